This is an optimization exercise on Yosys and OpenROAD, whose aim is small area, a short achievable clock period and few clock cycles, not a production implementation. At most, simulation tests tie the RTL to the original design; equivalence was not proved. The runs stand in the order in which they began. Some may have run side by side, so a run need not build on the results above it, and the first need not be the original design. Not every run is shown, and edits may drop behaviour that the tests do not exercise. Only the layout flow was run in runs 2 and 3; the RTL was not checked for function there.

$ cat design/flow/config.mk
export PLATFORM = sky130hd
export DESIGN_NAME = periodic_wavelet_analysis
export DESIGN_NICKNAME = periodic_wavelet_analysis
export VERILOG_FILES = /design/flow/design.v
export SDC_FILE = /design/flow/constraint.sdc
export NUM_CORES = 4
export LEC_CHECK = 0
export CAP_MARGIN = 20
export CORE_MARGIN = 2
export CORE_UTILIZATION = 40
export SLEW_MARGIN = 20
$ cat design/flow/constraint.sdc
create_clock -name core_clock -period 10.0 [get_ports {i_clk}]
set_input_delay 2.0000 -clock core_clock [delete_from_list [all_inputs] [get_ports {i_clk}]]
set_output_delay 2.0000 -clock core_clock [all_outputs]
set_load 0.01 [all_outputs]
$ cat design/flow/design.v
package pwa_pkg;
    localparam int SAMPLE_WIDTH = 16;
    localparam int COEF_WIDTH   = 16;
    localparam int PROD_W       = SAMPLE_WIDTH + COEF_WIDTH;
    localparam int ACC_W        = 40;
    localparam int OUT_FRAC     = 15;
    localparam int OUT_W        = 20;
    localparam int OUT_IDX_W    = 6;
    localparam int COEF_IDX_W   = 5;
    localparam int FILL_W       = 8;
    localparam int TAPCNT_W     = 6;
    localparam int PHASE_W      = 6;
    localparam int LEN_W        = 3;
    localparam int CFG_DATA_W   = 6;
    localparam int CFG_IDX_W    = 2;
    localparam logic [CFG_IDX_W-1:0] CFG_TAP_COUNT    = 2'd0;
    localparam logic [CFG_IDX_W-1:0] CFG_PHASE_OFFSET = 2'd1;
    localparam logic [CFG_IDX_W-1:0] CFG_LENGTH_LOG2  = 2'd2;
    localparam logic [TAPCNT_W-1:0] TAPCNT_RST = 6'd4;
    localparam logic [PHASE_W-1:0]  PHASE_RST  = 6'd0;
    localparam logic [LEN_W-1:0]    LEN_RST    = 3'd7;
    localparam logic MODE_COEF   = 1'b0;
    localparam logic MODE_SAMPLE = 1'b1;
    localparam int SH = (SAMPLE_WIDTH - 1) + (COEF_WIDTH - 1) - OUT_FRAC;
    localparam int QW = ACC_W - SH;
    typedef enum logic [1:0] {
        ST_IDLE,
        ST_PAIR,
        ST_MAC,
        ST_DRAIN
    } t_pwa_state;
    typedef struct packed {
        logic in_ready;
        logic pair_init;
        logic mac_issue;
        logic finish;
    } t_pwa_cmd;
    typedef struct packed {
        logic vec_done;
        logic taps_zero;
        logic k_last;
        logic j_last;
        logic pipe_busy;
        logic out_free;
    } t_pwa_status;
    function automatic logic signed [OUT_W-1:0] round_sat(
        input logic signed [ACC_W-1:0] acc
    );
        logic signed [ACC_W-1:0] v;
        logic signed [QW-1:0]    q;
        logic signed [QW-1:0]    q_max;
        logic signed [QW-1:0]    q_min;
        q_max = QW'((2 ** (OUT_W - 1)) - 1);
        q_min = QW'(-(2 ** (OUT_W - 1)));
        v = acc + (ACC_W'(1) << (SH - 1));
        q = v[ACC_W-1:SH];
        if (q > q_max) begin
            round_sat = OUT_W'(q_max);
        end else if (q < q_min) begin
            round_sat = OUT_W'(q_min);
        end else begin
            round_sat = OUT_W'(q);
        end
    endfunction
endpackage
module pwa_ctrl (
    input  logic                 i_clk,
    input  logic                 i_rst_n,
    input  pwa_pkg::t_pwa_status i_status,
    output pwa_pkg::t_pwa_cmd    o_cmd
);
    pwa_pkg::t_pwa_state r_state, n_state;
    always_ff @(posedge i_clk) begin
        if (!i_rst_n) begin
            r_state <= pwa_pkg::ST_IDLE;
        end else begin
            r_state <= n_state;
        end
    end
    always_comb begin
        n_state = r_state;
        o_cmd   = '0;
        unique case (r_state)
            pwa_pkg::ST_IDLE: begin
                o_cmd.in_ready = 1'b1;
                if (i_status.vec_done) begin
                    n_state = pwa_pkg::ST_PAIR;
                end
            end
            pwa_pkg::ST_PAIR: begin
                o_cmd.pair_init = 1'b1;
                n_state = i_status.taps_zero ? pwa_pkg::ST_DRAIN : pwa_pkg::ST_MAC;
            end
            pwa_pkg::ST_MAC: begin
                o_cmd.mac_issue = 1'b1;
                if (i_status.k_last) begin
                    n_state = pwa_pkg::ST_DRAIN;
                end
            end
            pwa_pkg::ST_DRAIN: begin
                if (!i_status.pipe_busy && i_status.out_free) begin
                    o_cmd.finish = 1'b1;
                    n_state = i_status.j_last ? pwa_pkg::ST_IDLE : pwa_pkg::ST_PAIR;
                end
            end
            default: begin
                n_state = pwa_pkg::ST_IDLE;
            end
        endcase
    end
endmodule
module pwa_dp #(
    parameter int MAX_LEN  = 128,
    parameter int MAX_TAPS = 32
) (
    input  logic                             i_clk,
    input  logic                             i_rst_n,
    input  logic                                   i_in_valid,
    output logic                                   o_in_ready,
    input  logic                                   i_in_mode,
    input  logic [pwa_pkg::COEF_IDX_W-1:0]         i_in_coef_index,
    input  logic signed [pwa_pkg::COEF_WIDTH-1:0]  i_in_low_coef,
    input  logic signed [pwa_pkg::COEF_WIDTH-1:0]  i_in_high_coef,
    input  logic signed [pwa_pkg::SAMPLE_WIDTH-1:0] i_in_sample,
    output logic                                   o_out_valid,
    input  logic                                   i_out_ready,
    output logic signed [pwa_pkg::OUT_W-1:0]       o_out_low,
    output logic signed [pwa_pkg::OUT_W-1:0]       o_out_high,
    output logic [pwa_pkg::OUT_IDX_W-1:0]          o_out_index,
    output logic                                   o_out_last,
    input  logic                             i_cfg_we,
    input  logic [pwa_pkg::CFG_IDX_W-1:0]    i_cfg_index,
    input  logic [pwa_pkg::CFG_DATA_W-1:0]   i_cfg_data,
    input  pwa_pkg::t_pwa_cmd                i_cmd,
    output pwa_pkg::t_pwa_status             o_status
);
    localparam int SW  = pwa_pkg::SAMPLE_WIDTH;
    localparam int CW  = pwa_pkg::COEF_WIDTH;
    localparam int AW  = $clog2(MAX_LEN + 1) - 1;    
    localparam int TW  = (MAX_TAPS > 1) ? $clog2(MAX_TAPS) : 1;
    localparam int TCW = $clog2(MAX_TAPS + 1);
    localparam int FW  = pwa_pkg::FILL_W;
    logic [pwa_pkg::TAPCNT_W-1:0] r_tap_count;
    logic [pwa_pkg::PHASE_W-1:0]  r_phase;
    logic [pwa_pkg::LEN_W-1:0]    r_len_log2;
    always_ff @(posedge i_clk) begin
        if (!i_rst_n) begin
            r_tap_count <= pwa_pkg::TAPCNT_RST;
            r_phase     <= pwa_pkg::PHASE_RST;
            r_len_log2  <= pwa_pkg::LEN_RST;
        end else if (i_cfg_we) begin
            unique case (i_cfg_index)
                pwa_pkg::CFG_TAP_COUNT:    r_tap_count <= i_cfg_data;
                pwa_pkg::CFG_PHASE_OFFSET: r_phase     <= i_cfg_data;
                pwa_pkg::CFG_LENGTH_LOG2:  r_len_log2  <= i_cfg_data[pwa_pkg::LEN_W-1:0];
                default: ;
            endcase
        end
    end
    logic [pwa_pkg::LEN_W-1:0] lg1, eff_lg;
    logic [AW-1:0]             mask, half_m1;
    logic [FW-1:0]             len_n;
    logic [TCW-1:0]            taps_eff, taps_m1;
    always_comb begin
        lg1     = (r_len_log2 == '0) ? pwa_pkg::LEN_W'(1) : r_len_log2;
        eff_lg  = (lg1 > pwa_pkg::LEN_W'(AW)) ? pwa_pkg::LEN_W'(AW) : lg1;
        len_n   = FW'(1) << eff_lg;
        mask    = AW'(len_n - FW'(1));
        half_m1 = mask >> 1;
        taps_eff = ({1'b0, r_tap_count} > (pwa_pkg::TAPCNT_W + 1)'(MAX_TAPS))
                 ? TCW'(MAX_TAPS) : TCW'(r_tap_count);
        taps_m1 = taps_eff - TCW'(1);
    end
    logic          in_xfer, smp_we, tap_we, vec_done;
    logic [FW-1:0] r_fill, fill_next;
    logic [AW-1:0] smp_waddr;
    logic [TW-1:0] tap_waddr;
    assign o_in_ready = i_cmd.in_ready;
    assign in_xfer    = i_in_valid && o_in_ready;
    assign smp_we     = in_xfer && (i_in_mode == pwa_pkg::MODE_SAMPLE);
    assign tap_we     = in_xfer && (i_in_mode == pwa_pkg::MODE_COEF)
                     && (32'(i_in_coef_index) < MAX_TAPS);
    assign fill_next  = r_fill + FW'(1);
    assign vec_done   = smp_we && ((fill_next >= len_n) || (fill_next == '0));
    assign smp_waddr  = AW'(r_fill) & mask;
    assign tap_waddr  = TW'(i_in_coef_index);
    always_ff @(posedge i_clk) begin
        if (!i_rst_n) begin
            r_fill <= '0;
        end else if (smp_we) begin
            r_fill <= vec_done ? '0 : fill_next;
        end
    end
    logic [AW-1:0] r_j;
    logic [TW-1:0] r_k;
    logic [AW-1:0] smp_raddr;
    always_ff @(posedge i_clk) begin
        if (!i_rst_n) begin
            r_j <= '0;
            r_k <= '0;
        end else begin
            if (vec_done) begin
                r_j <= '0;
            end else if (i_cmd.finish) begin
                r_j <= r_j + AW'(1);
            end
            if (i_cmd.pair_init) begin
                r_k <= '0;
            end else if (i_cmd.mac_issue) begin
                r_k <= r_k + TW'(1);
            end
        end
    end
    assign smp_raddr = ((r_j << 1) + AW'(r_k) - AW'(r_phase)) & mask;
    logic signed [SW-1:0] r_smp_mem  [1 << AW];
    logic signed [CW-1:0] r_low_mem  [1 << TW];
    logic signed [CW-1:0] r_high_mem [1 << TW];
    logic signed [SW-1:0] r_smp_q;
    logic signed [CW-1:0] r_low_q, r_high_q;
    always_ff @(posedge i_clk) begin
        if (smp_we) begin
            r_smp_mem[smp_waddr] <= i_in_sample;
        end
        r_smp_q <= r_smp_mem[smp_raddr];
    end
    always_ff @(posedge i_clk) begin
        if (tap_we) begin
            r_low_mem[tap_waddr]  <= i_in_low_coef;
            r_high_mem[tap_waddr] <= i_in_high_coef;
        end
        r_low_q  <= r_low_mem[r_k];
        r_high_q <= r_high_mem[r_k];
    end
    logic                              r_v1, r_v2;
    logic signed [pwa_pkg::PROD_W-1:0] r_prod_l, r_prod_h;
    logic signed [pwa_pkg::ACC_W-1:0]  r_acc_l, r_acc_h;
    always_ff @(posedge i_clk) begin
        if (!i_rst_n) begin
            r_v1 <= 1'b0;
            r_v2 <= 1'b0;
        end else begin
            r_v1 <= i_cmd.mac_issue;
            r_v2 <= r_v1;
        end
    end
    always_ff @(posedge i_clk) begin
        r_prod_l <= r_low_q * r_smp_q;
        r_prod_h <= r_high_q * r_smp_q;
    end
    always_ff @(posedge i_clk) begin
        if (!i_rst_n || i_cmd.pair_init) begin
            r_acc_l <= '0;
            r_acc_h <= '0;
        end else if (r_v2) begin
            r_acc_l <= r_acc_l + pwa_pkg::ACC_W'(r_prod_l);
            r_acc_h <= r_acc_h + pwa_pkg::ACC_W'(r_prod_h);
        end
    end
    logic                                r_out_valid;
    logic signed [pwa_pkg::OUT_W-1:0]    r_low_out, r_high_out;
    logic [pwa_pkg::OUT_IDX_W-1:0]       r_out_index;
    logic                                r_last_out;
    logic                                out_free;
    assign out_free = !r_out_valid || i_out_ready;
    always_ff @(posedge i_clk) begin
        if (!i_rst_n) begin
            r_out_valid <= 1'b0;
        end else if (i_cmd.finish) begin
            r_out_valid <= 1'b1;
        end else if (i_out_ready) begin
            r_out_valid <= 1'b0;
        end
    end
    always_ff @(posedge i_clk) begin
        if (i_cmd.finish) begin
            r_low_out   <= pwa_pkg::round_sat(r_acc_l);
            r_high_out  <= pwa_pkg::round_sat(r_acc_h);
            r_out_index <= pwa_pkg::OUT_IDX_W'(r_j);
            r_last_out  <= (r_j == half_m1);
        end
    end
    assign o_out_valid = r_out_valid;
    assign o_out_low   = r_low_out;
    assign o_out_high  = r_high_out;
    assign o_out_index = r_out_index;
    assign o_out_last  = r_last_out;
    always_comb begin
        o_status.vec_done  = vec_done;
        o_status.taps_zero = (taps_eff == '0);
        o_status.k_last    = (TCW'(r_k) == taps_m1);
        o_status.j_last    = (r_j == half_m1);
        o_status.pipe_busy = r_v1 || r_v2;
        o_status.out_free  = out_free;
    end
endmodule
module periodic_wavelet_analysis #(
    parameter int MAX_LEN  = 128,
    parameter int MAX_TAPS = 32
) (
    input  logic                           i_clk,
    input  logic                           i_rst_n,
    input  logic                                   i_in_valid,
    output logic                                   o_in_ready,
    input  logic                                   i_in_mode,
    input  logic [pwa_pkg::COEF_IDX_W-1:0]         i_in_coef_index,
    input  logic signed [pwa_pkg::COEF_WIDTH-1:0]  i_in_low_coef,
    input  logic signed [pwa_pkg::COEF_WIDTH-1:0]  i_in_high_coef,
    input  logic signed [pwa_pkg::SAMPLE_WIDTH-1:0] i_in_sample,
    output logic                                   o_out_valid,
    input  logic                                   i_out_ready,
    output logic signed [pwa_pkg::OUT_W-1:0]       o_out_low,
    output logic signed [pwa_pkg::OUT_W-1:0]       o_out_high,
    output logic [pwa_pkg::OUT_IDX_W-1:0]          o_out_index,
    output logic                                   o_out_last,
    input  logic                           i_cfg_we,
    input  logic [pwa_pkg::CFG_IDX_W-1:0]  i_cfg_index,
    input  logic [pwa_pkg::CFG_DATA_W-1:0] i_cfg_data
);
    pwa_pkg::t_pwa_cmd    cmd;
    pwa_pkg::t_pwa_status status;
    pwa_ctrl u_ctrl (
        .i_clk    (i_clk),
        .i_rst_n  (i_rst_n),
        .i_status (status),
        .o_cmd    (cmd)
    );
    pwa_dp #(
        .MAX_LEN  (MAX_LEN),
        .MAX_TAPS (MAX_TAPS)
    ) u_dp (
        .i_clk       (i_clk),
        .i_rst_n     (i_rst_n),
        .i_in_valid      (i_in_valid),
        .o_in_ready      (o_in_ready),
        .i_in_mode       (i_in_mode),
        .i_in_coef_index (i_in_coef_index),
        .i_in_low_coef   (i_in_low_coef),
        .i_in_high_coef  (i_in_high_coef),
        .i_in_sample     (i_in_sample),
        .o_out_valid     (o_out_valid),
        .i_out_ready     (i_out_ready),
        .o_out_low       (o_out_low),
        .o_out_high      (o_out_high),
        .o_out_index     (o_out_index),
        .o_out_last      (o_out_last),
        .i_cfg_we    (i_cfg_we),
        .i_cfg_index (i_cfg_index),
        .i_cfg_data  (i_cfg_data),
        .i_cmd       (cmd),
        .o_status    (status)
    );
endmodule
$ cat design/flow/run.sh
#!/bin/bash
# synth_recipe.tcl (not shown) runs the flow's synth.tcl, then flattens the netlist and writes it again
# the make line also repeats each setting of config.mk as NAME=value (left out here)
make -C /OpenROAD-flow-scripts/flow DESIGN_CONFIG=/design/flow/config.mk WORK_HOME=/design/flow/orfs CLKGATE_MAP_FILE= SYNTH_SCRIPT=/design/flow/synth_recipe.tcl finish
==> flow_summary_export.csv, run 1 <==
group,metric,value,unit
run_status,run_status,"timing/DRC/antenna clean",
synth,synth-async-reset-ratio,0,
place,place_congestion,0.829,
layout,drive_gt1_frac,0.175,
clock_tree,cts_tree,"built",
clock_tree,cts_buffers,350,
synth,synthesis.area,152000,µm²
drt,via_per_inst,5.55,
floorplan,fp.dieH,620,µm
setup_path,critical_path_arrival,7.84,ns
drt,vias,80800,
sta,worst_clock_skew,0.0458,ns
sta,fin_crit_sh,0.702,
layout,synthToLayoutAreaGrowth,12.5,%
setup_path,critPathTopFamily,"adder cells",
floorplan,die-area,384000,µm²
synth,syn_inst,8993,
clock_tree,cts.htree.levels,5,
floorplan,ioPinCount,116,
synth,synth_seq_area_share,0.648,
setup_path,endpoint_kind,"flip-flop",
clock_tree,clock_sinks,3351,
setup_path,r2r-start,"u_dp.r_smp_q[1]",
sta,rsz0062_at_grt,"false",
synth,synthFlopType,"edfxtp_1",
setup_path,max_stage_delay,0.80,ns
layout,final_cell_mix,"3,119 x edfxtp_1, 880 x nand2_1, 838 x mux4_2, 639 x inv_1, 531 x fa_1",
setup_path,critPathMaxFanout,32,
grt,grt_first_pass_wirelength,566,mm
min_path,whs_endpoint,"u_dp.r_v2",
clock_tree,cts_setup_buffers,0,
synth,ys_ff_latch,3351,
setup_path,cp.buffers_inverters,1,
sta,hold_ws,0.446,ns
grt,antenna_found_initial,23,
flow_run,drv_cap,0,
setup_path,start_kind,"flip-flop",
grt,grt_max_degree,143,
sta,max_freq,142,MHz
setup_path,crit_chain,"nand2_1 -> fa_1 -> fa_1 -> fa_1 -> fa_1 -> inv_1 -> fa_1 -> fa_1 -> ha_1 -> nand2_1 -> nor3_1 -> o21a_1 -> nand2_1 -> a211oi_2 -> a211oi_1 -> o41ai_2 -> mux2i_1 -> a2111oi_0",
place,dp.final_hpwl,232,mm
layout,final_common_cell,"edfxtp_1",
clock_tree,clockRootBuffer,"clkbuf_16",
clock_tree,cts.path.max_buffers,4,
floorplan,fp.dieW,620,µm
grt,grt_use_total,0.199,
place,io_buffers,115,
synth,synth_comb_area_leader,"multiplexers",
drt,wl_per_cell,26.3,µm
setup_path,ff2ff_setup_slack,2.98,ns
synth,synth.area.mux_share,0.136,
clock_tree,cts_hold_buf,0,
drt,first_iter_violations,8205,
setup_path,worstSetupPathType,"reg2reg",
setup_path,reg2reg_to,"u_dp.r_prod_l[30]",
synth,synth-edff-count,3119,
min_path,worstHoldPathType,"reg2reg",
sta,slew_viol_final,0,
min_path,hold_depth,1,
layout,final_util,0.451,
layout,fillCellCount,32600,
layout,ff_latch_area,98300,µm²
drt,drtPass1Iterations,6,
grt,first_global_vias,83800,
sta,fin_crit,7.02,ns
synth,synth_fa_ha_area_frac,0.0923,
floorplan,initial_core_util,0.401,
drt,wirelength,384,mm
synth,synth_xor_area_frac,0.0121,
floorplan,placementRows,226,
layout,multiInputGateArea,49700,µm²
sta,tightest_slew,1.20,ns
synth,yosysUniqueCellTypes,84,
setup_path,worstPathRequired,10.82,ns
layout,fin_nets,10100,
clock_tree,path_clk_slew,0.07,ns
sta,timing.final.hold_violations,0,
sta,setup_violations,0,
grt,overflow,0,
synth,ys_warn_count,2,
min_path,hp-start,"u_dp.r_v1",
synth,synth.avg_cell_area,16.9,µm²
sta,final.setup.tns,0,ns
clock_tree,cts.repair.resized,0,
setup_path,reg2regPathDepth,18,
sta,maxSlewHeadroom,0.198,
drt,ant_nets,0,
setup_path,cpMostUsedCell,"fa_1",
setup_path,crit_slowest_cell,"dfxtp_2",
place,dp.cells,13900,
synth,synth_compound_area_frac,0.0258,
layout,fin_cells,14600,
floorplan,core-area,378000,µm²
drt,drc,0,
synth,synthSimpleGateAreaFrac,0.0591,
clock_tree,clkLatencyLatePin,0.94,ns
## Yosys cell counts (172+ instances only)
cell	number	area (µm²)
ha_1	270	3380
inv_1	640	2400
mux2i_1	172	1720
clkbuf_1	320	1200
fa_1	531	10600
and2_1	258	1610
nor2_1	350	1310
nand3_1	236	1180
nand2_1	881	3310
edfxtp_1	3119	93700
mux4_2	838	18900
dfxtp_1	232	4640
## worst register-to-register path: cells and delay by family, from the launching register on
| kind | cells | cell delay, ns |
|---|---|---|
| AND/OR/NAND/NOR | 4 | 0.66 |
| multiplexers | 1 | 0.14 |
| AO/OA/AOI/OAI | 5 | 1.88 |
| buffers and inverters | 1 | 0.06 |
| flip-flops | 1 | 0.80 |
| adder cells (fa/ha/maj) | 7 | 3.36 |
## layer usage
metal	GRT usage	wire length (µm)	vias to the layer above
met5	0	13	-
met4	0.0573	11400	2
met3	0.0306	26200	569
met2	0.322	183000	2786
met1	0.280	163000	43100
li1	-	-	34400
## state kept, by name, indices dropped and copies added, names as in the netlist, 20 cells and up
signal,flops
u_dp.r_acc_h,40
u_dp.r_acc_l,40
u_dp.r_high_mem,512
u_dp.r_high_out,20
u_dp.r_low_mem,512
u_dp.r_low_out,20
u_dp.r_prod_h,32
u_dp.r_prod_l,32
u_dp.r_smp_mem,2048
## worst max path at each step
stage / startpoint / endpoint / slack [ns] / cells past startpoint
after floorplan: u_dp.r_high_q[11] / u_dp.r_prod_h[30] / 3.87 / 21
after global placement: u_dp.r_smp_q[1] / u_dp.r_prod_l[30] / 2.65 / 18
after detailed placement: u_dp.r_smp_q[4] / u_dp.r_prod_l[30] / 2.76 / 19
after CTS: u_dp.r_smp_q[4] / u_dp.r_prod_l[30] / 2.76 / 19
after global routing: u_dp.r_smp_q[1] / u_dp.r_prod_l[30] / 2.49 / 18
final: u_dp.r_smp_q[1] / u_dp.r_prod_l[30] / 2.98 / 18
## per-stage QoR
stage	setup slack (ns)	cell area, µm²
floorplan	3.87	152000
global placement	2.65	160000
detailed placement	2.76	160000
CTS	2.76	171000
global route	2.49	171000
finish	2.98	171000
## final cells by class
cell class                      count  area share
Antenna cell                       12    0.000176
Clock buffer                      459      0.0546
Clock inverter                    173     0.00928
Inverter                          642      0.0142
Multi-Input combinational cell   4579       0.292
Sequential cell                  3351       0.576
Tap cell                         5016      0.0368
Timing Repair Buffer              347      0.0173
## kinds of logic (layout without fill, tap and decap cells)
family,Yosys count,after routing
fa+ha+maj,801,801
simple gates,1968,1968
compound gates,588,588
mux,1011,1011
flops,3351,3351
buf+inv,1064,1621
xor+xnor,208,208
other cells,2,15
Testbench counts, summed over its fixed seeds: cycles 89,200.
Power of run 1 is left out: the tool's default activity adds up to more than one toggle a clock period on the data nets, which glitch-free logic cannot reach.
==> inputs of run 2 (changes only) <==
==> design/flow/design.v (replaced) <==
package pwa_pkg;
    localparam int SAMPLE_WIDTH = 16;
    localparam int COEF_WIDTH   = 16;
    localparam int OUT_W        = 20;
    localparam int OUT_IDX_W    = 6;
    localparam int COEF_IDX_W   = 5;
    localparam int ACC_W        = 37;    
    localparam int PROD_W       = 32;    
    localparam int TAPCNT_W     = 6;
    localparam int PHASE_W      = 6;
    localparam int LEN_W        = 3;
    localparam int CFG_DATA_W   = 6;
    localparam int CFG_IDX_W    = 2;
    localparam logic [CFG_IDX_W-1:0] CFG_TAP_COUNT    = 2'd0;
    localparam logic [CFG_IDX_W-1:0] CFG_PHASE_OFFSET = 2'd1;
    localparam logic [CFG_IDX_W-1:0] CFG_LENGTH_LOG2  = 2'd2;
    localparam logic [TAPCNT_W-1:0] TAPCNT_RST = 6'd4;
    localparam logic [PHASE_W-1:0]  PHASE_RST  = 6'd0;
    localparam logic [LEN_W-1:0]    LEN_RST    = 3'd7;
    localparam logic [ACC_W-1:0] PROD_BIAS = 37'd1431633920;
endpackage
module pwa_outq #(
    parameter int D = 4
) (
    input  logic        i_clk,
    input  logic        i_rst_n,
    input  logic        i_push,
    input  logic [19:0] i_lo,
    input  logic [19:0] i_hi,
    input  logic [5:0]  i_half_m1,
    input  logic        i_out_ready,
    output logic        o_pop,
    output logic        o_valid,
    output logic [19:0] o_lo,
    output logic [19:0] o_hi,
    output logic [5:0]  o_index,
    output logic        o_last
);
    localparam int CW = $clog2(D + 1);
    logic [19:0]   e_lo [D];
    logic [19:0]   e_hi [D];
    logic [CW-1:0] cntq;
    logic          vq;
    logic [5:0]    oj;
    logic [CW-1:0] pos;
    logic          load0;
    assign o_pop   = vq & i_out_ready;
    assign o_valid = vq;
    assign o_lo    = e_lo[0];
    assign o_hi    = e_hi[0];
    assign pos     = cntq - CW'(o_pop);
    assign load0   = i_push ? (pos == '0) : (o_pop && cntq > CW'(1));
    logic [19:0] k_lo [D], k_hi [D], s_lo [D], s_hi [D];
    logic [D-1:0] k_en, s_en;
    always_comb begin
        for (int i = 0; i < D; i++) begin
            k_en[i] = i_push && (cntq == CW'(i));
            k_lo[i] = i_lo;
            k_hi[i] = i_hi;
            s_en[i] = 1'b1;
            if (i_push && (cntq == CW'(i + 1))) begin
                s_lo[i] = i_lo;
                s_hi[i] = i_hi;
            end else begin
                s_lo[i] = e_lo[(i < D - 1) ? i + 1 : i];
                s_hi[i] = e_hi[(i < D - 1) ? i + 1 : i];
            end
        end
    end
    always_ff @(posedge i_clk) begin
        for (int i = 0; i < D; i++) begin
            if (o_pop) begin
                e_lo[i] <= s_lo[i];
                e_hi[i] <= s_hi[i];
            end else if (k_en[i]) begin
                e_lo[i] <= k_lo[i];
                e_hi[i] <= k_hi[i];
            end
        end
        if (load0 || (o_pop && cntq > CW'(1))) begin
            o_index <= oj;
            o_last  <= (oj == i_half_m1);
        end
    end
    always_ff @(posedge i_clk) begin
        if (!i_rst_n) begin
            cntq <= '0;
            vq   <= 1'b0;
            oj   <= '0;
        end else begin
            cntq <= pos + CW'(i_push);
            vq   <= (pos + CW'(i_push)) != '0;
            if (load0 || (o_pop && cntq > CW'(1)))
                oj <= (oj == i_half_m1) ? 6'd0 : oj + 6'd1;
        end
    end
endmodule
module pwa_csa #(
    parameter int W = 32
) (
    input  logic [W-1:0] i_a,
    input  logic [W-1:0] i_b,
    input  logic [W-1:0] i_c,
    output logic [W-1:0] o_s,
    output logic [W-1:0] o_c
);
    logic [W-1:0] maj;
    assign o_s = i_a ^ i_b ^ i_c;
    assign maj = (i_a & i_b) | (i_a & i_c) | (i_b & i_c);
    assign o_c = {maj[W-2:0], 1'b0};
endmodule
module pwa_bmul2 (
    input  logic [15:0] i_x,
    input  logic [15:0] i_a,
    input  logic [15:0] i_b,
    output logic [31:0] o_as,
    output logic [31:0] o_ac,
    output logic [31:0] o_bs,
    output logic [31:0] o_bc
);
    logic [16:0] xe;
    logic [7:0]  one, two, neg;
    assign xe = {i_x, 1'b0};
    always_comb begin
        for (int i = 0; i < 8; i++) begin
            one[i] = xe[2*i] ^ xe[2*i+1];
            two[i] = (xe[2*i+2] & ~xe[2*i+1] & ~xe[2*i]) |
                     (~xe[2*i+2] & xe[2*i+1] & xe[2*i]);
            neg[i] = xe[2*i+2];
        end
    end
    pwa_bmul_rows u_a (.i_m(i_a), .i_one(one), .i_two(two), .i_neg(neg), .o_s(o_as), .o_c(o_ac));
    pwa_bmul_rows u_b (.i_m(i_b), .i_one(one), .i_two(two), .i_neg(neg), .o_s(o_bs), .o_c(o_bc));
endmodule
module pwa_bmul_rows (
    input  logic [15:0] i_m,
    input  logic [7:0]  i_one,
    input  logic [7:0]  i_two,
    input  logic [7:0]  i_neg,
    output logic [31:0] o_s,
    output logic [31:0] o_c
);
    logic [31:0] r [9];
    always_comb begin
        logic [16:0] pp;
        r[8] = '0;
        for (int i = 0; i < 8; i++) begin
            pp = (({i_m[15], i_m} & {17{i_one[i]}}) | ({i_m, 1'b0} & {17{i_two[i]}}))
               ^ {17{i_neg[i]}};
            r[i] = 32'({~pp[16], pp[15:0]}) << (2 * i);
            r[8][2*i] = i_neg[i];
        end
    end
    logic [31:0] a0, b0, a1, b1, a2, b2, c0, d0, c1, d1, e0, f0;
    pwa_csa #(32) u_l1a (.i_a(r[0]), .i_b(r[1]), .i_c(r[2]), .o_s(a0), .o_c(b0));
    pwa_csa #(32) u_l1b (.i_a(r[3]), .i_b(r[4]), .i_c(r[5]), .o_s(a1), .o_c(b1));
    pwa_csa #(32) u_l1c (.i_a(r[6]), .i_b(r[7]), .i_c(r[8]), .o_s(a2), .o_c(b2));
    pwa_csa #(32) u_l2a (.i_a(a0), .i_b(b0), .i_c(a1), .o_s(c0), .o_c(d0));
    pwa_csa #(32) u_l2b (.i_a(b1), .i_b(a2), .i_c(b2), .o_s(c1), .o_c(d1));
    pwa_csa #(32) u_l3  (.i_a(c0), .i_b(d0), .i_c(c1), .o_s(e0), .o_c(f0));
    pwa_csa #(32) u_l4  (.i_a(e0), .i_b(f0), .i_c(d1), .o_s(o_s), .o_c(o_c));
endmodule
module pwa_acc_tree (
    input  logic [pwa_pkg::ACC_W-1:0] i_as,
    input  logic [pwa_pkg::ACC_W-1:0] i_ac,
    input  logic [8*32-1:0]           i_p,
    output logic [pwa_pkg::ACC_W-1:0] o_s,
    output logic [pwa_pkg::ACC_W-1:0] o_c
);
    localparam int W = pwa_pkg::ACC_W;
    logic [W-1:0] p [8];
    always_comb for (int i = 0; i < 8; i++) p[i] = W'(i_p[32*i +: 32]);
    logic [W-1:0] a0, b0, a1, b1, a2, b2, c0, d0, c1, d1, e0, f0, g0, h0;
    pwa_csa #(W) u_l1a (.i_a(p[0]), .i_b(p[1]), .i_c(p[2]), .o_s(a0), .o_c(b0));
    pwa_csa #(W) u_l1b (.i_a(p[3]), .i_b(p[4]), .i_c(p[5]), .o_s(a1), .o_c(b1));
    pwa_csa #(W) u_l1c (.i_a(p[6]), .i_b(p[7]), .i_c(i_as), .o_s(a2), .o_c(b2));
    pwa_csa #(W) u_l2a (.i_a(a0), .i_b(b0), .i_c(a1), .o_s(c0), .o_c(d0));
    pwa_csa #(W) u_l2b (.i_a(b1), .i_b(a2), .i_c(b2), .o_s(c1), .o_c(d1));
    pwa_csa #(W) u_l3  (.i_a(c0), .i_b(d0), .i_c(c1), .o_s(e0), .o_c(f0));
    pwa_csa #(W) u_l4  (.i_a(e0), .i_b(f0), .i_c(d1), .o_s(g0), .o_c(h0));
    pwa_csa #(W) u_l5  (.i_a(g0), .i_b(h0), .i_c(i_ac), .o_s(o_s), .o_c(o_c));
endmodule
module periodic_wavelet_analysis (
    input  logic                                   i_clk,
    input  logic                                   i_rst_n,
    input  logic                                   i_in_valid,
    output logic                                   o_in_ready,
    input  logic                                   i_in_mode,
    input  logic [pwa_pkg::COEF_IDX_W-1:0]         i_in_coef_index,
    input  logic signed [pwa_pkg::COEF_WIDTH-1:0]  i_in_low_coef,
    input  logic signed [pwa_pkg::COEF_WIDTH-1:0]  i_in_high_coef,
    input  logic signed [pwa_pkg::SAMPLE_WIDTH-1:0] i_in_sample,
    output logic                                   o_out_valid,
    input  logic                                   i_out_ready,
    output logic signed [pwa_pkg::OUT_W-1:0]       o_out_low,
    output logic signed [pwa_pkg::OUT_W-1:0]       o_out_high,
    output logic [pwa_pkg::OUT_IDX_W-1:0]          o_out_index,
    output logic                                   o_out_last,
    input  logic                                   i_cfg_we,
    input  logic [pwa_pkg::CFG_IDX_W-1:0]          i_cfg_index,
    input  logic [pwa_pkg::CFG_DATA_W-1:0]         i_cfg_data
);
    localparam int AW = pwa_pkg::ACC_W;
    localparam int QD = 4;    
    logic        rdy_q;
    logic        stg_v, stg_mode;
    logic [4:0]  stg_ci;
    logic [15:0] stg_lo, stg_hi, stg_smp;
    logic        cfg_we_q;
    logic [1:0]  cfg_idx_q;
    logic [5:0]  cfg_dat_q;
    assign o_in_ready = rdy_q;
    always_ff @(posedge i_clk) begin
        if (rdy_q) begin
            stg_mode <= i_in_mode;
            stg_ci   <= i_in_coef_index;
            stg_lo   <= i_in_low_coef;
            stg_hi   <= i_in_high_coef;
            stg_smp  <= i_in_sample;
        end
        cfg_idx_q <= i_cfg_index;
        cfg_dat_q <= i_cfg_data;
    end
    logic [5:0] r_tc, r_ph;
    logic [2:0] r_lg;
    logic [5:0] nx_tc, nx_ph;
    logic [2:0] nx_lg;
    always_comb begin
        nx_tc = r_tc;
        nx_ph = r_ph;
        nx_lg = r_lg;
        if (!i_rst_n) begin
            nx_tc = pwa_pkg::TAPCNT_RST;
            nx_ph = pwa_pkg::PHASE_RST;
            nx_lg = pwa_pkg::LEN_RST;
        end else if (cfg_we_q) begin
            case (cfg_idx_q)
                pwa_pkg::CFG_TAP_COUNT:    nx_tc = cfg_dat_q;
                pwa_pkg::CFG_PHASE_OFFSET: nx_ph = cfg_dat_q;
                pwa_pkg::CFG_LENGTH_LOG2:  nx_lg = cfg_dat_q[2:0];
                default: ;
            endcase
        end
    end
    logic [2:0] d_lg;
    logic [6:0] d_mask;
    logic [5:0] d_taps;
    logic [5:0] d_ph;
    logic [2:0] d_steps;
    logic [1:0] d_pad;
    logic [6:0] d_sbase;
    always_comb begin
        d_lg    = (r_lg == 3'd0) ? 3'd1 : r_lg;
        d_mask  = 7'((8'd1 << d_lg) - 8'd1);
        d_taps  = (r_tc > 6'd32) ? 6'd32 : r_tc;
        d_ph    = r_ph;
        d_steps = (d_taps == 6'd0) ? 3'd0 : 3'(((d_taps - 6'd1) >> 2));
        d_pad   = 2'(r_ph + 6'd2 - d_taps);
        d_sbase = 7'(7'(d_taps) + 7'd1 - 7'(r_ph));
    end
    logic [6:0] mask;
    logic [5:0] half_m1;
    logic [5:0] taps;
    logic [2:0] steps_m1;
    logic       n128;
    logic [5:0] thr;
    logic [4:0] finc;
    logic [6:0] neg_ph;
    logic [AW-1:0] acc_init;
    always_ff @(posedge i_clk) begin
        r_tc     <= nx_tc;
        r_ph     <= nx_ph;
        r_lg     <= nx_lg;
        mask     <= d_mask;
        half_m1  <= 6'(d_mask >> 1);
        taps     <= d_taps;
        steps_m1 <= d_steps;
        n128     <= (d_lg == 3'd7);
        thr      <= d_taps + 6'(d_pad);
        finc     <= (d_lg == 3'd7) ? d_sbase[6:2]    
                  : ((d_lg == 3'd1) ? 5'd1 : 5'(d_mask[6:2] + 5'd1));
        neg_ph   <= 7'(-d_ph);
        case (d_steps)
            3'd0: acc_init <= AW'(1 << 14) - AW'(4)  * pwa_pkg::PROD_BIAS;
            3'd1: acc_init <= AW'(1 << 14) - AW'(8)  * pwa_pkg::PROD_BIAS;
            3'd2: acc_init <= AW'(1 << 14) - AW'(12) * pwa_pkg::PROD_BIAS;
            3'd3: acc_init <= AW'(1 << 14) - AW'(16) * pwa_pkg::PROD_BIAS;
            3'd4: acc_init <= AW'(1 << 14) - AW'(20) * pwa_pkg::PROD_BIAS;
            3'd5: acc_init <= AW'(1 << 14) - AW'(24) * pwa_pkg::PROD_BIAS;
            3'd6: acc_init <= AW'(1 << 14) - AW'(28) * pwa_pkg::PROD_BIAS;
            default: acc_init <= AW'(1 << 14) - AW'(32) * pwa_pkg::PROD_BIAS;
        endcase
    end
    logic       can_smp_q, can_tap_q;
    logic [6:0] r_f;
    logic [4:0] r_bf;
    logic       smp_proc, tap_proc, proc, cmp_ev;
    logic [6:0] waddr;
    assign smp_proc = stg_v & stg_mode & can_smp_q;
    assign tap_proc = stg_v & ~stg_mode & can_tap_q;
    assign proc     = smp_proc | tap_proc;
    assign cmp_ev   = smp_proc & (((r_f & ~mask) != 7'd0) | ((r_f & mask) == mask));
    assign waddr    = {r_bf, 2'b00} + (r_f & mask);
    logic [6:0] f_nx;
    logic [4:0] bf_nx;
    assign f_nx  = cmp_ev ? 7'd0 : (r_f + 7'(smp_proc));
    assign bf_nx = cmp_ev ? (r_bf + finc) : r_bf;
    logic [15:0] sbank [4][32];
    always_ff @(posedge i_clk) begin
        if (smp_proc) sbank[waddr[1:0]][waddr[6:2]] <= stg_smp;
    end
    logic [15:0] lbank [4][8];
    logic [15:0] hbank [4][8];
    always_ff @(posedge i_clk) begin
        if (tap_proc) begin
            lbank[stg_ci[1:0]][stg_ci[4:2]] <= stg_lo;
            hbank[stg_ci[1:0]][stg_ci[4:2]] <= stg_hi;
        end
    end
    logic       a_act, a_pend;
    logic [5:0] a_j;
    logic [2:0] a_s;
    logic [6:0] a_wj, a_wr;      
    logic [4:0] a_bc, a_bp;      
    logic [2:0] cnt;             
    logic       pop;
    logic iss, a_lstep, a_lout, a_fin;
    assign iss     = a_act & ((a_s != 3'd0) | (cnt < 3'(QD)));
    assign a_lstep = (a_s == steps_m1);
    assign a_lout  = (a_j == half_m1);
    assign a_fin   = iss & a_lstep & a_lout;
    logic       a_act_nx, a_pend_nx;
    logic [5:0] a_j_nx;
    always_comb begin
        a_act_nx  = a_act;
        a_pend_nx = a_pend;
        a_j_nx    = a_j;
        if (iss && a_lstep) a_j_nx = a_j + 6'd1;
        if (a_fin) begin
            a_j_nx = 6'd0;
            if (a_pend) a_pend_nx = 1'b0;
            else        a_act_nx  = 1'b0;
        end
        if (cmp_ev) begin
            if (a_act && !a_fin) a_pend_nx = 1'b1;
            else begin
                a_act_nx = 1'b1;
                a_j_nx   = 6'd0;
            end
        end
    end
    always_ff @(posedge i_clk) begin
        if (!i_rst_n) begin
            a_act  <= 1'b0;
            a_pend <= 1'b0;
            a_j    <= '0;
            a_s    <= '0;
            cnt    <= '0;
            r_f    <= '0;
            r_bf   <= '0;
        end else begin
            a_act  <= a_act_nx;
            a_pend <= a_pend_nx;
            a_j    <= a_j_nx;
            cnt    <= cnt + 3'(iss && a_s == 3'd0) - 3'(pop);
            r_f    <= f_nx;
            r_bf   <= bf_nx;
            if (iss) a_s <= a_lstep ? 3'd0 : a_s + 3'd1;
        end
    end
    always_ff @(posedge i_clk) begin
        if (iss) begin
            if (a_lstep) begin
                a_wj <= a_wj + 7'd2;
                a_wr <= a_wj + 7'd2;
            end else begin
                a_wr <= a_wr + 7'd4;
            end
        end
        if (a_fin && a_pend) begin
            a_bc <= a_bp;
            a_wj <= neg_ph;
            a_wr <= neg_ph;
        end
        if (cmp_ev) begin
            if (a_act && !a_fin) begin
                a_bp <= r_bf;
            end else begin
                a_bc <= r_bf;
                a_wj <= neg_ph;
                a_wr <= neg_ph;
            end
        end
    end
    logic can_smp_nx, can_tap_nx, stg_v_nx, stg_mode_nx, rdy_nx, take;
    always_comb begin
        can_tap_nx = !a_act_nx && !a_pend_nx;
        can_smp_nx = !a_pend_nx && !cfg_we_q &&
                     !(n128 && a_act_nx && ({1'b0, a_j_nx, 1'b0} < 8'(thr) + 8'(f_nx)));
        take        = i_in_valid & rdy_q;
        stg_v_nx    = take | (stg_v & ~proc);
        stg_mode_nx = take ? i_in_mode : stg_mode;
        rdy_nx      = !stg_v_nx || (stg_mode_nx ? can_smp_nx : can_tap_nx);
    end
    always_ff @(posedge i_clk) begin
        if (!i_rst_n) begin
            stg_v     <= 1'b0;
            rdy_q     <= 1'b0;
            cfg_we_q  <= 1'b0;
            can_smp_q <= 1'b0;
            can_tap_q <= 1'b0;
        end else begin
            stg_v     <= stg_v_nx;
            rdy_q     <= rdy_nx;
            cfg_we_q  <= i_cfg_we;
            can_smp_q <= can_smp_nx;
            can_tap_q <= can_tap_nx;
        end
    end
    logic       r_v, r_first, r_last;
    logic [4:0] r_row [4];
    logic [1:0] r_sel [4];
    logic [3:0] r_lm;
    logic [2:0] r_s;
    always_ff @(posedge i_clk) begin
        if (!i_rst_n) r_v <= 1'b0;
        else          r_v <= iss;
        r_first <= (a_s == 3'd0);
        r_last  <= a_lstep;
        r_s     <= a_s;
        for (int q = 0; q < 4; q++) begin
            r_row[q] <= a_bc + ((a_wr[6:2] + 5'(q < int'(a_wr[1:0]))) & mask[6:2]);
            r_sel[q] <= 2'((a_wr + 7'(q)) & mask);
            r_lm[q]  <= ({a_s, 2'(q)} < taps);
        end
    end
    logic        m_v, m_first, m_last;
    logic [15:0] m_x [4], m_lo [4], m_hi [4];
    logic [15:0] bd [4];
    always_comb begin
        for (int q = 0; q < 4; q++) bd[q] = sbank[q][r_row[q]];
    end
    always_ff @(posedge i_clk) begin
        if (!i_rst_n) m_v <= 1'b0;
        else          m_v <= r_v;
        m_first <= r_first;
        m_last  <= r_last;
        for (int l = 0; l < 4; l++) begin
            m_x[l]  <= r_lm[l] ? bd[r_sel[l]] : 16'd0;
            m_lo[l] <= lbank[l][r_s];
            m_hi[l] <= hbank[l][r_s];
        end
    end
    logic [31:0] pl_s [4], pl_c [4], ph_s [4], ph_c [4];
    for (genvar l = 0; l < 4; l++) begin : g_mul
        pwa_bmul2 u_mul (
            .i_x  (m_x[l]),
            .i_a  (m_lo[l]),
            .i_b  (m_hi[l]),
            .o_as (pl_s[l]),
            .o_ac (pl_c[l]),
            .o_bs (ph_s[l]),
            .o_bc (ph_c[l])
        );
    end
    logic        p_v, p_first, p_last;
    logic [8*32-1:0] p_lo, p_hi;
    always_ff @(posedge i_clk) begin
        if (!i_rst_n) p_v <= 1'b0;
        else          p_v <= m_v;
        p_first <= m_first;
        p_last  <= m_last;
        for (int l = 0; l < 4; l++) begin
            p_lo[64*l +: 32]      <= pl_s[l];
            p_lo[64*l + 32 +: 32] <= pl_c[l];
            p_hi[64*l +: 32]      <= ph_s[l];
            p_hi[64*l + 32 +: 32] <= ph_c[l];
        end
    end
    logic [AW-1:0] acl_s, acl_c, ach_s, ach_c;
    logic [AW-1:0] nl_s, nl_c, nh_s, nh_c;
    pwa_acc_tree u_accl (
        .i_as (p_first ? acc_init : acl_s),
        .i_ac (p_first ? '0 : acl_c),
        .i_p  (p_lo),
        .o_s  (nl_s),
        .o_c  (nl_c)
    );
    pwa_acc_tree u_acch (
        .i_as (p_first ? acc_init : ach_s),
        .i_ac (p_first ? '0 : ach_c),
        .i_p  (p_hi),
        .o_s  (nh_s),
        .o_c  (nh_c)
    );
    logic f_v;
    always_ff @(posedge i_clk) begin
        if (!i_rst_n) f_v <= 1'b0;
        else          f_v <= p_v & p_last;
        if (p_v) begin
            acl_s <= nl_s;
            acl_c <= nl_c;
            ach_s <= nh_s;
            ach_c <= nh_c;
        end
    end
    function automatic logic [19:0] sat20(input logic [AW-1:0] v);
        logic [21:0] q;
        q = v[36:15];
        if (q[21:19] == 3'b000 || q[21:19] == 3'b111) sat20 = q[19:0];
        else if (q[21])                              sat20 = 20'h80000;
        else                                         sat20 = 20'h7FFFF;
    endfunction
    logic          g_v;
    logic [AW-1:0] g_lo, g_hi;
    always_ff @(posedge i_clk) begin
        if (!i_rst_n) g_v <= 1'b0;
        else          g_v <= f_v;
        g_lo <= acl_s + acl_c;
        g_hi <= ach_s + ach_c;
    end
    logic [19:0] res_lo, res_hi;
    assign res_lo = sat20(g_lo);
    assign res_hi = sat20(g_hi);
    pwa_outq #(.D(QD)) u_outq (
        .i_clk       (i_clk),
        .i_rst_n     (i_rst_n),
        .i_push      (g_v),
        .i_lo        (res_lo),
        .i_hi        (res_hi),
        .i_half_m1   (half_m1),
        .i_out_ready (i_out_ready),
        .o_pop       (pop),
        .o_valid     (o_out_valid),
        .o_lo        (o_out_low),
        .o_hi        (o_out_high),
        .o_index     (o_out_index),
        .o_last      (o_out_last)
    );
endmodule
==> run 2 against run 1 <==
- first-iteration DRC count is 110% higher
- core utilization is 0.83 points lower
- cell count grew 77%
- sequential cell count up 967
- register-to-register slack better by 1.8 ns
- synthesized cell count grew 100%
- critical endpoint is now p_lo[139]
==> flow_summary_export.csv, run 2 <==
group,metric,value,unit
floorplan,initial_core_util,0.401,
clock_tree,cts_setup_buffers,0,
floorplan,ioPinCount,116,
layout,largest_register_ffs,2048,
sta,worst_clock_skew,0.119,ns
sta,setup_violations,0,
sta,maxSlewHeadroom,0.155,
clock_tree,cts.repair.resized,0,
sta,max_freq,193,MHz
sta,final.setup.tns,0,ns
setup_path,r2r-start,"m_x[2][4]",
setup_path,cpMostUsedCell,"fa_1",
sta,slew_viol_final,0,
setup_path,start_kind,"flip-flop",
setup_path,crit_slowest_cell,"nor2_2",
synth,synth_compound_area_frac,0.0972,
drt,wirelength,688,mm
synth,yosysUniqueCellTypes,77,
place,place_congestion,0.942,
synth,synthSimpleGateAreaFrac,0.0643,
drt,wl_per_cell,26.7,µm
synth,synth.avg_cell_area,12.8,µm²
clock_tree,cts.htree.levels,5,
synth,synth_top_area_frac,0.437,
setup_path,worstSetupPathType,"reg2reg",
layout,fillCellCount,51500,
min_path,hold_depth,0,
sta,fin_ws,4.81,ns
synth,synthesis.area,231000,µm²
synth,syn_inst,18100,
clock_tree,path_clk_slew,0.07,ns
min_path,whs_endpoint,"m_last",
layout,final_cell_mix,"3,360 x edfxtp_1, 1,452 x nand2_1, 1,398 x inv_1, 1,152 x fa_1, 1,103 x a21oi_1",
floorplan,die-area,584000,µm²
sta,tightest_slew,1.23,ns
sta,fin_crit,5.19,ns
run_status,run_status,"timing/DRC/antenna clean",
synth,synth-edff-count,3360,
floorplan,fp.dieW,764,µm
synth,yosys-top-cells-area,"edfxtp_1 44%, fa_1 10%, mux4_2 9.3%",
floorplan,fp.dieH,764,µm
setup_path,crit_start,"m_x[2][4]",
layout,fin_nets,19400,
grt,overflow,0,
grt,grt_max_degree,151,
drt,first_iter_violations,17200,
synth,synth_fa_ha_area_frac,0.153,
clock_tree,cts_hold_buf,0,
synth,synth.most_common_cell,"edfxtp_1",
synth,synth_xor_area_frac,0.00861,
synth,synthFlopType,"edfxtp_1",
place,io_buffers,115,
sta,rsz0062_at_grt,"false",
synth,ys_ff_latch,4318,
setup_path,endpoint_kind,"flip-flop",
grt,antenna_found_initial,67,
synth,synth-async-reset-ratio,0,
sta,timing.final.hold_violations,0,
synth,synth.top_cells.by_count,"3,360 x edfxtp_1, 1,453 x nand2_1, 1,399 x inv_1",
synth,synth.area.mux_share,0.106,
setup_path,worstPathRequired,10.88,ns
place,dpl_worst_slack,4.32,ns
drt,drc,0,
setup_path,ff2ff_setup_slack,4.81,ns
floorplan,placementRows,279,
clock_tree,clockRootBuffer,"clkbuf_16",
sta,hold_ws,0.335,ns
grt,grt_use_total,0.231,
setup_path,critical_path_arrival,6.06,ns
setup_path,reg2reg_to,"p_lo[139]",
clock_tree,clkLatencyLatePin,1.09,ns
setup_path,critPathMaxFanout,53,
layout,synthToLayoutAreaGrowth,10.5,%
synth,synth_area_leader_cell,"edfxtp_1",
grt,first_global_vias,142000,
min_path,hp-start,"r_last",
sta,fin_crit_sh,0.519,
clock_tree,cts_tree,"built",
floorplan,core-area,576000,µm²
synth,synth_seq_area_share,0.520,
layout,drive_gt1_frac,0.138,
place,dp.final_hpwl,461,mm
drt,drtPass1Iterations,7,
drt,via_per_inst,5.72,
synth,ys_warn_count,31,
flow_run,drv_cap,0,
setup_path,max_stage_delay,0.66,ns
drt,ant_nets,0,
drt,vias,147000,
clock_tree,clock_sinks,4318,
layout,final_common_cell,"edfxtp_1",
min_path,worstHoldPathType,"reg2reg",
synth,synth_comb_area_leader,"adder cells",
setup_path,reg2regPathDepth,14,
clock_tree,cts_buffers,447,
grt,grt_first_pass_wirelength,1000,mm
clock_tree,cts.path.max_buffers,4,
setup_path,crit_chain,"buf_4 -> clkinv_1 -> buf_4 -> nor2_2 -> buf_4 -> a21oi_1 -> o22ai_1 -> a21oi_1 -> fa_1 -> inv_1 -> fa_1 -> fa_1 -> inv_1 -> fa_1",
[run 2: area by class of cell]
| type | count | area, µm² | area share |
|---|---|---|---|
| Sequential cell | 4318 | 120000 | 0.471 |
| Multi-Input combinational cell | 10700 | 99700 | 0.391 |
| Clock buffer | 595 | 12300 | 0.0481 |
| Tap cell | 7727 | 9670 | 0.0379 |
| Timing Repair Buffer | 674 | 5530 | 0.0217 |
| Inverter | 1408 | 5290 | 0.0207 |
| Clock inverter | 243 | 2390 | 0.00936 |
| Antenna cell | 37 | 92.6 | 0.000363 |
[run 2: cell families after synthesis]
kind of cell,after synthesis
XOR/XNOR,227
AO/OA/AOI/OAI,3659
flip-flops,4318
other,1
AND/OR/NAND/NOR,3377
multiplexers,1232
adder cells (fa/ha/maj),2234
buffers and inverters,3030
[run 2: worst max path at each step]
stage	end	cells after the start
CTS	p_lo[139]	14
detailed placement	u_outq.oj[5]	10
global route	p_hi[139]	14
finish	p_lo[139]	14
floorplan	u_outq.oj[5]	11
global placement	u_outq.oj[5]	11
[run 2: critical path, delay by kind of cell, from the launching register on]
kind / cells / cell delay [ns]
AOI/OAI and AO/OA: 3 / 0.34
adders and majority gates: 4 / 1.95
buffers and inverters: 6 / 1.75
DFF: 1 / 0.31
and+or+nand+nor: 1 / 0.66
[run 2: stage by stage]
stage / utilization / cells / area, µm²
finish: 0.443 / 25700 / 255000
global route: 0.443 / 25700 / 255000
CTS: 0.442 / 25700 / 255000
detailed placement: 0.417 / 24900 / 240000
global placement: 0.417 / 24900 / 240000
floorplan: - / 18100 / 231000
[run 2: metal layers]
metal	wire, µm	vias up	GRT usage
li1	-	64700	-
met1	279000	75000	0.316
met2	316000	6352	0.365
met3	59500	1146	0.0420
met4	33700	20	0.0977
met5	125	-	0
Power of run 2 is left out for the same reason.
==> inputs of run 3 (changes only) <==
--- a/design/flow/config.mk
+++ b/design/flow/config.mk
@@ -5,7 +5,9 @@
 export SDC_FILE = /design/flow/constraint.sdc
 export NUM_CORES = 4
 export LEC_CHECK = 0
+export ABC_CLOCK_PERIOD_IN_PS = 3500
 export CAP_MARGIN = 20
 export CORE_MARGIN = 2
 export CORE_UTILIZATION = 40
+export SETUP_SLACK_MARGIN = 5
 export SLEW_MARGIN = 20
==> run 3 against run 2 <==
- clock-buffer cell count did not move
- sequential share of layout area about the same
- cell area about the same
- synthesized cell count unchanged
- cell count about the same
- register-to-register slack gained 0.31 ns
- non-clock buffer count did not move
- now fails the layout checks on antenna rules
==> flow_summary_export.csv, run 3 <==
group,metric,value,unit
floorplan,initial_core_util,0.401,
place,io_buffers,115,
setup_path,crit_start,"m_x[2][5]",
synth,synth-edff-count,3360,
drt,first_iter_violations,17200,
synth,synth.most_common_cell,"edfxtp_1",
sta,final.setup.tns,0,ns
sta,maxSlewHeadroom,0.193,
setup_path,crit_chain,"buf_4 -> nand2_1 -> nand2_1 -> a21oi_1 -> o21ai_0 -> fa_1 -> fa_1 -> fa_1 -> inv_1 -> fa_1",
synth,synthFlopType,"edfxtp_1",
place,place_congestion,0.942,
sta,slew_viol_final,0,
drt,wirelength,688,mm
sta,fin_crit,4.87,ns
grt,overflow,0,
floorplan,ioPinCount,116,
setup_path,max_stage_delay,0.82,ns
layout,final_cell_mix,"3,360 x edfxtp_1, 1,452 x nand2_1, 1,398 x inv_1, 1,152 x fa_1, 1,103 x a21oi_1",
sta,worst_clock_skew,0.117,ns
sta,timing.final.hold_violations,0,
drt,via_per_inst,5.72,
grt,grt_first_pass_wirelength,1000,mm
synth,synth.top_cells.by_count,"3,360 x edfxtp_1, 1,453 x nand2_1, 1,399 x inv_1",
drt,vias,147000,
clock_tree,cts_buffers,447,
place,dpl_worst_slack,4.32,ns
clock_tree,cts.htree.levels,5,
layout,synthToLayoutAreaGrowth,10.5,%
grt,grt.met1_usage,0.316,
sta,setup_violations,0,
layout,largest_register_ffs,2048,
synth,synthesis.area,231000,µm²
setup_path,worstPathRequired,10.87,ns
sta,max_freq,205,MHz
synth,yosysUniqueCellTypes,77,
clock_tree,cts_tree,"built",
sta,rsz0062_at_grt,"false",
synth,yosys-top-cells-area,"edfxtp_1 44%, fa_1 10%, mux4_2 9.3%",
layout,ff_latch_area,120000,µm²
clock_tree,clock_sinks,4318,
clock_tree,clockRootBuffer,"clkbuf_16",
setup_path,critPathTopFamily,"adder cells",
grt,antenna_found_initial,68,
clock_tree,clkLatencyLatePin,1.09,ns
clock_tree,cts.path.max_buffers,4,
floorplan,die-area,584000,µm²
clock_tree,path_clk_slew,0.07,ns
grt,first_global_vias,142000,
synth,synth_area_leader_cell,"edfxtp_1",
setup_path,worstSetupPathType,"reg2reg",
synth,synth_seq_area_share,0.520,
setup_path,critPathMaxFanout,67,
floorplan,fp.dieH,764,µm
grt,grt_use_total,0.231,
layout,drive_gt1_frac,0.138,
floorplan,placementRows,279,
drt,drtPass1Iterations,7,
clock_tree,cts_setup_buffers,0,
floorplan,core-area,576000,µm²
grt,globalRouteMet2Util,0.364,
drt,wl_per_cell,26.7,µm
synth,synth_top_area_frac,0.437,
synth,ys_ff_latch,4318,
drt,ant_nets,1,
min_path,worstHoldPathType,"reg2reg",
grt,grt_use_met3,0.0419,
sta,tightest_slew,1.18,ns
layout,final_common_cell,"edfxtp_1",
sta,fin_ws,5.13,ns
synth,syn_inst,18100,
setup_path,crit_slowest_cell,"dfxtp_4",
setup_path,start_kind,"flip-flop",
drt,drc,0,
setup_path,critical_path_arrival,5.75,ns
min_path,hp-start,"r_last",
place,dp.final_hpwl,461,mm
layout,fin_cells,25700,
run_status,failed_checks,"antenna rules",
synth,synth-async-reset-ratio,0,
place,dp.cells,24900,
layout,fillCellCount,51500,
floorplan,fp.dieW,764,µm
layout,multiInputGateArea,99700,µm²
setup_path,cp.buffers_inverters,2,
synth,synth.avg_cell_area,12.8,µm²
grt,grt_max_degree,151,
grt,gr-max-usage-layer,"met2",
setup_path,cpMostUsedCell,"fa_1",
sta,fin_crit_sh,0.487,
flow_run,drv_cap,0,
synth,ys_warn_count,31,
run_status,run_status,"failed layout checks",
setup_path,endpoint_kind,"flip-flop",
layout,fin_nets,19400,
setup_path,r2r-start,"m_x[2][5]",
-- run 3: cell counts after synthesis --
No cell type changed its count.
-- run 3: kinds of logic after synthesis --
logic type	Yosys count	synth area share
flops	4318	0.520
buf+inv	3030	0.0507
fa+ha+maj	2234	0.153
compound gates	3659	0.0972
other cells	1	0.0000162
mux	1232	0.106
xor+xnor	227	0.00861
simple gates	3377	0.0643
-- run 3: final timing paths --
| path | end | slack, ns | cells past startpoint |
|---|---|---|---|
| max | p_lo[139] | 5.13 | 10 |
| min | m_last | 0.34 | 0 |
| max reg2reg | p_lo[139] | 5.13 | 10 |
| min reg2reg | m_last | 0.34 | 0 |
-- run 3: metrics by stage --
step            util  instance area (µm²)  hold WS (ns)
2_1_floorplan      -               231000         0.310
3_3_place_gp   0.417               240000         0.314
3_5_place_dp   0.417               240000         0.323
4_1_cts        0.442               255000         0.335
5_1_grt        0.443               255000         0.348
6_report       0.443               255000         0.337
-- run 3: what timing repair did --
| item | in CTS | in global routing |
|---|---|---|
| endpoints found under the setup margin | 3 | 45 |
| hold buffers | 0 | 0 |
| resized for setup | 1 | 12 |
-- run 3: layout make-up --
type                            count  area share
Multi-Input combinational cell  10700       0.391
Sequential cell                  4318       0.471
Inverter                         1408      0.0207
Tap cell                         7727      0.0379
Antenna cell                       42    0.000412
Clock buffer                      595      0.0481
Timing Repair Buffer              674      0.0218
Clock inverter                    243     0.00936
-- run 3: layer usage --
| metal | up-vias | share of wire |
|---|---|---|
| met3 | 1167 | 0.086 |
| li1 | 64700 | - |
| met4 | 20 | 0.050 |
| met1 | 74900 | 0.41 |
| met5 | - | 0.00018 |
| met2 | 6353 | 0.46 |
Power of run 3 is left out for the same reason.
==> inputs of run 4 (changes only) <==
--- a/design/flow/design.v
+++ b/design/flow/design.v
@@ -110,7 +110,9 @@
     assign o_c = {maj[W-2:0], 1'b0};
 endmodule
 module pwa_bmul2 (
-    input  logic [15:0] i_x,
+    input  logic [7:0]  i_one,
+    input  logic [7:0]  i_two,
+    input  logic [7:0]  i_neg,
     input  logic [15:0] i_a,
     input  logic [15:0] i_b,
     output logic [31:0] o_as,
@@ -118,19 +120,8 @@
     output logic [31:0] o_bs,
     output logic [31:0] o_bc
 );
-    logic [16:0] xe;
-    logic [7:0]  one, two, neg;
-    assign xe = {i_x, 1'b0};
-    always_comb begin
-        for (int i = 0; i < 8; i++) begin
-            one[i] = xe[2*i] ^ xe[2*i+1];
-            two[i] = (xe[2*i+2] & ~xe[2*i+1] & ~xe[2*i]) |
-                     (~xe[2*i+2] & xe[2*i+1] & xe[2*i]);
-            neg[i] = xe[2*i+2];
-        end
-    end
-    pwa_bmul_rows u_a (.i_m(i_a), .i_one(one), .i_two(two), .i_neg(neg), .o_s(o_as), .o_c(o_ac));
-    pwa_bmul_rows u_b (.i_m(i_b), .i_one(one), .i_two(two), .i_neg(neg), .o_s(o_bs), .o_c(o_bc));
+    pwa_bmul_rows u_a (.i_m(i_a), .i_one(i_one), .i_two(i_two), .i_neg(i_neg), .o_s(o_as), .o_c(o_ac));
+    pwa_bmul_rows u_b (.i_m(i_b), .i_one(i_one), .i_two(i_two), .i_neg(i_neg), .o_s(o_bs), .o_c(o_bc));
 endmodule
 module pwa_bmul_rows (
     input  logic [15:0] i_m,
@@ -392,11 +383,13 @@
             end
         end
     end
+    logic ovl_wait;
     logic can_smp_nx, can_tap_nx, stg_v_nx, stg_mode_nx, rdy_nx, take;
     always_comb begin
         can_tap_nx = !a_act_nx && !a_pend_nx;
-        can_smp_nx = !a_pend_nx && !cfg_we_q &&
-                     !(n128 && a_act_nx && ({1'b0, a_j_nx, 1'b0} < 8'(thr) + 8'(f_nx)));
+        if (cmp_ev || a_fin) ovl_wait = (thr != 6'd0);
+        else                 ovl_wait = ({1'b0, a_j, 1'b0} < 8'(thr) + 8'(r_f) + 8'd1);
+        can_smp_nx = !a_pend_nx && !cfg_we_q && !(n128 && a_act_nx && ovl_wait);
         take        = i_in_valid & rdy_q;
         stg_v_nx    = take | (stg_v & ~proc);
         stg_mode_nx = take ? i_in_mode : stg_mode;
@@ -435,7 +428,23 @@
         end
     end
     logic        m_v, m_first, m_last;
-    logic [15:0] m_x [4], m_lo [4], m_hi [4];
+    logic [15:0] m_lo [4], m_hi [4];
+    logic [7:0]  m_one [4], m_two [4], m_neg [4];
+    logic [15:0] xs [4];
+    logic [7:0]  e_one [4], e_two [4], e_neg [4];
+    always_comb begin
+        for (int l = 0; l < 4; l++) begin
+            logic [16:0] xe;
+            xs[l] = r_lm[l] ? bd[r_sel[l]] : 16'd0;
+            xe = {xs[l], 1'b0};
+            for (int i = 0; i < 8; i++) begin
+                e_one[l][i] = xe[2*i] ^ xe[2*i+1];
+                e_two[l][i] = (xe[2*i+2] & ~xe[2*i+1] & ~xe[2*i]) |
+                              (~xe[2*i+2] & xe[2*i+1] & xe[2*i]);
+                e_neg[l][i] = xe[2*i+2];
+            end
+        end
+    end
     logic [15:0] bd [4];
     always_comb begin
         for (int q = 0; q < 4; q++) bd[q] = sbank[q][r_row[q]];
@@ -446,7 +455,9 @@
         m_first <= r_first;
         m_last  <= r_last;
         for (int l = 0; l < 4; l++) begin
-            m_x[l]  <= r_lm[l] ? bd[r_sel[l]] : 16'd0;
+            m_one[l] <= e_one[l];
+            m_two[l] <= e_two[l];
+            m_neg[l] <= e_neg[l];
             m_lo[l] <= lbank[l][r_s];
             m_hi[l] <= hbank[l][r_s];
         end
@@ -454,7 +465,9 @@
     logic [31:0] pl_s [4], pl_c [4], ph_s [4], ph_c [4];
     for (genvar l = 0; l < 4; l++) begin : g_mul
         pwa_bmul2 u_mul (
-            .i_x  (m_x[l]),
+            .i_one(m_one[l]),
+            .i_two(m_two[l]),
+            .i_neg(m_neg[l]),
             .i_a  (m_lo[l]),
             .i_b  (m_hi[l]),
             .o_as (pl_s[l]),
--- a/design/flow/config.mk
+++ b/design/flow/config.mk
@@ -5,7 +5,6 @@
 export SDC_FILE = /design/flow/constraint.sdc
 export NUM_CORES = 4
 export LEC_CHECK = 0
-export ABC_CLOCK_PERIOD_IN_PS = 3500
 export CAP_MARGIN = 20
 export CORE_MARGIN = 2
 export CORE_UTILIZATION = 40
==> run 4 against run 3 <==
- now clean on timing, DRC and antenna
- clock skew about the same
- largest cell class unchanged
- critical path type unchanged
- die area decreased by 7.0%
- cell count decreased by 14%
==> flow_summary_export.csv, run 4 <==
group,metric,value,unit
setup_path,endpoint_kind,"flip-flop",
grt,grt_max_degree,129,
synth,ys_warn_count,42,
synth,synth_area_leader_cell,"edfxtp_1",
place,io_buffers,115,
setup_path,worstSetupPathType,"reg2reg",
synth,syn_inst,14600,
sta,tightest_slew,1.23,ns
setup_path,reg2regPathDepth,9,
synth,yosys-top-cells-area,"edfxtp_1 47%, fa_1 11%, dfxtp_1 9.2%",
setup_path,start_kind,"flip-flop",
grt,grt_first_pass_wirelength,885,mm
drt,first_iter_violations,13900,
clock_tree,cts.path.max_buffers,4,
setup_path,cp.depth,9,
sta,rsz0062_at_grt,"false",
setup_path,critical_path_arrival,5.65,ns
clock_tree,cts_setup_buffers,0,
setup_path,crit_slowest_cell,"dfxtp_4",
synth,synth.most_common_cell,"edfxtp_1",
layout,largest_register_ffs,2048,
clock_tree,path_clk_slew,0.06,ns
layout,final_cell_mix,"3,360 x edfxtp_1, 1,770 x inv_1, 1,152 x fa_1, 980 x a22oi_1, 927 x dfxtp_1",
sta,slew_viol_final,0,
floorplan,ioPinCount,116,
layout,final_common_cell,"edfxtp_1",
layout,ff_latch_area,121000,µm²
grt,first_global_vias,123000,
setup_path,max_stage_delay,0.85,ns
synth,synth.avg_cell_area,14.7,µm²
sta,fin_crit,4.69,ns
sta,worst_clock_skew,0.117,ns
floorplan,initial_core_util,0.401,
floorplan,die-area,543000,µm²
place,dp.final_hpwl,406,mm
min_path,hold_depth,0,
sta,final.setup.tns,0,ns
floorplan,fp.dieW,737,µm
drt,ant_nets,0,
setup_path,cp.buffers_inverters,1,
floorplan,core-area,536000,µm²
drt,wirelength,614,mm
flow_run,drv_cap,0,
layout,fin_nets,16400,
layout,drive_gt1_frac,0.148,
drt,drc,0,
clock_tree,cts.repair.resized,0,
setup_path,critPathTopFamily,"compound AO/OA/AOI/OAI gates",
setup_path,critPathMaxFanout,37,
setup_path,crit_chain,"buf_4 -> mux4_2 -> mux2i_1 -> o221ai_1 -> a21oi_1 -> a21o_1 -> o21ai_0 -> a21o_1 -> mux2_2",
layout,fillCellCount,47500,
setup_path,cpMostUsedCell,"a21o_1",
sta,timing.final.hold_violations,0,
clock_tree,cts.htree.levels,5,
sta,max_freq,213,MHz
synth,synth-async-reset-ratio,0,
floorplan,placementRows,269,
synth,synth_seq_area_share,0.562,
sta,fin_crit_sh,0.469,
run_status,run_status,"timing/DRC/antenna clean",
place,place_area,225000,µm²
grt,antenna_found_initial,43,
setup_path,worstPathRequired,10.96,ns
layout,final_cell_area,240000,µm²
synth,synth-edff-count,3360,
drt,drtPass1Iterations,8,
clock_tree,clkLatencyLatePin,1.10,ns
clock_tree,clockRootBuffer,"clkbuf_16",
floorplan,fp.dieH,737,µm
synth,synth_top_area_frac,0.470,
drt,via_per_inst,5.53,
place,place_congestion,0.928,
synth,synthesis.area,215000,µm²
synth,yosysUniqueCellTypes,78,
clock_tree,cts_hold_buf,0,
drt,vias,123000,
synth,synth.top_cells.by_count,"3,360 x edfxtp_1, 1,771 x inv_1, 1,152 x fa_1",
sta,setup_violations,0,
min_path,worstHoldPathType,"reg2reg",
grt,grt_use_total,0.223,
grt,overflow,0,
layout,synthToLayoutAreaGrowth,11.6,%
synth,ys_ff_latch,4350,
drt,wl_per_cell,27.7,µm
clock_tree,cts_tree,"built",
clock_tree,cts_buffers,460,
synth,synthFlopType,"edfxtp_1",
sta,maxSlewHeadroom,0.180,
clock_tree,clock_sinks,4350,
layout,multiInputGateArea,83800,µm²
-- run 4: cell count changes after synthesis, sizes merged, moves of 179 or more --
cell    change
o21ai     -539
nand2    -1139
xor2      +260
nor2b     -366
o22ai     -450
buf       -179
a22oi     +717
xnor2     +765
clkbuf    -433
nor2      -507
a21oi     -862
maj3      -461
inv       +370
-- run 4: final timing paths --
kind / start / to / slack [ns]
max: r_row[1][0] / m_two[1][1] / 5.31
min: m_last / p_last / 0.33
max reg2reg: r_row[1][0] / m_two[1][1] / 5.31
min reg2reg: m_last / p_last / 0.33
-- run 4: layout make-up --
cell class | instances | share of cell area
flip-flops and latches | 4350 | 0.504
multi-input cells | 7489 | 0.350
clock buffers | 614 | 0.0525
well taps | 7181 | 0.0375
inverters | 1776 | 0.0278
repair buffers | 518 | 0.0179
clock inverters | 232 | 0.0103
diodes | 11 | 0.000115
-- run 4: cells by family (layout without fill, tap and decap cells) --
group,Yosys count,in the layout,synth area share
xor gates and xnor gates,1252,1252,0.0511
muxes,1143,1143,0.100
and+or+nand+nor,1269,1269,0.0277
AOI/OAI and AO/OA,2050,2050,0.0652
buffers and inverters,2786,3140,0.0500
adders and majority gates,1773,1773,0.144
other,1,13,0.0000175
DFF,4350,4350,0.562
-- run 4: metal layers --
layer | track usage | vias to the layer above | wire (µm)
met3 | 0.0532 | 1167 | 58400
li1 | - | 52200 | -
met2 | 0.330 | 5605 | 267000
met1 | 0.319 | 63500 | 263000
met5 | 0 | - | 126
met4 | 0.0842 | 20 | 26100
-- run 4: through the flow --
step | hold WS [ns] | worst slack [ns] | cells | util
4_1_cts | 0.327 | 5.18 | 22200 | 0.447
3_5_place_dp | 0.313 | 4.79 | 21300 | 0.419
5_1_grt | 0.334 | 5.16 | 22200 | 0.447
3_3_place_gp | 0.314 | 4.79 | 21300 | 0.419
6_report | 0.328 | 5.31 | 22200 | 0.447
2_1_floorplan | 0.310 | 5.01 | 14600 | -
Testbench counts for the RTL of run 4, summed over its fixed seeds: cycles 22,640.
Power of run 4 is left out for the same reason.
==> inputs of run 5 (changes only) <==
--- a/design/flow/design.v
+++ b/design/flow/design.v
@@ -36,62 +36,52 @@
     output logic [5:0]  o_index,
     output logic        o_last
 );
-    localparam int CW = $clog2(D + 1);
-    logic [19:0]   e_lo [D];
-    logic [19:0]   e_hi [D];
-    logic [CW-1:0] cntq;
+    localparam int B  = D - 1;
+    localparam int PW = (B > 1) ? $clog2(B) : 1;
+    localparam int CW = $clog2(B + 1);
+    logic [19:0]   r_lo [B];
+    logic [19:0]   r_hi [B];
+    logic [PW-1:0] wp, rp;
+    logic [CW-1:0] bc;
     logic          vq;
     logic [5:0]    oj;
-    logic [CW-1:0] pos;
-    logic          load0;
-    assign o_pop   = vq & i_out_ready;
-    assign o_valid = vq;
-    assign o_lo    = e_lo[0];
-    assign o_hi    = e_hi[0];
-    assign pos     = cntq - CW'(o_pop);
-    assign load0   = i_push ? (pos == '0) : (o_pop && cntq > CW'(1));
-    logic [19:0] k_lo [D], k_hi [D], s_lo [D], s_hi [D];
-    logic [D-1:0] k_en, s_en;
-    always_comb begin
-        for (int i = 0; i < D; i++) begin
-            k_en[i] = i_push && (cntq == CW'(i));
-            k_lo[i] = i_lo;
-            k_hi[i] = i_hi;
-            s_en[i] = 1'b1;
-            if (i_push && (cntq == CW'(i + 1))) begin
-                s_lo[i] = i_lo;
-                s_hi[i] = i_hi;
-            end else begin
-                s_lo[i] = e_lo[(i < D - 1) ? i + 1 : i];
-                s_hi[i] = e_hi[(i < D - 1) ? i + 1 : i];
-            end
-        end
-    end
-    always_ff @(posedge i_clk) begin
-        for (int i = 0; i < D; i++) begin
-            if (o_pop) begin
-                e_lo[i] <= s_lo[i];
-                e_hi[i] <= s_hi[i];
-            end else if (k_en[i]) begin
-                e_lo[i] <= k_lo[i];
-                e_hi[i] <= k_hi[i];
-            end
-        end
-        if (load0 || (o_pop && cntq > CW'(1))) begin
+    logic          from_ring, head_take, bypass;
+    logic [19:0]   n_lo, n_hi;
+    assign o_pop     = vq & i_out_ready;
+    assign o_valid   = vq;
+    assign from_ring = (bc != '0);
+    assign head_take = (from_ring | i_push) & (o_pop | ~vq);
+    assign bypass    = i_push & ~from_ring & (o_pop | ~vq);
+    assign n_lo      = from_ring ? r_lo[rp] : i_lo;
+    assign n_hi      = from_ring ? r_hi[rp] : i_hi;
+    always_ff @(posedge i_clk) begin
+        if (i_push) begin
+            r_lo[wp] <= i_lo;
+            r_hi[wp] <= i_hi;
+        end
+        if (head_take) begin
+            o_lo    <= n_lo;
+            o_hi    <= n_hi;
             o_index <= oj;
             o_last  <= (oj == i_half_m1);
         end
     end
+    function automatic logic [PW-1:0] inc(input logic [PW-1:0] p);
+        inc = (p == PW'(B - 1)) ? '0 : p + PW'(1);
+    endfunction
     always_ff @(posedge i_clk) begin
         if (!i_rst_n) begin
-            cntq <= '0;
-            vq   <= 1'b0;
-            oj   <= '0;
+            wp <= '0;
+            rp <= '0;
+            bc <= '0;
+            vq <= 1'b0;
+            oj <= '0;
         end else begin
-            cntq <= pos + CW'(i_push);
-            vq   <= (pos + CW'(i_push)) != '0;
-            if (load0 || (o_pop && cntq > CW'(1)))
-                oj <= (oj == i_half_m1) ? 6'd0 : oj + 6'd1;
+            if (i_push && !bypass) wp <= inc(wp);
+            if (head_take && from_ring) rp <= inc(rp);
+            bc <= bc + CW'(i_push && !bypass) - CW'(head_take && from_ring);
+            vq <= head_take | (vq & ~o_pop);
+            if (head_take) oj <= (oj == i_half_m1) ? 6'd0 : oj + 6'd1;
         end
     end
 endmodule
@@ -192,7 +182,7 @@
     input  logic [pwa_pkg::CFG_DATA_W-1:0]         i_cfg_data
 );
     localparam int AW = pwa_pkg::ACC_W;
-    localparam int QD = 4;    
+    localparam int QD = 6;    
     logic        rdy_q;
     logic        stg_v, stg_mode;
     logic [4:0]  stg_ci;
@@ -297,8 +287,15 @@
     assign f_nx  = cmp_ev ? 7'd0 : (r_f + 7'(smp_proc));
     assign bf_nx = cmp_ev ? (r_bf + finc) : r_bf;
     logic [15:0] sbank [4][32];
-    always_ff @(posedge i_clk) begin
-        if (smp_proc) sbank[waddr[1:0]][waddr[6:2]] <= stg_smp;
+    logic        w_en;
+    logic [6:0]  w_addr;
+    logic [15:0] w_data;
+    always_ff @(posedge i_clk) begin
+        if (!i_rst_n) w_en <= 1'b0;
+        else          w_en <= smp_proc;
+        w_addr <= waddr;
+        w_data <= stg_smp;
+        if (w_en) sbank[w_addr[1:0]][w_addr[6:2]] <= w_data;
     end
     logic [15:0] lbank [4][8];
     logic [15:0] hbank [4][8];
@@ -386,7 +383,7 @@
     logic ovl_wait;
     logic can_smp_nx, can_tap_nx, stg_v_nx, stg_mode_nx, rdy_nx, take;
     always_comb begin
-        can_tap_nx = !a_act_nx && !a_pend_nx;
+        can_tap_nx = !a_act_nx && !a_pend_nx && !a_act;   
         if (cmp_ev || a_fin) ovl_wait = (thr != 6'd0);
         else                 ovl_wait = ({1'b0, a_j, 1'b0} < 8'(thr) + 8'(r_f) + 8'd1);
         can_smp_nx = !a_pend_nx && !cfg_we_q && !(n128 && a_act_nx && ovl_wait);
@@ -432,10 +429,27 @@
     logic [7:0]  m_one [4], m_two [4], m_neg [4];
     logic [15:0] xs [4];
     logic [7:0]  e_one [4], e_two [4], e_neg [4];
+    logic        b_v, b_first, b_last;
+    logic [15:0] b_d [4];
+    logic [1:0]  b_sel [4];
+    logic [3:0]  b_lm;
+    logic [2:0]  b_s;
+    always_ff @(posedge i_clk) begin
+        if (!i_rst_n) b_v <= 1'b0;
+        else          b_v <= r_v;
+        b_first <= r_first;
+        b_last  <= r_last;
+        b_lm    <= r_lm;
+        b_s     <= r_s;
+        for (int q = 0; q < 4; q++) begin
+            b_d[q]   <= sbank[q][r_row[q]];
+            b_sel[q] <= r_sel[q];
+        end
+    end
     always_comb begin
         for (int l = 0; l < 4; l++) begin
             logic [16:0] xe;
-            xs[l] = r_lm[l] ? bd[r_sel[l]] : 16'd0;
+            xs[l] = b_lm[l] ? b_d[b_sel[l]] : 16'd0;
             xe = {xs[l], 1'b0};
             for (int i = 0; i < 8; i++) begin
                 e_one[l][i] = xe[2*i] ^ xe[2*i+1];
@@ -445,21 +459,17 @@
             end
         end
     end
-    logic [15:0] bd [4];
-    always_comb begin
-        for (int q = 0; q < 4; q++) bd[q] = sbank[q][r_row[q]];
-    end
     always_ff @(posedge i_clk) begin
         if (!i_rst_n) m_v <= 1'b0;
-        else          m_v <= r_v;
-        m_first <= r_first;
-        m_last  <= r_last;
+        else          m_v <= b_v;
+        m_first <= b_first;
+        m_last  <= b_last;
         for (int l = 0; l < 4; l++) begin
             m_one[l] <= e_one[l];
             m_two[l] <= e_two[l];
             m_neg[l] <= e_neg[l];
-            m_lo[l] <= lbank[l][r_s];
-            m_hi[l] <= hbank[l][r_s];
+            m_lo[l] <= lbank[l][b_s];
+            m_hi[l] <= hbank[l][b_s];
         end
     end
     logic [31:0] pl_s [4], pl_c [4], ph_s [4], ph_c [4];
==> design/flow/flow/run.sh (new file) <==
#!/bin/bash
# The standard layout (standard.sh: standard synthesis, floorplan,
# placement, CTS, routing, finish) with the setup repair steps aiming at a
# slack margin of 6 ns instead of 0, so that repair keeps improving paths
# well below the 10 ns clock. Nothing else differs from the standard flow.
set -euo pipefail
export SETUP_SLACK_MARGIN=6.0
bash standard.sh > standard_flow.log 2>&1
==> design/flow/standard.sh (new file) <==
#!/bin/bash
# synth_recipe.tcl (not shown) runs the flow's synth.tcl, then flattens the netlist and writes it again
# the make line also repeats each setting of config.mk as NAME=value (left out here)
make -C /OpenROAD-flow-scripts/flow DESIGN_CONFIG=/design/flow/config.mk WORK_HOME=/design/flow/orfs CLKGATE_MAP_FILE= SYNTH_SCRIPT=/design/flow/synth_recipe.tcl "${@:-finish}"
--- a/design/flow/config.mk
+++ b/design/flow/config.mk
@@ -8,5 +8,4 @@
 export CAP_MARGIN = 20
 export CORE_MARGIN = 2
 export CORE_UTILIZATION = 40
-export SETUP_SLACK_MARGIN = 5
 export SLEW_MARGIN = 20
removed: design/flow/run.sh
==> run 5 against run 4 <==
- via count decreased by 3.8%
- non-clock buffer count shrank 23
- first-iteration DRC count is 7.9% lower
- synthesized area grew 1.6%
- register-to-register slack gained 0.74 ns
- core utilization grew 0.23 points
- global-route usage decreased by 0.62 points
==> flow_summary_export.csv, run 5 <==
group,metric,value,unit
synth,synth_seq_area_share,0.578,
min_path,hold_depth,0,
synth,yosysUniqueCellTypes,69,
layout,synthToLayoutAreaGrowth,12.1,%
sta,fin_ws,6.05,ns
floorplan,ioPinCount,116,
min_path,worstHoldPathType,"reg2reg",
setup_path,critPathTopFamily,"adder cells",
setup_path,reg2reg_to,"p_hi[209]",
synth,ys_ff_latch,4543,
run_status,run_status,"timing/DRC/antenna clean",
drt,vias,118000,
sta,timing.final.hold_violations,0,
setup_path,crit_chain,"a22oi_1 -> xnor2_1 -> fa_1 -> inv_1 -> fa_1 -> fa_1 -> inv_1 -> fa_1",
floorplan,die-area,552000,µm²
sta,hold_ws,0.260,ns
min_path,whs_endpoint,"w_data[3]",
layout,ff_latch_area,126000,µm²
flow_run,drv_cap,0,
grt,overflow,0,
setup_path,start_kind,"flip-flop",
layout,fin_nets,15800,
drt,wirelength,608,mm
clock_tree,cts.htree.levels,5,
setup_path,worstSetupPathType,"reg2reg",
clock_tree,clock_sinks,4543,
place,dp.final_hpwl,398,mm
synth,synth.avg_cell_area,15.6,µm²
drt,drc,0,
setup_path,endpoint_kind,"flip-flop",
synth,synthesis.area,218000,µm²
drt,ant_nets,0,
min_path,hp-start,"stg_smp[3]",
floorplan,core-area,544000,µm²
clock_tree,clockRootBuffer,"clkbuf_16",
setup_path,crit_start,"m_hi[3][7]",
setup_path,critical_path_arrival,4.83,ns
setup_path,cpMostUsedCell,"fa_1",
sta,max_freq,253,MHz
grt,grt_max_degree,101,
grt,grt_first_pass_wirelength,873,mm
layout,fillCellCount,47600,
drt,via_per_inst,5.44,
drt,wl_per_cell,28.1,µm
sta,rsz0062_at_grt,"false",
floorplan,initial_core_util,0.401,
synth,synth.most_common_cell,"edfxtp_1",
sta,tightest_slew,1.27,ns
floorplan,fp.dieW,743,µm
grt,grt_use_total,0.217,
layout,largest_register_ffs,2048,
floorplan,placementRows,271,
setup_path,reg2regPathDepth,8,
sta,setup_violations,0,
clock_tree,cts.path.max_buffers,4,
grt,first_global_vias,119000,
sta,fin_crit,3.95,ns
synth,synth_area_leader_cell,"edfxtp_1",
setup_path,max_stage_delay,1.16,ns
setup_path,cp.depth,8,
layout,final_cell_mix,"3,520 x edfxtp_1, 1,782 x inv_1, 1,154 x fa_1, 980 x mux4_2, 961 x a22oi_1",
setup_path,crit_slowest_cell,"dfxtp_1",
synth,syn_inst,14000,
clock_tree,clkLatencyLatePin,1.14,ns
place,dpl_worst_slack,5.16,ns
sta,fin_crit_sh,0.395,
synth,ys_warn_count,38,
layout,multiInputGateArea,82100,µm²
clock_tree,path_clk_slew,0.06,ns
sta,slew_viol_final,0,
setup_path,ff2ff_setup_slack,6.05,ns
clock_tree,cts_tree,"built",
grt,antenna_found_initial,27,
drt,drtPass1Iterations,6,
setup_path,cp.buffers_inverters,2,
synth,synth_top_area_frac,0.484,
floorplan,fp.dieH,743,µm
synth,synth.top_cells.by_count,"3,520 x edfxtp_1, 1,783 x inv_1, 1,154 x fa_1",
layout,final_util,0.450,
drt,first_iter_violations,12800,
setup_path,r2r-start,"m_hi[3][7]",
setup_path,critPathMaxFanout,16,
synth,synth-async-reset-ratio,0,
sta,final.setup.tns,0,ns
layout,final_common_cell,"edfxtp_1",
clock_tree,cts_hold_buf,0,
sta,maxSlewHeadroom,0.153,
clock_tree,cts_buffers,475,
setup_path,worstPathRequired,10.89,ns
sta,worst_clock_skew,0.206,ns
synth,synth-edff-count,3520,
place,place_congestion,0.908,
synth,yosys-top-cells-area,"edfxtp_1 48%, fa_1 11%, mux4_2 10%",
place,io_buffers,115,
synth,synthFlopType,"edfxtp_1",
layout,drive_gt1_frac,0.171,
## run 5: cell count changes after synthesis, moves of 52 or more
cell	previous run	this run
a211oi_1	125	17
a21oi_1	239	134
clkbuf_1	796	722
edfxtp_1	3360	3520
mux2i_1	164	100
mux4_2	774	980
nand2_1	312	260
nand2b_1	154	97
nor2_1	485	324
nor2b_1	108	43
o21ai_0	334	147
o22ai_1	92	11
## run 5: worst register-to-register path, cell delays in order, from the launching register on
cell	delay, ns
dfxtp_1	1.16
a22oi_1	0.26
xnor2_1	0.20
fa_1	0.56
inv_1	0.05
fa_1	0.52
fa_1	0.49
inv_1	0.05
fa_1	0.50
## run 5: layout make-up
cell class,instances,share of cell area
repair buffers,495,0.0170
multi-input cells,6696,0.336
inverters,1790,0.0275
flip-flops and latches,4543,0.517
clock buffers,652,0.0545
diodes,19,0.000194
clock inverters,245,0.0116
well taps,7234,0.0370
## run 5: repair_timing
| action | 4_1_cts | 5_1_grt |
|---|---|---|
| setup buffers | 0 | 1 |
| pin swaps | 0 | 0 |
| cloned | 0 | 3 |
| gates resized for setup | 22 | 6 |
| setup endpoints to repair | 235 | 47 |
## run 5: how the worst max path moves through the flow
stage	end	slack, ns
after floorplan	u_outq.r_hi[3][0]	4.73
after global placement	ach_s[22]	5.18
after detailed placement	acl_s[30]	5.16
after CTS	o_out_high[7]	6.00
after global routing	o_out_low[19]	6.00
final	p_hi[209]	6.05
## run 5: metrics by stage
step	cell area (µm²)	std cells
floorplan	218000	14000
global placement	228000	20800
detailed placement	228000	20800
CTS	244000	21700
global route	245000	21700
finish	245000	21700
## run 5: cells by family (layout without fill, tap and decap cells)
family / count (synthesis) / count (layout) / share of synthesized area
other: 1 / 21 / 0.0000172
XOR/XNOR: 1252 / 1252 / 0.0502
multiplexers: 1295 / 1295 / 0.117
AO/OA/AOI/OAI: 1431 / 1431 / 0.0462
AND/OR/NAND/NOR: 939 / 939 / 0.0199
buffers and inverters: 2721 / 3182 / 0.0471
flip-flops: 4543 / 4543 / 0.578
adder cells (fa/ha/maj): 1777 / 1777 / 0.142
## run 5: per-layer routing
metal	GRT usage	share of wire
met1	0.302	0.42
met2	0.344	0.47
met3	0.0327	0.069
met4	0.0844	0.044
met5	0	0
Testbench counts for the RTL of run 5, summed over its fixed seeds: cycles 22,416.
Power of run 5 is left out for the same reason.
==> inputs of run 6 (changes only) <==
--- a/design/flow/design.v
+++ b/design/flow/design.v
@@ -151,15 +151,15 @@
     localparam int W = pwa_pkg::ACC_W;
     logic [W-1:0] p [8];
     always_comb for (int i = 0; i < 8; i++) p[i] = W'(i_p[32*i +: 32]);
-    logic [W-1:0] a0, b0, a1, b1, a2, b2, c0, d0, c1, d1, e0, f0, g0, h0;
-    pwa_csa #(W) u_l1a (.i_a(p[0]), .i_b(p[1]), .i_c(p[2]), .o_s(a0), .o_c(b0));
-    pwa_csa #(W) u_l1b (.i_a(p[3]), .i_b(p[4]), .i_c(p[5]), .o_s(a1), .o_c(b1));
-    pwa_csa #(W) u_l1c (.i_a(p[6]), .i_b(p[7]), .i_c(i_as), .o_s(a2), .o_c(b2));
-    pwa_csa #(W) u_l2a (.i_a(a0), .i_b(b0), .i_c(a1), .o_s(c0), .o_c(d0));
-    pwa_csa #(W) u_l2b (.i_a(b1), .i_b(a2), .i_c(b2), .o_s(c1), .o_c(d1));
-    pwa_csa #(W) u_l3  (.i_a(c0), .i_b(d0), .i_c(c1), .o_s(e0), .o_c(f0));
-    pwa_csa #(W) u_l4  (.i_a(e0), .i_b(f0), .i_c(d1), .o_s(g0), .o_c(h0));
-    pwa_csa #(W) u_l5  (.i_a(g0), .i_b(h0), .i_c(i_ac), .o_s(o_s), .o_c(o_c));
+    logic [W-1:0] a0, a1, b0, b1, c0, c1, d0, d1, e0, e1, f0, f1, g0, g1;
+    pwa_csa #(W) u_l1a (.i_a(p[0]), .i_b(p[1]), .i_c(p[2]), .o_s(a0), .o_c(a1));
+    pwa_csa #(W) u_l1b (.i_a(p[3]), .i_b(p[4]), .i_c(p[5]), .o_s(b0), .o_c(b1));
+    pwa_csa #(W) u_l2a (.i_a(a0),   .i_b(a1),   .i_c(b0),   .o_s(c0), .o_c(c1));
+    pwa_csa #(W) u_l2b (.i_a(b1),   .i_b(p[6]), .i_c(p[7]), .o_s(d0), .o_c(d1));
+    pwa_csa #(W) u_l3a (.i_a(c0),   .i_b(c1),   .i_c(d0),   .o_s(e0), .o_c(e1));
+    pwa_csa #(W) u_l3b (.i_a(d1),   .i_b(i_as), .i_c(i_ac), .o_s(f0), .o_c(f1));
+    pwa_csa #(W) u_l4  (.i_a(e0),   .i_b(e1),   .i_c(f0),   .o_s(g0), .o_c(g1));
+    pwa_csa #(W) u_l5  (.i_a(g0),   .i_b(g1),   .i_c(f1),   .o_s(o_s), .o_c(o_c));
 endmodule
 module periodic_wavelet_analysis (
     input  logic                                   i_clk,
@@ -520,12 +520,10 @@
     always_ff @(posedge i_clk) begin
         if (!i_rst_n) f_v <= 1'b0;
         else          f_v <= p_v & p_last;
-        if (p_v) begin
-            acl_s <= nl_s;
-            acl_c <= nl_c;
-            ach_s <= nh_s;
-            ach_c <= nh_c;
-        end
+        acl_s <= nl_s;
+        acl_c <= nl_c;
+        ach_s <= nh_s;
+        ach_c <= nh_c;
     end
     function automatic logic [19:0] sat20(input logic [AW-1:0] v);
         logic [21:0] q;
==> design/flow/flow/run.sh (replaced) <==
#!/bin/bash
# The standard layout (standard.sh: standard synthesis, floorplan,
# placement, CTS, routing, finish) with the setup repair steps aiming at a
# slack margin of 6.3 ns instead of 0, so that repair keeps improving paths
# well below the 10 ns clock. Nothing else differs from the standard flow.
set -euo pipefail
export SETUP_SLACK_MARGIN=6.3
bash standard.sh > standard_flow.log 2>&1
==> run 6 against run 5 <==
- global-route usage increased by 0.12 points
- sequential share of layout area increased by 0.11 points
- sequential cell count increased by 2
- maximum frequency increased by 5.7%
- via count decreased by 1.8%
- non-clock buffer count increased by 19
- first-iteration DRC count decreased by 5.4%
- clock-buffer cell count decreased by 9
- setup slack improved by 0.21 ns
- synthesized cell count decreased by 2.6%
- critical endpoint is now o_in_ready
==> flow_summary_export.csv, run 6 <==
group,metric,value,unit
synth,synth.top_cells.by_count,"3,378 x edfxtp_1, 1,444 x inv_1, 1,167 x dfxtp_1",
clock_tree,clkLatencyLatePin,1.07,ns
synth,synthFlopType,"edfxtp_1",
layout,synthToLayoutAreaGrowth,12.1,%
layout,drive_gt1_frac,0.182,
layout,fin_nets,15500,
synth,synth_area_leader_cell,"edfxtp_1",
flow_run,drv_cap,0,
synth,ys_warn_count,38,
synth,synth-async-reset-ratio,0,
setup_path,worstPathRequired,8.00,ns
synth,synth-edff-count,3378,
synth,ys_ff_latch,4545,
clock_tree,path_clk_slew,0.06,ns
layout,largest_register_ffs,2048,
clock_tree,cts_tree,"built",
floorplan,die-area,545000,µm²
floorplan,core-area,537000,µm²
drt,ant_nets,0,
clock_tree,cts.htree.levels,5,
layout,final_util,0.450,
place,place_area,226000,µm²
setup_path,critPathTopFamily,"flip-flops",
synth,synthesis.area,216000,µm²
synth,synth.most_common_cell,"edfxtp_1",
clock_tree,cts_buffers,470,
setup_path,endpoint_kind,"output pin",
synth,yosys-top-cells-area,"edfxtp_1 47%, dfxtp_1 11%, fa_1 11%",
drt,drc,0,
sta,tightest_slew,1.10,ns
sta,timing.final.hold_violations,0,
floorplan,fp.dieH,738,µm
floorplan,initial_core_util,0.401,
grt,first_global_vias,119000,
floorplan,fp.dieW,738,µm
setup_path,cp.buffers_inverters,1,
drt,via_per_inst,5.43,
min_path,worstHoldPathType,"reg2reg",
setup_path,start_kind,"flip-flop",
sta,rsz0062_at_grt,"true",
synth,yosysUniqueCellTypes,76,
sta,setup_violations,0,
floorplan,ioPinCount,116,
clock_tree,cts.path.max_buffers,4,
synth,synth_seq_area_share,0.579,
setup_path,critical_path_arrival,1.73,ns
grt,grt_max_degree,101,
drt,wl_per_cell,28.2,µm
sta,max_freq,268,MHz
sta,maxSlewHeadroom,0.266,
synth,syn_inst,13600,
setup_path,max_stage_delay,0.50,ns
clock_tree,clock_sinks,4545,
clock_tree,clockRootBuffer,"clkbuf_16",
grt,overflow,0,
setup_path,worstSetupPathType,"reg2out",
synth,synth.avg_cell_area,15.9,µm²
floorplan,placementRows,269,
sta,slew_viol_final,0,
place,place_congestion,0.870,
place,io_buffers,115,
drt,first_iter_violations,12100,
place,dp.final_hpwl,386,mm
setup_path,crit_slowest_cell,"dfxtp_4",
drt,wirelength,600,mm
synth,synth_top_area_frac,0.471,
grt,grt_first_pass_wirelength,867,mm
drt,vias,116000,
layout,final_cell_area,242000,µm²
sta,final.setup.tns,0,ns
layout,fillCellCount,46700,
setup_path,crit_chain,"buf_6",
layout,final_cell_mix,"3,378 x edfxtp_1, 1,443 x inv_1, 1,152 x fa_1, 1,042 x dfxtp_1, 980 x mux4_2",
grt,antenna_found_initial,37,
sta,fin_crit_sh,0.373,
layout,final_common_cell,"edfxtp_1",
grt,grt_use_total,0.218,
drt,drtPass1Iterations,6,
run_status,run_status,"timing/DRC/antenna clean",
sta,fin_crit,3.73,ns
setup_path,critPathMaxFanout,2,
sta,worst_clock_skew,0.107,ns
[run 6: worst paths after layout]
path | start | end | cells after the start | slack, ns
worst max-delay path | rdy_q | o_in_ready | 1 | 6.27
worst min-delay path | m_first | p_first | 0 | 0.32
worst max register to register | m_hi[1][14] | p_hi[80] | 8 | 6.36
worst min register to register | m_first | p_first | 0 | 0.32
[run 6: stage by stage]
| step | hold slack (ns) | setup slack [ns] | std cells |
|---|---|---|---|
| 6_report | 0.325 | 6.27 | 21300 |
| 5_1_grt | 0.332 | 6.21 | 21300 |
| 4_1_cts | 0.326 | 6.14 | 21200 |
| 3_5_place_dp | 0.312 | 5.57 | 20400 |
| 3_3_place_gp | 0.309 | 5.55 | 20300 |
| 2_1_floorplan | 0.310 | 4.73 | 13600 |
[run 6: cell families (layout without fill, tap and decap cells)]
logic type,Yosys count,count (layout),share of synthesized area
other cells,1,60,0.0000174
mux,1288,1288,0.118
buf+inv,2379,2850,0.0419
flops,4545,4545,0.579
fa+ha+maj,1783,1783,0.144
xor+xnor,1253,1253,0.0509
simple gates,912,912,0.0196
compound gates,1429,1429,0.0469
[run 6: what timing repair did]
item	in CTS	in global routing
hold endpoints to repair	0	0
endpoints found under the setup margin	270	165
gates resized for setup	182	66
setup buffers	2	1
hold buffers	0	0
[run 6: final cells by class]
| type | instances | area [µm²] | area share |
|---|---|---|---|
| diodes | 58 | 145 | 0.000601 |
| inverters | 1449 | 5460 | 0.0226 |
| clock buffers | 643 | 13100 | 0.0544 |
| well taps | 7181 | 8980 | 0.0372 |
| clock inverters | 244 | 2620 | 0.0109 |
| multi-input cells | 6667 | 82000 | 0.339 |
| repair buffers | 514 | 4180 | 0.0173 |
| flip-flops and latches | 4545 | 125000 | 0.518 |
[run 6: layer usage]
layer	up-vias	global-route usage	share of wire
met2	4506	0.353	0.48
met5	-	0	0.000098
met4	10	0.0964	0.051
met3	1085	0.0304	0.065
li1	49200	-	-
met1	60900	0.295	0.41
Testbench counts for the RTL of run 6, summed over its fixed seeds: cycles 22,416.
Power of run 6 is left out for the same reason.
==> inputs of run 7 (changes only) <==
==> design/flow/flow/run.sh (replaced) <==
#!/bin/bash
# The standard layout (standard.sh: standard synthesis, floorplan,
# placement, CTS, routing, finish) with the setup repair steps aiming at a
# slack margin of 6.6 ns instead of 0, so that repair keeps improving paths
# well below the 10 ns clock. Nothing else differs from the standard flow.
set -euo pipefail
export SETUP_SLACK_MARGIN=6.6
bash standard.sh > standard_flow.log 2>&1
==> run 7 against run 6 <==
- non-clock buffer count down 3
- clock skew decreased by 0.010 ns
- register-to-register slack better by 0.28 ns
- first-iteration DRC count is 5.4% lower
- cell count is 0.23% lower
- clock-buffer cell count rose by 7
- hold slack improved by 0.0020 ns
- via count is 0.23% lower
- sequential cell count is the same
- sequential share of layout area about the same
- critical path type unchanged
==> flow_summary_export.csv, run 7 <==
group,metric,value,unit
clock_tree,cts.htree.levels,5,
grt,antenna_found_initial,29,
grt,grt_use_total,0.217,
synth,synth_area_leader_cell,"edfxtp_1",
sta,slew_viol_final,0,
clock_tree,clock_sinks,4545,
clock_tree,clkLatencyLatePin,1.05,ns
layout,synthToLayoutAreaGrowth,12.3,%
layout,largest_register_ffs,2048,
layout,final_common_cell,"edfxtp_1",
sta,tightest_slew,1.17,ns
synth,ys_warn_count,38,
drt,via_per_inst,5.43,
clock_tree,cts_tree,"built",
synth,yosys-top-cells-area,"edfxtp_1 47%, dfxtp_1 11%, fa_1 11%",
layout,ff_latch_area,125000,µm²
sta,worst_clock_skew,0.0964,ns
sta,final.setup.tns,0,ns
layout,drive_gt1_frac,0.187,
synth,synth.most_common_cell,"edfxtp_1",
drt,drtPass1Iterations,6,
grt,grt_first_pass_wirelength,864,mm
grt,grt_max_degree,141,
synth,synthFlopType,"edfxtp_1",
synth,syn_inst,13600,
drt,ant_nets,0,
setup_path,worstPathRequired,8.00,ns
floorplan,initial_core_util,0.401,
synth,synth.top_cells.by_count,"3,378 x edfxtp_1, 1,444 x inv_1, 1,167 x dfxtp_1",
clock_tree,cts_buffers,469,
floorplan,die-area,545000,µm²
layout,fillCellCount,46700,
synth,synthesis.area,216000,µm²
flow_run,drv_cap,0,
clock_tree,clockRootBuffer,"clkbuf_16",
setup_path,critical_path_arrival,1.71,ns
grt,overflow,0,
sta,hold_ws,0.327,ns
setup_path,start_kind,"flip-flop",
synth,synth-async-reset-ratio,0,
floorplan,fp.dieH,738,µm
min_path,worstHoldPathType,"reg2reg",
sta,timing.final.hold_violations,0,
synth,yosysUniqueCellTypes,76,
floorplan,core-area,537000,µm²
clock_tree,cts.path.max_buffers,4,
layout,fin_nets,15500,
place,dp.final_hpwl,386,mm
drt,first_iter_violations,11400,
grt,first_global_vias,119000,
sta,fin_crit,3.71,ns
drt,wl_per_cell,28.2,µm
setup_path,endpoint_kind,"output pin",
run_status,run_status,"timing/DRC/antenna clean",
floorplan,ioPinCount,116,
drt,wirelength,599,mm
synth,synth_seq_area_share,0.579,
drt,vias,115000,
setup_path,worstSetupPathType,"reg2out",
setup_path,ff2ff_setup_slack,6.64,ns
place,io_buffers,115,
sta,rsz0062_at_grt,"true",
clock_tree,cts_hold_buf,0,
synth,ys_ff_latch,4545,
sta,fin_crit_sh,0.371,
layout,final_cell_mix,"3,378 x edfxtp_1, 1,441 x inv_1, 1,150 x fa_1, 983 x dfxtp_1, 980 x mux4_2",
synth,synth_top_area_frac,0.471,
synth,synth.avg_cell_area,15.9,µm²
setup_path,critPathMaxFanout,2,
sta,max_freq,270,MHz
sta,maxSlewHeadroom,0.215,
clock_tree,path_clk_slew,0.06,ns
layout,multiInputGateArea,82100,µm²
sta,setup_violations,0,
synth,synth-edff-count,3378,
floorplan,fp.dieW,738,µm
drt,drc,0,
floorplan,placementRows,269,
place,place_congestion,0.901,
==> run 7: cell counts after synthesis <==
Identical to the previous run, type by type.
==> run 7: metrics by stage <==
step / setup slack, ns / util / cell area [µm²] / cells
2_1_floorplan: 4.73 / - / 216000 / 13600
3_3_place_gp: 5.56 / 0.420 / 225000 / 20300
3_5_place_dp: 5.48 / 0.420 / 226000 / 20300
4_1_cts: 6.18 / 0.449 / 241000 / 21200
5_1_grt: 6.23 / 0.451 / 242000 / 21200
6_report: 6.29 / 0.451 / 242000 / 21300
==> run 7: layout make-up <==
type / count / area share
diodes: 20 / 0.000207
flip-flops and latches: 4545 / 0.517
clock inverters: 228 / 0.00973
clock buffers: 650 / 0.0543
well taps: 7181 / 0.0371
multi-input cells: 6667 / 0.339
repair buffers: 511 / 0.0193
inverters: 1449 / 0.0227
==> run 7: path summary, 6_finish.rpt <==
kind                                    to  cells past startpoint  startpoint
worst max register to register   ach_s[30]                      9    p_hi[30]
worst max-delay path            o_in_ready                      2       rdy_q
worst min register to register     p_first                      0     m_first
worst min-delay path               p_first                      0     m_first
==> run 7: timing repair <==
item | 4_1_cts | 5_1_grt
setup buffers | 7 | 10
pin swaps | 1 | 1
endpoints found under the hold margin | 0 | 0
endpoints found under the setup margin | 1115 | 217
gates cloned | 0 | 1
resized for setup | 382 | 133
==> run 7: layer usage <==
metal / up-vias / routed length [µm] / part of all wire / global-route usage
met5: - / 93 / 0.00016 / 0.000262
met4: 14 / 28500 / 0.048 / 0.0899
met3: 1057 / 38700 / 0.065 / 0.0308
met2: 4451 / 289000 / 0.48 / 0.358
met1: 60800 / 243000 / 0.41 / 0.291
li1: 49200 / - / - / -
==> run 7: worst max-delay path, stage by stage (launching register included) <==
cell and delay, ns:
dfxtp_4 0.35, buf_12 0.17, buf_6 0.12
==> run 7: cell families (layout without fill, tap and decap cells) <==
logic type | count (synthesis) | count (layout) | synth area share
buffers and inverters | 2379 | 2838 | 0.0419
xor gates and xnor gates | 1253 | 1253 | 0.0509
DFF | 4545 | 4545 | 0.579
AOI/OAI and AO/OA | 1429 | 1429 | 0.0469
muxes | 1288 | 1288 | 0.118
adders and majority gates | 1783 | 1783 | 0.144
and+or+nand+nor | 912 | 912 | 0.0196
other | 1 | 22 | 0.0000174
Power of run 7 is left out for the same reason.
==> inputs of run 8 (changes only) <==
--- a/design/flow/design.v
+++ b/design/flow/design.v
@@ -184,6 +184,7 @@
     localparam int AW = pwa_pkg::ACC_W;
     localparam int QD = 6;    
     logic        rdy_q;
+    logic        stg_ld;    
     logic        stg_v, stg_mode;
     logic [4:0]  stg_ci;
     logic [15:0] stg_lo, stg_hi, stg_smp;
@@ -192,7 +193,7 @@
     logic [5:0]  cfg_dat_q;
     assign o_in_ready = rdy_q;
     always_ff @(posedge i_clk) begin
-        if (rdy_q) begin
+        if (stg_ld) begin
             stg_mode <= i_in_mode;
             stg_ci   <= i_in_coef_index;
             stg_lo   <= i_in_low_coef;
@@ -392,6 +393,7 @@
         stg_mode_nx = take ? i_in_mode : stg_mode;
         rdy_nx      = !stg_v_nx || (stg_mode_nx ? can_smp_nx : can_tap_nx);
     end
+    always_ff @(posedge i_clk) stg_ld <= rdy_nx;
     always_ff @(posedge i_clk) begin
         if (!i_rst_n) begin
             stg_v     <= 1'b0;
--- a/design/flow/config.mk
+++ b/design/flow/config.mk
@@ -8,4 +8,6 @@
 export CAP_MARGIN = 20
 export CORE_MARGIN = 2
 export CORE_UTILIZATION = 40
+export CTS_CLUSTER_DIAMETER = 100
+export CTS_CLUSTER_SIZE = 30
 export SLEW_MARGIN = 20
==> run 8 against run 7 <==
- cell count decreased by 2.3%
- maximum frequency rose by 3.6%
- wire length down 1.2%
- hold slack lost 0.0042 ns
- via count shrank 1.6%
- die area about the same
- setup slack gained 0.13 ns
- first-iteration DRC count rose by 8.9%
- non-clock buffer count is 6 lower
- cell area down 3.8%
- synthesized cell count increased by 0.15%
- critical path depth fell by 1
- critical endpoint is now o_out_index[1]
==> flow_summary_export.csv, run 8 <==
group,metric,value,unit
clock_tree,cts.htree.levels,4,
floorplan,fp.dieH,738,µm
drt,wl_per_cell,28.5,µm
sta,final.setup.tns,0,ns
setup_path,r2r-start,"p_hi[30]",
floorplan,fp.dieW,738,µm
synth,synth-edff-count,3378,
min_path,whs_endpoint,"p_first",
synth,ys_ff_latch,4546,
setup_path,reg2regPathDepth,9,
setup_path,critPathTopFamily,"flip-flops",
grt,grt_use_total,0.214,
clock_tree,clock_sinks,4546,
place,place_congestion,0.880,
clock_tree,cts_buffers,192,
floorplan,ioPinCount,116,
clock_tree,path_clk_slew,0.11,ns
setup_path,crit_chain,"buf_2",
floorplan,placementRows,269,
place,dp.final_hpwl,387,mm
sta,tightest_slew,1.21,ns
sta,setup_violations,0,
synth,yosysUniqueCellTypes,76,
place,io_buffers,115,
layout,final_cell_mix,"3,378 x edfxtp_1, 1,435 x inv_1, 1,150 x fa_1, 986 x dfxtp_1, 980 x mux4_2",
floorplan,die-area,545000,µm²
setup_path,worstSetupPathType,"reg2out",
setup_path,crit_slowest_cell,"edfxtp_1",
setup_path,ff2ff_setup_slack,6.63,ns
min_path,hold_depth,0,
sta,rsz0062_at_grt,"true",
setup_path,max_stage_delay,0.42,ns
clock_tree,cts_tree,"built",
synth,synth_top_area_frac,0.470,
layout,fin_nets,15200,
setup_path,critPathMaxFanout,1,
grt,grt_max_degree,139,
flow_run,drv_cap,0,
synth,synth_area_leader_cell,"edfxtp_1",
synth,synthFlopType,"edfxtp_1",
synth,synth-async-reset-ratio,0,
sta,max_freq,279,MHz
synth,syn_inst,13600,
drt,via_per_inst,5.48,
setup_path,cp.buffers_inverters,1,
clock_tree,clkLatencyLatePin,1.00,ns
floorplan,core-area,537000,µm²
sta,maxSlewHeadroom,0.190,
min_path,hp-start,"m_first",
sta,worst_clock_skew,0.100,ns
floorplan,initial_core_util,0.402,
sta,timing.final.hold_violations,0,
drt,drtPass1Iterations,8,
layout,largest_register_ffs,2048,
setup_path,reg2reg_to,"ach_s[30]",
run_status,run_status,"timing/DRC/antenna clean",
drt,ant_nets,0,
grt,overflow,0,
setup_path,critical_path_arrival,1.58,ns
grt,grt_first_pass_wirelength,849,mm
layout,final_common_cell,"edfxtp_1",
grt,first_global_vias,115000,
synth,synth.avg_cell_area,15.8,µm²
setup_path,worstPathRequired,8.00,ns
sta,fin_crit,3.58,ns
sta,fin_crit_sh,0.358,
synth,ys_warn_count,38,
drt,vias,114000,
synth,synthesis.area,216000,µm²
layout,drive_gt1_frac,0.159,
synth,synth.top_cells.by_count,"3,378 x edfxtp_1, 1,438 x inv_1, 1,168 x dfxtp_1",
setup_path,start_kind,"flip-flop",
layout,fillCellCount,47500,
layout,synthToLayoutAreaGrowth,7.91,%
min_path,worstHoldPathType,"reg2reg",
synth,yosys-top-cells-area,"edfxtp_1 47%, dfxtp_1 11%, fa_1 11%",
clock_tree,cts_hold_buf,0,
grt,antenna_found_initial,40,
clock_tree,clockRootBuffer,"clkbuf_16",
sta,slew_viol_final,0,
setup_path,endpoint_kind,"output pin",
clock_tree,cts.path.max_buffers,4,
synth,synth.most_common_cell,"edfxtp_1",
drt,drc,0,
synth,synth_seq_area_share,0.579,
drt,wirelength,592,mm
drt,first_iter_violations,12400,
run 8: kinds of logic (layout without fill, tap and decap cells):
logic type | count (synthesis) | after routing | share of synthesized area
flip-flops | 4546 | 4546 | 0.579
buffers and inverters | 2377 | 2295 | 0.0419
adder cells (fa/ha/maj) | 1783 | 1783 | 0.144
AO/OA/AOI/OAI | 1434 | 1434 | 0.0469
multiplexers | 1285 | 1285 | 0.118
XOR/XNOR | 1252 | 1252 | 0.0508
AND/OR/NAND/NOR | 933 | 933 | 0.0202
other | 1 | 48 | 0.0000174
run 8: repair_timing:
action	4_1_cts	5_1_grt
setup endpoints to repair	1457	216
cloned	2	1
gates resized for setup	370	146
setup buffers	4	8
pin swaps	0	1
run 8: through the flow:
step                instances  utilization  setup WS [ns]  hold slack, ns  cell area (µm²)
floorplan               13600            -           4.73           0.310           216000
global placement        20300        0.420           5.53           0.314           226000
detailed placement      20300        0.420           5.46           0.314           226000
CTS                     20700        0.432           6.28           0.318           232000
global route            20700        0.433           6.32           0.324           233000
finish                  20800        0.434           6.42           0.323           233000
run 8: worst max-delay path by stage:
stage	cells after the start	endpoint	startpoint	slack, ns
2_1_floorplan	2	u_outq.r_hi[3][0]	u_outq.wp[0]	4.73
3_3_place_gp	8	p_lo[206]	m_neg[3][4]	5.53
3_5_place_dp	7	p_lo[14]	m_neg[0][4]	5.46
4_1_cts	1	o_out_low[0]	u_outq.o_lo[0]	6.28
5_1_grt	1	o_out_low[0]	u_outq.o_lo[0]	6.32
6_report	1	o_out_index[1]	u_outq.o_index[1]	6.42
run 8: per-layer routing:
layer / share of wire / track usage / vias to the layer above
met4: 0.045 / 0.0824 / 8
met3: 0.066 / 0.0261 / 804
li1: - / - / 48400
met2: 0.48 / 0.351 / 4285
met5: 0.000093 / 0 / -
met1: 0.41 / 0.292 / 60200
run 8: cell type report:
| type | count | area [µm²] | share of cell area |
|---|---|---|---|
| multi-input combinational | 6689 | 82200 | 0.353 |
| clock inverter | 53 | 763 | 0.00328 |
| sequential | 4546 | 125000 | 0.538 |
| inverter | 1444 | 5460 | 0.0235 |
| timing repair buffer | 505 | 4640 | 0.0199 |
| tap | 7181 | 8980 | 0.0386 |
| clock buffer | 293 | 5300 | 0.0228 |
| antenna | 46 | 115 | 0.000495 |
Testbench counts for the RTL of run 8, summed over its fixed seeds: cycles 22,416.
Power of run 8 is left out for the same reason.
==> inputs of run 9 (changes only) <==
==> design/flow/flow/run.sh (replaced) <==
#!/bin/bash
# The standard layout (standard.sh: standard synthesis, floorplan,
# placement, CTS, routing, finish) with the setup repair steps aiming at a
# slack margin of 6.8 ns instead of 0, so that repair keeps improving paths
# well below the 10 ns clock. Nothing else differs from the standard flow.
set -euo pipefail
export SETUP_SLACK_MARGIN=6.8
bash standard.sh > standard_flow.log 2>&1
--- a/design/flow/config.mk
+++ b/design/flow/config.mk
@@ -7,7 +7,7 @@
 export LEC_CHECK = 0
 export CAP_MARGIN = 20
 export CORE_MARGIN = 2
-export CORE_UTILIZATION = 40
+export CORE_UTILIZATION = 55
 export CTS_CLUSTER_DIAMETER = 100
-export CTS_CLUSTER_SIZE = 30
+export CTS_CLUSTER_SIZE = 20
 export SLEW_MARGIN = 20
==> run 9 against run 8 <==
- global-route usage grew 9.7 points
- wire length grew 7.2%
- critical path depth unchanged
- core utilization grew 18 points
- clock-buffer cell count is 128 higher
- register-to-register slack better by 0.08 ns
- die area down 27%
- cell count fell by 8.4%
- via count grew 3.8%
==> flow_summary_export.csv, run 9 <==
group,metric,value,unit
run_status,run_status,"timing/DRC/antenna clean",
sta,slew_viol_final,0,
place,io_buffers,115,
synth,synth.top_cells.by_count,"3,378 x edfxtp_1, 1,438 x inv_1, 1,168 x dfxtp_1",
grt,grt_first_pass_wirelength,883,mm
layout,largest_register_ffs,2048,
setup_path,crit_chain,"buf_2",
floorplan,die-area,397000,µm²
synth,synth.most_common_cell,"edfxtp_1",
setup_path,worstSetupPathType,"reg2out",
clock_tree,cts_buffers,274,
synth,synth-edff-count,3378,
clock_tree,cts_hold_buf,0,
setup_path,start_kind,"flip-flop",
layout,final_common_cell,"edfxtp_1",
floorplan,initial_core_util,0.553,
grt,grt_use_total,0.311,
setup_path,reg2regPathDepth,7,
sta,rsz0062_at_grt,"true",
clock_tree,path_clk_slew,0.08,ns
sta,setup_violations,0,
grt,antenna_found_initial,42,
synth,synth_top_area_frac,0.470,
drt,first_iter_violations,13900,
setup_path,crit_slowest_cell,"edfxtp_1",
min_path,worstHoldPathType,"reg2reg",
min_path,whs_endpoint,"m_last",
setup_path,critPathMaxFanout,1,
place,place_area,223000,µm²
floorplan,fp.dieW,630,µm
drt,vias,118000,
drt,wl_per_cell,33.4,µm
floorplan,placementRows,229,
clock_tree,cts.path.max_buffers,4,
place,place_congestion,0.921,
grt,grt_max_degree,104,
floorplan,fp.dieH,630,µm
synth,ys_ff_latch,4546,
setup_path,ff2ff_setup_slack,6.71,ns
clock_tree,clkLatencyLatePin,0.96,ns
grt,overflow,0,
layout,final_cell_mix,"3,378 x edfxtp_1, 1,404 x inv_1, 1,038 x fa_1, 980 x mux4_2, 873 x xnor2_1",
layout,final_cell_area,238000,µm²
setup_path,worstPathRequired,8.00,ns
clock_tree,clock_sinks,4546,
synth,synthFlopType,"edfxtp_1",
setup_path,r2r-start,"p_hi[52]",
synth,synth_area_leader_cell,"edfxtp_1",
clock_tree,cts.htree.levels,5,
drt,via_per_inst,6.20,
clock_tree,cts_tree,"built",
grt,first_global_vias,120000,
setup_path,reg2reg_to,"ach_s[20]",
drt,drtPass1Iterations,8,
setup_path,crit_start,"u_outq.o_hi[6]",
synth,syn_inst,13600,
sta,timing.final.hold_violations,0,
sta,maxSlewHeadroom,0.225,
layout,drive_gt1_frac,0.212,
setup_path,max_stage_delay,0.46,ns
synth,yosys-top-cells-area,"edfxtp_1 47%, dfxtp_1 11%, fa_1 11%",
drt,drc,0,
synth,synth_seq_area_share,0.579,
synth,synth.avg_cell_area,15.8,µm²
sta,tightest_slew,1.16,ns
drt,wirelength,635,mm
clock_tree,clockRootBuffer,"clkbuf_16",
layout,fin_nets,15500,
flow_run,drv_cap,0,
min_path,hp-start,"b_last",
synth,ys_warn_count,38,
floorplan,core-area,390000,µm²
synth,yosysUniqueCellTypes,76,
sta,fin_crit,3.54,ns
sta,worst_clock_skew,0.0574,ns
setup_path,critPathTopFamily,"flip-flops",
place,dp.final_hpwl,399,mm
setup_path,cp.buffers_inverters,1,
sta,max_freq,282,MHz
sta,fin_crit_sh,0.354,
layout,synthToLayoutAreaGrowth,10.4,%
floorplan,ioPinCount,116,
min_path,hold_depth,0,
setup_path,critical_path_arrival,1.54,ns
setup_path,endpoint_kind,"output pin",
synth,synth-async-reset-ratio,0,
synth,synthesis.area,216000,µm²
drt,ant_nets,0,
layout,fillCellCount,28900,
sta,final.setup.tns,0,ns
[run 9: cell count changes in the layout (fill, tap and decap cells not counted), sizes merged]
cell	before	now
clkdlybuf4s50	66	65
dlygate4sd2	0	1
buf	428	539
clkbuf	302	480
inv	1468	1462
clkinv	22	19
bufbuf	2	4
clkinvlp	4	1
diode	46	16
[run 9: worst max path at each step]
stage,endpoint,slack [ns],cells after the start
after floorplan,u_outq.oj[4],6.47,6
after global placement,p_lo[14],5.42,7
after detailed placement,p_lo[14],5.37,7
after CTS,o_out_high[6],6.38,1
after global routing,o_out_high[6],6.39,1
final,o_out_high[6],6.46,1
[run 9: routing by layer]
metal | global-route usage | vias up | wire [µm] | part of all wire
li1 | - | 48900 | - | -
met1 | 0.432 | 62400 | 252000 | 0.40
met2 | 0.498 | 5519 | 298000 | 0.47
met3 | 0.0426 | 1137 | 52100 | 0.082
met4 | 0.133 | 12 | 33200 | 0.052
met5 | 0 | - | 78 | 0.00012
[run 9: cells by family (layout without fill, tap and decap cells)]
| logic type | Yosys count | in the layout | synth area share |
|---|---|---|---|
| AOI/OAI and AO/OA | 1434 | 1434 | 0.0469 |
| DFF | 4546 | 4546 | 0.579 |
| other | 1 | 18 | 0.0000174 |
| muxes | 1285 | 1285 | 0.118 |
| adders and majority gates | 1783 | 1783 | 0.144 |
| xor gates and xnor gates | 1252 | 1252 | 0.0508 |
| and+or+nand+nor | 933 | 933 | 0.0202 |
| buffers and inverters | 2377 | 2574 | 0.0419 |
[run 9: repair_timing]
item	CTS	global route
setup endpoints to repair	688	322
setup buffers	30	100
cloned	12	55
resized for setup	788	527
pin swaps	30	214
[run 9: layout make-up]
class                   instances  area [µm²]  area share
inverters                    1444        5490      0.0231
repair buffers                668        8240      0.0346
flip-flops and latches       4546      126000       0.528
clock buffers                 421        7550      0.0317
diodes                         16        40.0    0.000168
clock inverters                41         623     0.00262
multi-input cells            6689       83900       0.352
well taps                    5197        6500      0.0273
[run 9: through the flow]
stage	hold WS [ns]	setup slack, ns	util	instances
after floorplan	0.310	6.47	-	13600
after global placement	0.315	5.42	0.572	18300
after detailed placement	0.312	5.37	0.573	18300
after CTS	0.331	6.38	0.599	18800
after global routing	0.337	6.39	0.611	19000
final	0.331	6.46	0.611	19000
Power of run 9 is left out for the same reason.
==> inputs of run 10 (changes only) <==
==> design/flow/flow/run.sh (replaced) <==
#!/bin/bash
# The standard layout (standard.sh: standard synthesis, floorplan,
# placement, CTS, routing, finish) with the setup repair steps aiming at a
# slack margin of 6.9 ns instead of 0, so that repair keeps improving paths
# well below the 10 ns clock. Nothing else differs from the standard flow.
set -euo pipefail
export SETUP_SLACK_MARGIN=6.9
bash standard.sh > standard_flow.log 2>&1
--- a/design/flow/config.mk
+++ b/design/flow/config.mk
@@ -7,7 +7,7 @@
 export LEC_CHECK = 0
 export CAP_MARGIN = 20
 export CORE_MARGIN = 2
-export CORE_UTILIZATION = 55
+export CORE_UTILIZATION = 40
 export CTS_CLUSTER_DIAMETER = 100
-export CTS_CLUSTER_SIZE = 20
+export CTS_CLUSTER_SIZE = 26
 export SLEW_MARGIN = 20
==> run 10 against run 9 <==
- still clean
- die area increased by 37%
- via count decreased by 1.1%
- first-iteration DRC count decreased by 2.0%
- non-clock buffer count increased by 110
- core utilization decreased by 16 points
- setup slack got worse by 0.072 ns
- critical path depth unchanged
- wire length decreased by 2.4%
- register-to-register slack improved by 0.04 ns
- clock skew increased by 0.11 ns
- sequential cell count unchanged
==> flow_summary_export.csv, run 10 <==
group,metric,value,unit
run_status,run_status,"timing/DRC/antenna clean",
clock_tree,cts_buffers,213,
drt,first_iter_violations,13600,
drt,via_per_inst,5.55,
sta,rsz0062_at_grt,"true",
synth,yosys-top-cells-area,"edfxtp_1 47%, dfxtp_1 11%, fa_1 11%",
synth,synth.most_common_cell,"edfxtp_1",
floorplan,fp.dieW,738,µm
grt,grt_first_pass_wirelength,866,mm
setup_path,worstPathRequired,8.00,ns
drt,ant_nets,0,
layout,final_cell_area,241000,µm²
synth,ys_warn_count,38,
clock_tree,clock_sinks,4546,
synth,synth_area_leader_cell,"edfxtp_1",
drt,drc,0,
place,dp.final_hpwl,382,mm
clock_tree,cts_hold_buf,0,
floorplan,die-area,545000,µm²
flow_run,drv_cap,0,
setup_path,crit_chain,"buf_2",
synth,synth-async-reset-ratio,0,
clock_tree,cts.htree.levels,4,
setup_path,critPathMaxFanout,1,
setup_path,start_kind,"flip-flop",
clock_tree,clkLatencyLatePin,1.07,ns
synth,synth_seq_area_share,0.579,
sta,final.setup.tns,0,ns
synth,yosysUniqueCellTypes,76,
floorplan,ioPinCount,116,
drt,drtPass1Iterations,7,
layout,final_cell_mix,"3,378 x edfxtp_1, 1,380 x inv_1, 992 x fa_1, 980 x mux4_2, 859 x dfxtp_1",
min_path,worstHoldPathType,"reg2reg",
clock_tree,cts.path.max_buffers,4,
layout,synthToLayoutAreaGrowth,11.8,%
layout,final_util,0.449,
setup_path,worstSetupPathType,"reg2out",
drt,wl_per_cell,29.5,µm
place,place_congestion,0.868,
layout,largest_register_ffs,2048,
setup_path,cp.buffers_inverters,1,
sta,maxSlewHeadroom,0.263,
sta,timing.final.hold_violations,0,
sta,fin_crit_sh,0.362,
grt,overflow,0,
synth,synth_top_area_frac,0.470,
sta,slew_viol_final,0,
synth,synth.top_cells.by_count,"3,378 x edfxtp_1, 1,438 x inv_1, 1,168 x dfxtp_1",
grt,grt_max_degree,100,
layout,fin_nets,15500,
setup_path,critical_path_arrival,1.62,ns
synth,syn_inst,13600,
setup_path,max_stage_delay,0.45,ns
place,place_area,226000,µm²
sta,max_freq,277,MHz
synth,synthFlopType,"edfxtp_1",
setup_path,crit_slowest_cell,"edfxtp_1",
floorplan,initial_core_util,0.402,
sta,fin_crit,3.62,ns
clock_tree,clockRootBuffer,"clkbuf_16",
sta,tightest_slew,1.09,ns
sta,worst_clock_skew,0.167,ns
floorplan,fp.dieH,738,µm
drt,wirelength,620,mm
setup_path,endpoint_kind,"output pin",
floorplan,core-area,537000,µm²
clock_tree,cts_tree,"built",
setup_path,critPathTopFamily,"flip-flops",
synth,synth-edff-count,3378,
synth,ys_ff_latch,4546,
grt,first_global_vias,116000,
drt,vias,117000,
place,io_buffers,115,
sta,setup_violations,0,
synth,synthesis.area,216000,µm²
synth,synth.avg_cell_area,15.8,µm²
layout,drive_gt1_frac,0.226,
clock_tree,path_clk_slew,0.10,ns
layout,final_common_cell,"edfxtp_1",
grt,grt_use_total,0.219,
grt,antenna_found_initial,37,
floorplan,placementRows,269,
run 10: logic make-up (layout without fill, tap and decap cells):
logic type | after synthesis | in the layout | share of synthesized area
compound gates | 1434 | 1434 | 0.0469
xor+xnor | 1252 | 1252 | 0.0508
fa+ha+maj | 1783 | 1783 | 0.144
buf+inv | 2377 | 2605 | 0.0419
flops | 4546 | 4546 | 0.579
mux | 1285 | 1285 | 0.118
other cells | 1 | 19 | 0.0000174
simple gates | 933 | 933 | 0.0202
run 10: worst paths after layout:
check | from | to | slack [ns] | cells after the start
setup / recovery | u_outq.o_index[1] | o_out_index[1] | 6.38 | 1
hold / removal | r_lm[0] | b_lm[0] | 0.33 | 0
setup reg to reg | m_one[0][3] | p_lo[16] | 6.75 | 11
hold reg to reg | r_lm[0] | b_lm[0] | 0.33 | 0
run 10: layout make-up:
| cell class | count | area, µm² |
|---|---|---|
| tap | 7181 | 8980 |
| fill | 46600 | 296000 |
| inverter | 1444 | 5490 |
| timing repair buffer | 778 | 9800 |
| sequential | 4546 | 126000 |
| multi-input combinational | 6689 | 84600 |
| antenna | 17 | 42.5 |
| clock inverter | 50 | 763 |
| clock buffer | 333 | 5820 |
run 10: per-stage QoR:
step / setup slack [ns] / instances / hold WS (ns)
2_1_floorplan: 6.47 / 13600 / 0.310
3_3_place_gp: 5.83 / 20400 / 0.311
3_5_place_dp: 5.71 / 20400 / 0.312
4_1_cts: 6.27 / 20800 / 0.293
5_1_grt: 6.30 / 21000 / 0.323
6_report: 6.38 / 21000 / 0.325
run 10: metal layers:
layer	global-route usage	up-vias	share of wire
met3	0.0334	1036	0.079
met5	0	-	0.00044
li1	-	49000	-
met2	0.350	4982	0.46
met4	0.0910	26	0.049
met1	0.301	61600	0.41
run 10: timing repair:
item / CTS / global route
setup buffers: 56 / 147
endpoints found under the setup margin: 1729 / 369
resized for setup: 956 / 621
gates cloned: 41 / 38
pin swaps: 70 / 338
Power of run 10 is left out for the same reason.
==> inputs of run 11 (changes only) <==
--- a/design/flow/config.mk
+++ b/design/flow/config.mk
@@ -7,7 +7,7 @@
 export LEC_CHECK = 0
 export CAP_MARGIN = 20
 export CORE_MARGIN = 2
-export CORE_UTILIZATION = 40
+export CORE_UTILIZATION = 45
 export CTS_CLUSTER_DIAMETER = 100
-export CTS_CLUSTER_SIZE = 26
+export CTS_CLUSTER_SIZE = 30
 export SLEW_MARGIN = 20
==> run 11 against run 10 <==
- cell area rose by 0.24%
- cell count fell by 3.4%
- setup slack improved by 0.052 ns
- global-route usage rose by 3.5 points
- sequential cell count did not move
- critical endpoint is now o_out_high[11]
- highest routed layer unchanged
==> flow_summary_export.csv, run 11 <==
group,metric,value,unit
sta,max_freq,281,MHz
synth,syn_inst,13600,
setup_path,crit_chain,"buf_2",
sta,worst_clock_skew,0.101,ns
synth,yosys-top-cells-area,"edfxtp_1 47%, dfxtp_1 11%, fa_1 11%",
sta,rsz0062_at_grt,"true",
synth,synthesis.area,216000,µm²
floorplan,fp.dieW,696,µm
synth,yosysUniqueCellTypes,76,
synth,synth_seq_area_share,0.579,
layout,final_common_cell,"edfxtp_1",
drt,via_per_inst,5.81,
synth,ys_warn_count,38,
layout,fillCellCount,39300,
floorplan,die-area,485000,µm²
synth,synth-edff-count,3378,
sta,fin_crit,3.56,ns
setup_path,endpoint_kind,"output pin",
setup_path,worstSetupPathType,"reg2out",
synth,ys_ff_latch,4546,
setup_path,cp.buffers_inverters,1,
synth,synth_top_area_frac,0.470,
setup_path,critPathTopFamily,"flip-flops",
clock_tree,cts_buffers,198,
clock_tree,cts.path.max_buffers,4,
clock_tree,clockRootBuffer,"clkbuf_16",
setup_path,crit_slowest_cell,"edfxtp_1",
layout,ff_latch_area,126000,µm²
min_path,worstHoldPathType,"reg2reg",
grt,first_global_vias,122000,
drt,drtPass1Iterations,8,
synth,synth.top_cells.by_count,"3,378 x edfxtp_1, 1,438 x inv_1, 1,168 x dfxtp_1",
place,place_congestion,0.887,
sta,timing.final.hold_violations,0,
synth,synth_area_leader_cell,"edfxtp_1",
layout,multiInputGateArea,85400,µm²
setup_path,worstPathRequired,8.00,ns
layout,largest_register_ffs,2048,
synth,synthFlopType,"edfxtp_1",
floorplan,core-area,478000,µm²
place,dp.final_hpwl,389,mm
drt,drc,0,
drt,vias,118000,
drt,first_iter_violations,13000,
layout,fin_nets,15600,
layout,drive_gt1_frac,0.252,
floorplan,fp.dieH,696,µm
drt,wl_per_cell,30.8,µm
layout,synthToLayoutAreaGrowth,12.1,%
run_status,run_status,"timing/DRC/antenna clean",
clock_tree,clkLatencyLatePin,1.02,ns
clock_tree,cts.htree.levels,4,
setup_path,max_stage_delay,0.41,ns
grt,overflow,0,
floorplan,placementRows,254,
sta,slew_viol_final,0,
clock_tree,path_clk_slew,0.11,ns
floorplan,ioPinCount,116,
grt,grt_use_total,0.254,
flow_run,drv_cap,0,
synth,synth.avg_cell_area,15.8,µm²
setup_path,start_kind,"flip-flop",
sta,maxSlewHeadroom,0.259,
clock_tree,clock_sinks,4546,
grt,grt_first_pass_wirelength,886,mm
drt,wirelength,627,mm
grt,grt_max_degree,111,
clock_tree,cts_tree,"built",
drt,ant_nets,0,
sta,fin_crit_sh,0.356,
setup_path,ff2ff_setup_slack,6.70,ns
sta,setup_violations,0,
layout,final_cell_mix,"3,378 x edfxtp_1, 1,322 x inv_1, 980 x mux4_2, 895 x fa_1, 841 x xnor2_1",
sta,final.setup.tns,0,ns
floorplan,initial_core_util,0.451,
place,io_buffers,115,
grt,antenna_found_initial,42,
setup_path,critical_path_arrival,1.56,ns
synth,synth.most_common_cell,"edfxtp_1",
setup_path,critPathMaxFanout,1,
synth,synth-async-reset-ratio,0,
sta,tightest_slew,1.11,ns
run 11: cell count changes in the layout (fill, tap and decap cells not counted), sizes merged, moves of 2 or more:
cell    change
clkinv     +10
diode      +11
buf        +99
clkbuf     -57
bufinv      +2
inv         +4
run 11: path summary, 6_finish.rpt:
check,startpoint,to,depth (start not counted)
setup / recovery,u_outq.o_hi[11],o_out_high[11],1
hold / removal,stg_smp[7],w_data[7],0
setup reg to reg,m_one[1][3],p_lo[78],9
hold reg to reg,stg_smp[7],w_data[7],0
run 11: cell type report:
type	count	share of cell area
sequential	4546	0.520
multi-input combinational	6689	0.353
timing repair buffer	856	0.0431
tap	6400	0.0331
inverter	1444	0.0228
clock buffer	298	0.0225
clock inverter	65	0.00453
antenna	28	0.000290
run 11: cell families (layout without fill, tap and decap cells):
| group | Yosys count | in the layout | share of synthesized area |
|---|---|---|---|
| flip-flops | 4546 | 4546 | 0.579 |
| adder cells (fa/ha/maj) | 1783 | 1783 | 0.144 |
| multiplexers | 1285 | 1285 | 0.118 |
| other | 1 | 30 | 0.0000174 |
| buffers and inverters | 2377 | 2663 | 0.0419 |
| AND/OR/NAND/NOR | 933 | 933 | 0.0202 |
| XOR/XNOR | 1252 | 1252 | 0.0508 |
| AO/OA/AOI/OAI | 1434 | 1434 | 0.0469 |
run 11: stage by stage:
step	area (µm²)	worst slack [ns]	utilization	hold WS [ns]	cells
6_report	242000	6.44	0.506	0.313	20300
5_1_grt	242000	6.35	0.506	0.337	20300
4_1_cts	238000	6.32	0.499	0.321	20200
3_5_place_dp	225000	5.20	0.470	0.313	19600
3_3_place_gp	225000	5.31	0.470	0.313	19600
2_1_floorplan	216000	6.47	-	0.310	13600
run 11: metal layers:
layer,global-route usage,vias to the layer above,wire length (µm)
met2,0.412,5107,298000
met4,0.124,8,36300
li1,-,49100,-
met3,0.0433,1240,49300
met5,0,-,56
met1,0.334,62600,243000
run 11: what timing repair did:
action / 4_1_cts / 5_1_grt
resized for setup: 1239 / 588
pin swaps: 238 / 369
setup endpoints to repair: 1768 / 476
hold buffers: 0 / 0
cloned: 54 / 15
setup buffers: 207 / 90
Power of run 11 is left out for the same reason.

separate check: timing with driven ports:
The flow's constraints put no driver on any port. The routed layouts listed below were extracted and timed again, unchanged, in two steps. Step 1: set_driving_cell puts a clkbuf_16 on i_clk and a buf_2 on each other input, an assumption about the parent block. Step 2 adds t to the input delays and takes it off the output delays; t is the mean of the earliest and latest rising clock arrival at the registers after step 1. Input paths then give back, and output paths get back, about the clock's delay inside the block. Three values: ideal, step 1, step 2; two values: the first two.
run	shift t [ns]	setup slack, ns	worst register clock-pin slew, ns	pins driven straight from the clock port
run 1	1.021	2.982 / 2.982 / 2.982	0.07 / 0.07	1
run 2	1.155	4.812 / 4.812 / 4.296	0.07 / 0.07	1
run 3	1.155	5.126 / 5.126 / 4.309	0.07 / 0.07	1
run 4	1.158	5.313 / 5.313 / 4.821	0.07 / 0.07	1
run 5	1.163	6.055 / 5.983 / 5.324	0.08 / 0.08	1
run 6	1.140	6.268 / 6.142 / 5.920	0.07 / 0.07	1
run 7	1.134	6.291 / 6.171 / 5.917	0.07 / 0.07	1
run 8	1.070	6.420 / 6.300 / 5.962	0.12 / 0.12	1
run 9	1.048	6.456 / 6.348 / 5.943	0.10 / 0.10	1
run 10	1.115	6.384 / 6.260 / 5.941	0.11 / 0.11	1
run 11	1.093	6.436 / 6.320 / 5.974	0.12 / 0.12	1
The setup slack of run 3, which loses most, moves by 0.000 ns with the drivers and by -0.817 ns with both steps.
